This is an optimization exercise on Yosys and OpenROAD, whose aim is small area, a short achievable clock period and few clock cycles per item, not a production implementation.
RTL that was checked went through simulation tests only; none was proved equivalent to the original.
Runs are listed by start time; runs that overlapped did not see each other's results, and the first one shown may already differ from the original design.
Not every run is shown, and edits may drop behaviour that the tests do not exercise.
Only the layout flow was run in run 2; the RTL was not checked for function there.
Power figures rest on the tool's default switching activity, not on a simulated workload.

==> design/flow/design.v <==
`default_nettype none
package atb_pkg;
  localparam int WGT_W = 31;
  localparam int SUM_W = 37;
  localparam int NUM_W = 38;
  localparam int IDX_W  = 6;
  localparam int FRAC_W = 25;
  typedef struct packed {
    logic signed [31:0] weight;
    logic               not_finite;
    logic               last_weight;
  } atb_in_t;
  typedef struct packed {
    logic [IDX_W-1:0]  entry_index;
    logic [FRAC_W-1:0] pmf_value;
    logic [FRAC_W-1:0] keep_probability;
    logic [IDX_W-1:0]  alias_index;
    logic [SUM_W-1:0]  total_weight;
    logic              uniform_fallback;
    logic              overflow;
    logic              last_entry;
  } atb_out_t;
  typedef struct packed {
    logic             start;
    logic [NUM_W-1:0] num;
    logic [SUM_W-1:0] den;
  } atb_div_req_t;
endpackage
`default_nettype wire
`default_nettype none
module atb_ram #(
  parameter int WIDTH = 8,
  parameter int DEPTH = 64,
  localparam int AW   = (DEPTH > 1) ? $clog2(DEPTH) : 1
) (
  input  wire logic             clk,
  input  wire logic             we,
  input  wire logic [AW-1:0]    waddr,
  input  wire logic [WIDTH-1:0] wdata,
  input  wire logic [AW-1:0]    raddr,
  output logic      [WIDTH-1:0] rdata
);
  logic [WIDTH-1:0] mem_r [DEPTH];
  always_ff @(posedge clk) begin
    if (we) begin
      mem_r[waddr] <= wdata;
    end
    rdata <= mem_r[raddr];
  end
endmodule
`default_nettype wire
`default_nettype none
module atb_div #(
  parameter int FRACTION_BITS = 24,
  parameter int QW            = 31
) (
  input  wire logic                 clk,
  input  wire logic                 rst_n,
  input  wire atb_pkg::atb_div_req_t req,
  output logic                      done,
  output logic [QW-1:0]             quot
);
  localparam int STEPS = atb_pkg::NUM_W + FRACTION_BITS;
  localparam int CNT_W = $clog2(STEPS + 1);
  logic                        busy_r, busy_nxt;
  logic                        done_r, done_nxt;
  logic [CNT_W-1:0]            cnt_r, cnt_nxt;
  logic [atb_pkg::SUM_W-1:0]   rem_r, rem_nxt;
  logic [atb_pkg::SUM_W-1:0]   den_r, den_nxt;
  logic [atb_pkg::NUM_W-1:0]   num_r, num_nxt;
  logic [QW-1:0]               q_r, q_nxt;
  logic [atb_pkg::SUM_W:0]     trial;
  logic [atb_pkg::SUM_W:0]     diff;
  logic                        ge;
  always_comb begin
    trial    = {rem_r, num_r[atb_pkg::NUM_W-1]};
    diff     = trial - {1'b0, den_r};
    ge       = trial >= {1'b0, den_r};
    busy_nxt = busy_r;
    done_nxt = 1'b0;
    cnt_nxt  = cnt_r;
    rem_nxt  = rem_r;
    den_nxt  = den_r;
    num_nxt  = num_r;
    q_nxt    = q_r;
    if (req.start) begin
      busy_nxt = 1'b1;
      cnt_nxt  = CNT_W'(STEPS);
      rem_nxt  = '0;
      den_nxt  = req.den;
      num_nxt  = req.num;
      q_nxt    = '0;
    end else if (busy_r) begin
      rem_nxt = ge ? diff[atb_pkg::SUM_W-1:0] : trial[atb_pkg::SUM_W-1:0];
      num_nxt = {num_r[atb_pkg::NUM_W-2:0], 1'b0};
      q_nxt   = {q_r[QW-2:0], ge};
      cnt_nxt = cnt_r - CNT_W'(1);
      if (cnt_r == CNT_W'(1)) begin
        busy_nxt = 1'b0;
        done_nxt = 1'b1;
      end
    end
  end
  always_ff @(posedge clk) begin
    cnt_r <= cnt_nxt;
    rem_r <= rem_nxt;
    den_r <= den_nxt;
    num_r <= num_nxt;
    q_r   <= q_nxt;
    if (!rst_n) begin
      busy_r <= 1'b0;
      done_r <= 1'b0;
    end else begin
      busy_r <= busy_nxt;
      done_r <= done_nxt;
    end
  end
  assign done = done_r;
  assign quot = q_r;
endmodule
`default_nettype wire
`default_nettype none
module alias_table_builder #(
  parameter int ENTRIES       = 64,
  parameter int FRACTION_BITS = 24
) (
  input  wire logic              clk,
  input  wire logic              rst_n,
  input  wire logic              in_valid,
  output logic                   in_ready,
  input  wire logic [33:0]       in_data,
  output logic                   out_valid,
  input  wire logic              out_ready,
  output logic [101:0]           out_data
);
  localparam int AW = (ENTRIES > 1) ? $clog2(ENTRIES) : 1;
  localparam int NW = $clog2(ENTRIES + 1);
  localparam int CW = FRACTION_BITS + NW;
  localparam int KW = FRACTION_BITS + 1;
  localparam int PW = atb_pkg::WGT_W + NW;
  localparam logic [CW-1:0] ONE_FX = CW'(1) << FRACTION_BITS;
  typedef enum logic [3:0] {
    S_LOAD, S_PREP, S_SC_RD, S_SC_MUL, S_SC_GO, S_SC_WAIT,
    S_PR_CHK, S_PR_RDS, S_PR_RDL, S_PR_UPD,
    S_OUT_RD, S_OUT_GO, S_OUT_WAIT, S_OUT_EMIT
  } state_t;
  state_t                     state_r, state_nxt;
  logic [NW-1:0]              cnt_r, cnt_nxt;
  logic [atb_pkg::SUM_W-1:0]  sum_r, sum_nxt;
  logic                       drop_r, drop_nxt;
  logic [atb_pkg::SUM_W-1:0]  total_r, total_nxt;
  logic                       uni_r, uni_nxt;
  logic [NW-1:0]              i_r, i_nxt;
  logic [NW-1:0]              ns_r, ns_nxt;
  logic [NW-1:0]              nl_r, nl_nxt;
  logic [atb_pkg::NUM_W-1:0]  prod_r, prod_nxt;
  logic [AW-1:0]              l_r, l_nxt;
  logic [CW-1:0]              sv_r, sv_nxt;
  logic [KW-1:0]              keepv_r, keepv_nxt;
  logic [AW-1:0]              aliasv_r, aliasv_nxt;
  logic [CW-1:0]              pmf_r, pmf_nxt;
  logic                       out_valid_r, out_valid_nxt;
  atb_pkg::atb_out_t          out_data_r, out_data_nxt;
  logic                      w_we, sc_we, sm_we, lg_we, kp_we, al_we;
  logic [AW-1:0]             w_wa, sc_wa, sm_wa, lg_wa, kp_wa, al_wa;
  logic [AW-1:0]             w_ra, sc_ra, sm_ra, lg_ra, kp_ra, al_ra;
  logic [atb_pkg::WGT_W-1:0] w_wd, w_rd;
  logic [CW-1:0]             sc_wd, sc_rd;
  logic [AW-1:0]             sm_wd, sm_rd, lg_wd, lg_rd, al_wd, al_rd;
  logic [KW-1:0]             kp_wd, kp_rd;
  atb_pkg::atb_div_req_t     div_req;
  logic                      div_done;
  logic [CW-1:0]             div_quot;
  logic [atb_pkg::WGT_W-1:0]    w_in;
  logic [atb_pkg::WGT_W-1:0]    w_eff;
  logic [PW-1:0]                prod_w;
  logic [CW:0]                  nv_w;
  logic [NW-1:0]                ns_dec, nl_dec, i_inc;
  logic [63:0]                  pmf_wide, keep_wide;
  atb_pkg::atb_in_t             in_d;
  assign in_d = atb_pkg::atb_in_t'(in_data);
  atb_ram #(.WIDTH(atb_pkg::WGT_W), .DEPTH(ENTRIES)) u_weight (
    .clk(clk), .we(w_we), .waddr(w_wa), .wdata(w_wd), .raddr(w_ra), .rdata(w_rd));
  atb_ram #(.WIDTH(CW), .DEPTH(ENTRIES)) u_scaled (
    .clk(clk), .we(sc_we), .waddr(sc_wa), .wdata(sc_wd), .raddr(sc_ra), .rdata(sc_rd));
  atb_ram #(.WIDTH(AW), .DEPTH(ENTRIES)) u_small (
    .clk(clk), .we(sm_we), .waddr(sm_wa), .wdata(sm_wd), .raddr(sm_ra), .rdata(sm_rd));
  atb_ram #(.WIDTH(AW), .DEPTH(ENTRIES)) u_large (
    .clk(clk), .we(lg_we), .waddr(lg_wa), .wdata(lg_wd), .raddr(lg_ra), .rdata(lg_rd));
  atb_ram #(.WIDTH(KW), .DEPTH(ENTRIES)) u_keep (
    .clk(clk), .we(kp_we), .waddr(kp_wa), .wdata(kp_wd), .raddr(kp_ra), .rdata(kp_rd));
  atb_ram #(.WIDTH(AW), .DEPTH(ENTRIES)) u_alias (
    .clk(clk), .we(al_we), .waddr(al_wa), .wdata(al_wd), .raddr(al_ra), .rdata(al_rd));
  atb_div #(.FRACTION_BITS(FRACTION_BITS), .QW(CW)) u_div (
    .clk(clk), .rst_n(rst_n), .req(div_req), .done(div_done), .quot(div_quot));
  assign w_in   = (!in_d.not_finite && !in_d.weight[31]) ?
                  in_d.weight[atb_pkg::WGT_W-1:0] : '0;
  assign w_eff  = uni_r ? atb_pkg::WGT_W'(1) : w_rd;
  assign prod_w = PW'(w_eff) * PW'(cnt_r);
  assign nv_w   = {1'b0, sc_rd} + {1'b0, sv_r} - {1'b0, ONE_FX};
  assign ns_dec = ns_r - NW'(1);
  assign nl_dec = nl_r - NW'(1);
  assign i_inc  = i_r + NW'(1);
  assign pmf_wide  = 64'(pmf_r);
  assign keep_wide = 64'(keepv_r);
  always_comb begin
    state_nxt     = state_r;
    cnt_nxt       = cnt_r;
    sum_nxt       = sum_r;
    drop_nxt      = drop_r;
    total_nxt     = total_r;
    uni_nxt       = uni_r;
    i_nxt         = i_r;
    ns_nxt        = ns_r;
    nl_nxt        = nl_r;
    prod_nxt      = prod_r;
    l_nxt         = l_r;
    sv_nxt        = sv_r;
    keepv_nxt     = keepv_r;
    aliasv_nxt    = aliasv_r;
    pmf_nxt       = pmf_r;
    out_valid_nxt = out_valid_r && !out_ready;
    out_data_nxt  = out_data_r;
    w_we = 1'b0; w_wa = cnt_r[AW-1:0]; w_wd = w_in; w_ra = i_r[AW-1:0];
    sc_we = 1'b0; sc_wa = i_r[AW-1:0]; sc_wd = div_quot; sc_ra = sm_rd;
    sm_we = 1'b0; sm_wa = ns_r[AW-1:0]; sm_wd = i_r[AW-1:0]; sm_ra = ns_dec[AW-1:0];
    lg_we = 1'b0; lg_wa = nl_r[AW-1:0]; lg_wd = i_r[AW-1:0]; lg_ra = nl_dec[AW-1:0];
    kp_we = 1'b0; kp_wa = i_r[AW-1:0]; kp_wd = ONE_FX[KW-1:0]; kp_ra = i_r[AW-1:0];
    al_we = 1'b0; al_wa = i_r[AW-1:0]; al_wd = i_r[AW-1:0]; al_ra = i_r[AW-1:0];
    div_req.start = 1'b0;
    div_req.num   = prod_r;
    div_req.den   = total_r;
    unique case (state_r)
      S_LOAD: begin
        if (in_valid) begin
          if (cnt_r < NW'(ENTRIES)) begin
            w_we    = 1'b1;
            sum_nxt = sum_r + atb_pkg::SUM_W'(w_in);
            cnt_nxt = cnt_r + NW'(1);
          end else begin
            drop_nxt = 1'b1;
          end
          if (in_d.last_weight) begin
            state_nxt = S_PREP;
          end
        end
      end
      S_PREP: begin
        uni_nxt   = (sum_r == '0);
        total_nxt = (sum_r == '0) ? atb_pkg::SUM_W'(cnt_r) : sum_r;
        i_nxt     = '0;
        ns_nxt    = '0;
        nl_nxt    = '0;
        state_nxt = S_SC_RD;
      end
      S_SC_RD: begin
        state_nxt = S_SC_MUL;
      end
      S_SC_MUL: begin
        prod_nxt  = atb_pkg::NUM_W'(prod_w);
        state_nxt = S_SC_GO;
      end
      S_SC_GO: begin
        div_req.start = 1'b1;
        state_nxt     = S_SC_WAIT;
      end
      S_SC_WAIT: begin
        if (div_done) begin
          sc_we = 1'b1;
          kp_we = 1'b1;
          al_we = 1'b1;
          if (div_quot < ONE_FX) begin
            sm_we  = 1'b1;
            ns_nxt = ns_r + NW'(1);
          end else begin
            lg_we  = 1'b1;
            nl_nxt = nl_r + NW'(1);
          end
          i_nxt     = i_inc;
          state_nxt = (i_inc == cnt_r) ? S_PR_CHK : S_SC_RD;
        end
      end
      S_PR_CHK: begin
        if (ns_r != '0 && nl_r != '0) begin
          ns_nxt    = ns_dec;
          nl_nxt    = nl_dec;
          state_nxt = S_PR_RDS;
        end else begin
          i_nxt     = '0;
          state_nxt = S_OUT_RD;
        end
      end
      S_PR_RDS: begin
        sc_ra      = sm_rd;
        aliasv_nxt = sm_rd;
        l_nxt      = lg_rd;
        state_nxt  = S_PR_RDL;
      end
      S_PR_RDL: begin
        sc_ra     = l_r;
        sv_nxt    = sc_rd;
        state_nxt = S_PR_UPD;
      end
      S_PR_UPD: begin
        kp_we = 1'b1;
        kp_wa = aliasv_r;
        kp_wd = (sv_r < ONE_FX) ? sv_r[KW-1:0] : ONE_FX[KW-1:0];
        al_we = 1'b1;
        al_wa = aliasv_r;
        al_wd = l_r;
        sc_we = 1'b1;
        sc_wa = l_r;
        sc_wd = nv_w[CW-1:0];
        if (nv_w[CW-1:0] < ONE_FX) begin
          sm_we  = 1'b1;
          sm_wd  = l_r;
          ns_nxt = ns_r + NW'(1);
        end else begin
          lg_we  = 1'b1;
          lg_wd  = l_r;
          nl_nxt = nl_r + NW'(1);
        end
        state_nxt = S_PR_CHK;
      end
      S_OUT_RD: begin
        state_nxt = S_OUT_GO;
      end
      S_OUT_GO: begin
        div_req.start = 1'b1;
        div_req.num   = atb_pkg::NUM_W'(w_eff);
        keepv_nxt     = kp_rd;
        aliasv_nxt    = al_rd;
        state_nxt     = S_OUT_WAIT;
      end
      S_OUT_WAIT: begin
        if (div_done) begin
          pmf_nxt   = div_quot;
          state_nxt = S_OUT_EMIT;
        end
      end
      S_OUT_EMIT: begin
        if (!out_valid_r || out_ready) begin
          out_valid_nxt                 = 1'b1;
          out_data_nxt.entry_index      = atb_pkg::IDX_W'(i_r);
          out_data_nxt.pmf_value        = pmf_wide[atb_pkg::FRAC_W-1:0];
          out_data_nxt.keep_probability = keep_wide[atb_pkg::FRAC_W-1:0];
          out_data_nxt.alias_index      = atb_pkg::IDX_W'(aliasv_r);
          out_data_nxt.total_weight     = total_r;
          out_data_nxt.uniform_fallback = uni_r;
          out_data_nxt.overflow         = drop_r;
          out_data_nxt.last_entry       = (i_inc == cnt_r);
          i_nxt                         = i_inc;
          if (i_inc == cnt_r) begin
            cnt_nxt   = '0;
            sum_nxt   = '0;
            drop_nxt  = 1'b0;
            state_nxt = S_LOAD;
          end else begin
            state_nxt = S_OUT_RD;
          end
        end
      end
      default: begin
        state_nxt = S_LOAD;
      end
    endcase
  end
  always_ff @(posedge clk) begin
    total_r    <= total_nxt;
    uni_r      <= uni_nxt;
    prod_r     <= prod_nxt;
    l_r        <= l_nxt;
    sv_r       <= sv_nxt;
    keepv_r    <= keepv_nxt;
    aliasv_r   <= aliasv_nxt;
    pmf_r      <= pmf_nxt;
    out_data_r <= out_data_nxt;
    if (!rst_n) begin
      state_r     <= S_LOAD;
      cnt_r       <= '0;
      sum_r       <= '0;
      drop_r      <= 1'b0;
      i_r         <= '0;
      ns_r        <= '0;
      nl_r        <= '0;
      out_valid_r <= 1'b0;
    end else begin
      state_r     <= state_nxt;
      cnt_r       <= cnt_nxt;
      sum_r       <= sum_nxt;
      drop_r      <= drop_nxt;
      i_r         <= i_nxt;
      ns_r        <= ns_nxt;
      nl_r        <= nl_nxt;
      out_valid_r <= out_valid_nxt;
    end
  end
  assign in_ready  = (state_r == S_LOAD);
  assign out_valid = out_valid_r;
  assign out_data  = 102'(out_data_r);
endmodule
`default_nettype wire
==> design/flow/run.sh <==
#!/bin/bash
# synth_recipe.tcl (not shown) runs the flow's synth.tcl, then flattens the netlist and writes it again
# the make line also repeats each setting of config.mk as NAME=value (left out here)
make -C /OpenROAD-flow-scripts/flow DESIGN_CONFIG=/design/flow/config.mk WORK_HOME=/design/flow/orfs CLKGATE_MAP_FILE= SYNTH_SCRIPT=/design/flow/synth_recipe.tcl finish
==> design/flow/config.mk <==
export PLATFORM = sky130hd
export DESIGN_NAME = alias_table_builder
export DESIGN_NICKNAME = alias_table_builder
export VERILOG_FILES = /design/flow/design.v
export SDC_FILE = /design/flow/constraint.sdc
export NUM_CORES = 4
export LEC_CHECK = 0
export CAP_MARGIN = 20
export CORE_MARGIN = 2
export CORE_UTILIZATION = 40
export SLEW_MARGIN = 20
==> design/flow/constraint.sdc <==
create_clock -name core_clock -period 8.0 [get_ports {clk}]
set_input_delay 1.6000 -clock core_clock [delete_from_list [all_inputs] [get_ports {clk}]]
set_output_delay 1.6000 -clock core_clock [all_outputs]
set_load 0.01 [all_outputs]
==> results of run 1 <==
## how the worst min path moves through the flow
stage / from / end / slack [ns] / depth (start not counted)
4_1_cts: u_keep.rdata[4] / keepv_r[4] / 0.40 / 0
2_1_floorplan: u_keep.rdata[0] / keepv_r[0] / 0.39 / 0
5_1_grt: u_keep.rdata[17] / keepv_r[17] / 0.41 / 0
3_3_place_gp: u_keep.rdata[19] / keepv_r[19] / 0.39 / 0
6_report: u_keep.rdata[24] / keepv_r[24] / 0.40 / 0
3_5_place_dp: u_keep.rdata[17] / keepv_r[17] / 0.39 / 0
## layer usage
layer | part of all wire | track usage | vias to the layer above
met3 | 0.071 | 0.0333 | 1039
met1 | 0.41 | 0.283 | 76600
met2 | 0.49 | 0.333 | 5483
li1 | - | - | 58100
met5 | 0.00010 | 0 | -
met4 | 0.035 | 0.0645 | 10
## area by class of cell
cell class | instances | area (um^2)
Antenna cell | 68 | 170
Clock buffer | 949 | 19600
Clock inverter | 391 | 4000
Fill cell | 59700 | 391000
Inverter | 235 | 891
Multi-Input combinational cell | 5453 | 71000
Sequential cell | 7318 | 217000
Tap cell | 9577 | 12000
Timing Repair Buffer | 608 | 5800
## per-stage QoR
stage	hold slack (ns)	area (um^2)	utilization	power [mW]	cells
floorplan	0.386	290000	-	47.1	13800
global placement	0.386	306000	0.424	49.9	23200
detailed placement	0.389	307000	0.425	50.0	23200
CTS	0.403	330000	0.457	83.7	24500
global route	0.407	331000	0.458	85.5	24600
finish	0.401	331000	0.458	83.1	24600
## registers in the layout (all words and copies together), names as in the netlist, 25 cells and up
name	flops
pmf_r	25
u_small.mem_r	384
u_scaled.mem_r	1984
u_alias.mem_r	384
u_div.den_r	37
keepv_r	25
u_keep.mem_r	1600
u_scaled.rdata	31
sv_r	31
u_div.q_r	31
u_weight.mem_r	1984
sum_r	37
u_div.num_r	38
u_weight.rdata	31
total_r	37
u_keep.rdata	25
u_large.mem_r	384
out_data_r	102
u_div.rem_r	37
prod_r	38
## cell usage after synthesis (5+ instances only)
cell type	number	share of area
edfxtp_1	7066	0.73
mux4_2	2020	0.16
nand2_1	597	0.0077
clkbuf_1	574	0.0074
nor2_1	433	0.0056
and2_1	344	0.0074
dfxtp_1	252	0.017
a21oi_1	242	0.0042
inv_1	232	0.0030
a211oi_1	227	0.0059
ha_1	193	0.0083
o21ai_0	173	0.0030
fa_1	147	0.010
buf_1	124	0.0016
mux2i_1	124	0.0043
nor2b_1	102	0.0022
xnor2_1	87	0.0026
a31oi_1	86	0.0019
nor3_1	78	0.0013
a21o_1	76	0.0020
a311oi_1	65	0.0020
xor2_1	58	0.0018
buf_2	56	0.00097
nand3_1	50	0.00086
nand2b_1	34	0.00073
and3_1	23	0.00050
or3_1	23	0.00050
a22oi_1	20	0.00052
a21boi_0	18	0.00047
nand4_1	18	0.00039
o21a_1	18	0.00047
nor4_1	17	0.00037
o22ai_1	16	0.00035
nand3b_1	14	0.00036
o31ai_1	14	0.00036
mux2_2	13	0.00050
o21bai_1	11	0.00028
a31o_2	9	0.00027
o211ai_1	7	0.00018
or2_2	7	0.00015
o221ai_1	6	0.00018
a221oi_1	5	0.00015
## critical path: stages (launching register included)
cell and delay (ns):
edfxtp_1 0.57, buf_4 0.29, nor2b_1 0.47, and2_1 0.24
fa_1 0.43, fa_1 0.51, fa_1 0.49, inv_1 0.06
fa_1 0.47, inv_1 0.04, ha_1 0.31, inv_1 0.14
o22ai_1 0.12, a311oi_1 0.59, o31ai_2 0.29, a221oi_1 0.51
o21ai_0 0.24, nand2_1 0.11, nand2_1 0.06, a21oi_1 0.21
a21oi_1 0.11, xnor2_1 0.13
## power breakdown
group | total [mW] | internal (mW) | leakage [nW] | switching [mW]
clock network | 33.9 | 19.2 | 11.5 | 14.7
logic | 6.83 | 2.24 | 23.7 | 4.59
registers | 42.3 | 42.0 | 66.5 | 0.369
total | 83.1 | 63.4 | 102 | 19.7
## kinds of logic (layout without fill, tap and decap cells)
logic type               Yosys count  in the layout  synth area share
adder cells (fa/ha/maj)          340            340            0.0185
multiplexers                    2157           2157             0.162
other                              0             68                 0
AND/OR/NAND/NOR                 1775           1775            0.0295
AO/OA/AOI/OAI                   1036           1036            0.0236
flip-flops                      7318           7318             0.749
XOR/XNOR                         145            145           0.00438
buffers and inverters            991           2183            0.0131
==> reports/qor.yml, run 1 <==
grt:
  grt_max_degree: 137
  grt_use_total: 0.204
  grt_pass1_vias: 142000
  grt_pass1_wl_um: 1080000
  grt-ovfl-total: 0
  antenna_found_initial: 53
cts:
  tritoncts: "done"
  cts_hold_buf: 0
  clk-insertion-delay-late_ns: 1.16
  h-tree-depth: 6
  clockBufferDepth: 4
  cts.clk_slew.worst_paths_ns: 0.06
  cts_sinks: 7318
  cts_root_buffer: "clkbuf_16"
  post_cts_buffers: 0
  cts_made_buffers: 733
  cts_resized: 0
setup_path:
  r2r-end: "prod_r[37]"
  crit_path_start: "uni_r"
  worstSetupPathType: "reg2reg"
  crit_end: "prod_r[37]"
  end_kind: "flop"
  startpoint_type: "flop"
  rr_startpoint: "uni_r"
  rrSetupSlack_ns: 1.36
  arrival_ns: 7.52
  worstPathMaxFanout: 21
  r2r_cells: 21
  crit_required_ns: 8.88
finish:
  nets: 14700
  final_cell_mix: "7,066 x edfxtp_1, 2,020 x mux4_2, 743 x clkbuf_16"
  layout_commonest_cell: "edfxtp_1"
  syn_to_final_growth_pct: 14.1
  final_layout_size_suffix_gt1_frac: 0.261
timing:
  fin_skew_ns: 0.0931
  setup_viol: 0
  final.period_utilization: 0.830
  setup_tns_ns: 0
  rsz0062_at_grt: "false"
  worstMarginPinSlew_ns: 1.34
  fmax_mhz: 151
  timing.final.ws_setup_ns: 1.36
  hold_viol_final: 0
  relSlewSlack: 0.105
  slew_viol_final: 0
  period_needed_ns: 6.64
synthesis:
  yosysSeqAreaShare: 0.749
  ys_async_sr_fraction: 0
  ys_ff_latch: 7318
  postSynthAreaPerCell_um2: 21.1
  syn_inst: 13800
  yosys_most_used_dff: "edfxtp_1"
  synth_edf_count: 7066
  syn_area_um2: 290000
  yosysUniqueCellTypes: 89
  synth_warnings: 5
floorplan:
  dieArea_um2: 732000
  fp.coreArea_um2: 722000
  start_util: 0.401
  io_pins: 142
  die_height_um: 855
  rows: 312
  dieWidth_um: 855
routing:
  post_drt_wl_per_cell_um: 30.9
  drc: 0
  num_vias: 141000
  wirelength_um: 761000
  avgViaCountPerCell: 5.74
  dr.pass1.iters: 6
  ant_nets: 0
  drt-initial-drc-count: 15900
hold_path:
  holdCritPathClass: "reg2reg"
placement:
  pre_cts_ws_ns: 1.25
  io_buffers: 141
  gp_congestion: 0.836
  hpwlAfterDp_um: 446000
pwr:
  vdd_drop_max_v: 0.000213
  cellLeakagePower_nw: 102
  power_density_nw_per_um2: 251
outcome:
  outcome: "timing/DRC/antenna clean"
flow_run:
  cap_violations: 0
Testbench counts, summed over its fixed seeds: cycles 154,836, items 1,134.
==> run 2, diff against run 1 <==
==> design/flow/design.v (replaced) <==
`default_nettype none
package atb_pkg;
  localparam int WGT_W = 31;
  localparam int SUM_W = 37;
  localparam int SCL_W = 31;
  localparam int IDX_W  = 6;
  localparam int FRAC_W = 25;
  typedef struct packed {
    logic signed [31:0] weight;
    logic               not_finite;
    logic               last_weight;
  } atb_in_t;
  typedef struct packed {
    logic [IDX_W-1:0]  entry_index;
    logic [FRAC_W-1:0] pmf_value;
    logic [FRAC_W-1:0] keep_probability;
    logic [IDX_W-1:0]  alias_index;
    logic [SUM_W-1:0]  total_weight;
    logic              uniform_fallback;
    logic              overflow;
    logic              last_entry;
  } atb_out_t;
endpackage
`default_nettype wire
`default_nettype none
module atb_ram #(
  parameter int WIDTH = 8,
  parameter int DEPTH = 64,
  localparam int AW   = (DEPTH > 1) ? $clog2(DEPTH) : 1
) (
  input  wire logic             clk,
  input  wire logic             we,
  input  wire logic [AW-1:0]    waddr,
  input  wire logic [WIDTH-1:0] wdata,
  input  wire logic [AW-1:0]    raddr,
  output logic      [WIDTH-1:0] rdata
);
  logic [WIDTH-1:0] mem_r [DEPTH];
  always_ff @(posedge clk) begin
    if (we) begin
      mem_r[waddr] <= wdata;
    end
  end
  assign rdata = mem_r[raddr];
endmodule
`default_nettype wire
`default_nettype none
module atb_add #(
  parameter int W = 8
) (
  input  wire logic [W-1:0] a,
  input  wire logic [W-1:0] b,
  input  wire logic         ci,
  output logic      [W-1:0] s,
  output logic              co
);
  logic [W-1:0] g, p, x;
  logic [W:0]   c;
  always_comb begin
    x = a ^ b;
    g = a & b;
    p = x;
    for (int d = 1; d < W; d = d * 2) begin
      for (int i = W - 1; i >= d; i--) begin
        g[i] = g[i] | (p[i] & g[i-d]);
        p[i] = p[i] & p[i-d];
      end
    end
    c[0] = ci;
    for (int i = 0; i < W; i++) begin
      c[i+1] = g[i] | (p[i] & ci);
    end
  end
  assign s  = x ^ c[W-1:0];
  assign co = c[W];
endmodule
module atb_div #(
  parameter int IDW = 6
) (
  input  wire logic                 clk,
  input  wire logic                 rst_n,
  input  wire logic                 in_v,
  input  wire logic [IDW-1:0]       in_idx,
  input  wire logic [36:0]          in_wn,
  input  wire logic [36:0]          den,
  input  wire logic [6:0]           n,
  output logic                      out_v,
  output logic [IDW-1:0]            out_idx,
  output logic [30:0]               out_q,
  output logic [24:0]               out_pq
);
  localparam int STEPS  = 31;
  localparam int NSTAGE = STEPS + 1;
  logic [NSTAGE-1:0]            v_r;
  logic [NSTAGE-1:0][IDW-1:0]   idx_r;
  logic [NSTAGE-1:0][36:0]      rem_r;
  logic [NSTAGE-1:0][6:0]       nlo_r;
  logic [NSTAGE-1:0][30:0]      q_r;
  logic [NSTAGE-1:0][5:0]       srem_r;
  logic [NSTAGE-1:0][24:0]      pq_r;
  for (genvar s = 0; s < NSTAGE; s++) begin : g_stage
    logic              v_i;
    logic [IDW-1:0]    idx_i;
    logic [36:0]       rem_i;
    logic [6:0]        nlo_i;
    logic [30:0]       q_i;
    logic [5:0]        srem_i;
    logic [24:0]       pq_i;
    logic [36:0]       rem_o;
    logic [30:0]       q_o;
    logic [5:0]        srem_o;
    logic [24:0]       pq_o;
    if (s == 0) begin : g_first
      assign v_i    = in_v;
      assign idx_i  = in_idx;
      assign rem_i  = {7'd0, in_wn[36:7]};
      assign nlo_i  = in_wn[6:0];
      assign q_i    = '0;
      assign srem_i = '0;
      assign pq_i   = '0;
    end else begin : g_next
      assign v_i    = v_r[s-1];
      assign idx_i  = idx_r[s-1];
      assign rem_i  = rem_r[s-1];
      assign nlo_i  = nlo_r[s-1];
      assign q_i    = q_r[s-1];
      assign srem_i = srem_r[s-1];
      assign pq_i   = pq_r[s-1];
    end
    if (s < STEPS) begin : g_main
      logic [37:0] trial, diff;
      logic        ge;
      assign trial = {rem_i, nlo_i[6]};
      atb_add #(.W(38)) u_sub (
        .a(trial), .b(~{1'b0, den}), .ci(1'b1), .s(diff), .co(ge));
      assign rem_o = ge ? diff[36:0] : trial[36:0];
      assign q_o   = {q_i[29:0], ge};
    end else begin : g_nomain
      assign rem_o = rem_i;
      assign q_o   = q_i;
    end
    if (s > 0) begin : g_small
      logic [6:0] strial;
      logic [7:0] sdiff;
      logic       sge;
      assign strial = {srem_i, q_i[0]};
      assign sdiff  = {1'b0, strial} - {1'b0, n};
      assign sge    = !sdiff[7];
      assign srem_o = sge ? sdiff[5:0] : strial[5:0];
      assign pq_o   = {pq_i[23:0], sge};
    end else begin : g_nosmall
      assign srem_o = srem_i;
      assign pq_o   = pq_i;
    end
    always_ff @(posedge clk) begin
      idx_r[s]  <= idx_i;
      rem_r[s]  <= rem_o;
      nlo_r[s]  <= {nlo_i[5:0], 1'b0};
      q_r[s]    <= q_o;
      srem_r[s] <= srem_o;
      pq_r[s]   <= pq_o;
      if (!rst_n) v_r[s] <= 1'b0;
      else        v_r[s] <= v_i;
    end
  end
  assign out_v   = v_r[NSTAGE-1];
  assign out_idx = idx_r[NSTAGE-1];
  assign out_q   = q_r[NSTAGE-1];
  assign out_pq  = pq_r[NSTAGE-1];
endmodule
`default_nettype wire
`default_nettype none
module alias_table_builder #(
  parameter int ENTRIES       = 64,
  parameter int FRACTION_BITS = 24
) (
  input  wire logic              clk,
  input  wire logic              rst_n,
  input  wire logic              in_valid,
  output logic                   in_ready,
  input  wire logic [33:0]       in_data,
  output logic                   out_valid,
  input  wire logic              out_ready,
  output logic [101:0]           out_data
);
  localparam int AW = 6;
  localparam int NW = 7;
  localparam int SW = atb_pkg::SUM_W;
  localparam int CW = atb_pkg::SCL_W;
  localparam int WW = atb_pkg::WGT_W;
  localparam logic [24:0] ONE_FX = 25'(1) << FRACTION_BITS;
  typedef enum logic [2:0] {
    S_LOAD, S_WAIT, S_PREP, S_DIV, S_PINIT, S_PFILL, S_PAIR
  } state_t;
  atb_pkg::atb_in_t in_d;
  assign in_d = atb_pkg::atb_in_t'(in_data);
  state_t            state_r;
  logic              in_ready_r;
  logic [NW-1:0]     acc_r;
  logic              iq_v_r;
  logic [WW-1:0]     iq_w_r;
  logic [NW-1:0]     iq_a_r;
  logic [SW-1:0]     sum_r;
  logic              drop_r;
  logic [NW-1:0]     n_r;
  logic [SW-1:0]     tot_r;
  logic              uni_r;
  logic              ovf_r;
  logic [NW-1:0]     f_r;
  logic              a_v_r;
  logic [AW-1:0]     a_i_r;
  logic [WW-1:0]     a_w_r;
  logic              b_v_r;
  logic [AW-1:0]     b_i_r;
  logic [SW-1:0]     b_s_r, b_c_r;
  logic              c_v_r;
  logic [AW-1:0]     c_i_r;
  logic [SW-1:0]     c_wn_r;
  logic [NW-1:0]     rc_r;
  logic [ENTRIES-1:0] cls_r;       
  logic [ENTRIES-1:0] avs_r, avl_r, paired_r;
  logic              ts_v_r, tl_v_r;
  logic [AW-1:0]     ts_i_r, tl_i_r;
  logic              hs_v_r, hl_v_r, pd_v_r, cu_v_r;
  logic [AW-1:0]     hs_i_r, hl_i_r, pd_i_r, cu_i_r;
  logic [23:0]       hs_val_r, pd_val_r;
  logic [CW-1:0]     hl_val_r, cu_val_r;
  logic              o_act_r;
  logic [AW-1:0]     o_i_r;
  logic              o_last_r;
  logic              out_valid_r;
  atb_pkg::atb_out_t out_data_r;
  logic          wm_we;
  logic [AW-1:0] wm_wa, wm_ra;
  logic [WW-1:0] wm_wd, wm_rd;
  atb_ram #(.WIDTH(WW), .DEPTH(ENTRIES)) u_wm (
    .clk(clk), .we(wm_we), .waddr(wm_wa), .wdata(wm_wd), .raddr(wm_ra), .rdata(wm_rd));
  logic          al_we;
  logic [AW-1:0] al_wa;
  logic [AW-1:0] al_wd, al_rd;
  atb_ram #(.WIDTH(AW), .DEPTH(ENTRIES)) u_al (
    .clk(clk), .we(al_we), .waddr(al_wa), .wdata(al_wd), .raddr(o_i_r), .rdata(al_rd));
  logic [CW-1:0] sc_mem [ENTRIES];
  logic          sc_we;
  logic [AW-1:0] sc_wa, sc_raa, sc_rab;
  logic [CW-1:0] sc_wd, sc_rda, sc_rdb;
  always_ff @(posedge clk) begin
    if (sc_we) sc_mem[sc_wa] <= sc_wd;
  end
  assign sc_rda = sc_mem[sc_raa];
  assign sc_rdb = sc_mem[sc_rab];
  logic          d_v;
  logic [AW-1:0] d_i;
  logic [CW-1:0] d_q;
  logic [24:0]   d_pq;
  atb_div #(.IDW(AW)) u_div (
    .clk(clk), .rst_n(rst_n), .in_v(c_v_r), .in_idx(c_i_r), .in_wn(c_wn_r),
    .den(tot_r), .n(n_r), .out_v(d_v), .out_idx(d_i), .out_q(d_q), .out_pq(d_pq));
  function automatic logic [2:0] top8(input logic [7:0] v);
    top8 = '0;
    for (int i = 0; i < 8; i++) begin
      if (v[i]) top8 = 3'(i);
    end
  endfunction
  function automatic logic [AW-1:0] top64(input logic [63:0] v);
    logic [7:0] any;
    logic [2:0] grp;
    for (int g = 0; g < 8; g++) any[g] = |v[8*g +: 8];
    grp   = top8(any);
    top64 = {grp, top8(v[8*grp +: 8])};
  endfunction
  function automatic logic [2*SW-1:0] csa(input logic [SW-1:0] x, y, z);
    csa = {x ^ y ^ z, SW'({(x & y) | (x & z) | (y & z)} << 1)};
  endfunction
  logic [SW-1:0] pp [7];
  logic [SW-1:0] pp_s, pp_c, wn_sum;
  logic [SW-1:0] s1, c1, s2, c2, s3, c3, s4, c4;
  always_comb begin
    for (int k = 0; k < 7; k++) pp[k] = n_r[k] ? (SW'(a_w_r) << k) : '0;
    {s1, c1} = csa(pp[0], pp[1], pp[2]);
    {s2, c2} = csa(pp[3], pp[4], pp[5]);
    {s3, c3} = csa(s1, c1, s2);
    {s4, c4} = csa(s3, c3, c2);
    {pp_s, pp_c} = csa(s4, c4, pp[6]);
  end
  logic wn_co;
  atb_add #(.W(SW)) u_wn (.a(b_s_r), .b(b_c_r), .ci(1'b0), .s(wn_sum), .co(wn_co));
  logic [SW-1:0] sum_add;
  logic          sum_co;
  atb_add #(.W(SW)) u_sum (.a(sum_r), .b(SW'(iq_w_r)), .ci(1'b0), .s(sum_add), .co(sum_co));
  logic [AW-1:0]      s_i, l_i;
  logic [23:0]        s_val;
  logic [CW-1:0]      l_val, vsum;
  logic               vsum_co;
  logic               vsmall, s_ok, l_ok, step, take_s, take_l;
  assign s_ok   = pd_v_r || hs_v_r;
  assign l_ok   = cu_v_r || hl_v_r;
  assign step   = (state_r == S_PAIR) && s_ok && l_ok;
  assign take_s = (state_r == S_PFILL) || (step && !pd_v_r);
  assign take_l = (state_r == S_PFILL) || (step && !cu_v_r);
  assign s_i    = pd_v_r ? pd_i_r : hs_i_r;
  assign s_val  = pd_v_r ? pd_val_r : hs_val_r;
  assign l_i    = cu_v_r ? cu_i_r : hl_i_r;
  assign l_val  = cu_v_r ? cu_val_r : hl_val_r;
  atb_add #(.W(CW)) u_pair (.a(l_val), .b(CW'(s_val)), .ci(1'b0), .s(vsum), .co(vsum_co));
  assign vsmall = (vsum[CW-1:25] == '0);
  logic [ENTRIES-1:0] nmask, avs_nxt, avl_nxt;
  assign nmask = ~({ENTRIES{1'b1}} << n_r);
  always_comb begin
    avs_nxt = avs_r;
    avl_nxt = avl_r;
    if (state_r == S_PINIT) begin
      avs_nxt = cls_r & nmask;
      avl_nxt = ~cls_r & nmask;
    end
    if (take_s && ts_v_r) avs_nxt[ts_i_r] = 1'b0;
    if (take_l && tl_v_r) avl_nxt[tl_i_r] = 1'b0;
  end
  logic accept;
  logic [WW-1:0] w_in;
  assign accept = in_valid && in_ready_r;
  assign w_in   = (!in_d.not_finite && !in_d.weight[31]) ? in_d.weight[WW-1:0] : '0;
  assign sc_raa = o_act_r ? o_i_r : ts_i_r;
  assign sc_rab = tl_i_r;
  assign wm_ra  = o_act_r ? o_i_r : f_r[AW-1:0];
  logic          o_adv;
  assign o_adv = o_act_r && (!out_valid_r || out_ready);
  state_t        state_nxt;
  always_comb begin
    state_nxt = state_r;
    unique case (state_r)
      S_LOAD:  if (accept && in_d.last_weight) state_nxt = S_WAIT;
      S_WAIT:  if (!iq_v_r && !o_act_r) state_nxt = S_PREP;
      S_PREP:  state_nxt = S_DIV;
      S_DIV:   if (d_v && (rc_r == n_r - NW'(1))) state_nxt = S_PINIT;
      S_PINIT: state_nxt = S_PFILL;
      S_PFILL: state_nxt = S_PAIR;
      S_PAIR:  if (!(s_ok && l_ok)) state_nxt = S_LOAD;
      default: state_nxt = S_LOAD;
    endcase
  end
  logic [NW-1:0] acc_inc;
  logic [AW-1:0] o_inc;
  logic          ir_aa, ir_an, ir_na, ir_nn, o_done_adv;
  assign acc_inc    = acc_r + NW'(1);
  assign o_inc      = o_i_r + AW'(1);
  assign o_done_adv = o_last_r;
  assign ir_nn = acc_r[NW-1] || !o_act_r || (acc_r < {1'b0, o_i_r});
  assign ir_na = acc_r[NW-1] || o_done_adv || !o_act_r || (acc_r < {1'b0, o_inc});
  assign ir_an = acc_inc[NW-1] || !o_act_r || (acc_inc < {1'b0, o_i_r});
  assign ir_aa = acc_inc[NW-1] || o_done_adv || !o_act_r || (acc_inc < {1'b0, o_inc});
  always_comb begin
    wm_we = 1'b0;
    wm_wa = iq_a_r[AW-1:0];
    wm_wd = iq_w_r;
    sc_we = 1'b0;
    sc_wa = d_i;
    sc_wd = d_q;
    al_we = step;
    al_wa = s_i;
    al_wd = l_i;
    if (iq_v_r && !iq_a_r[NW-1]) wm_we = 1'b1;
    if (state_r == S_DIV && d_v) begin
      wm_we = 1'b1;
      wm_wa = d_i;
      wm_wd = WW'(d_pq);
      sc_we = 1'b1;
    end
    if (step && pd_v_r) begin
      sc_we = 1'b1;
      sc_wa = pd_i_r;
      sc_wd = CW'(pd_val_r);
    end
  end
  always_ff @(posedge clk) begin
    if (accept) begin
      iq_w_r <= w_in;
      iq_a_r <= acc_r;
    end
    a_i_r  <= f_r[AW-1:0];
    a_w_r  <= uni_r ? WW'(1) : wm_rd;
    b_i_r  <= a_i_r;
    b_s_r  <= pp_s;
    b_c_r  <= pp_c;
    c_i_r  <= b_i_r;
    c_wn_r <= wn_sum;
    if (state_r == S_PREP) begin
      n_r   <= acc_r;
      tot_r <= (sum_r == '0) ? SW'(acc_r) : sum_r;
      uni_r <= (sum_r == '0);
      ovf_r <= drop_r;
    end
    if (state_r == S_DIV && d_v) cls_r[d_i] <= (d_q[CW-1:24] == '0);
    avs_r  <= avs_nxt;
    avl_r  <= avl_nxt;
    ts_v_r <= |avs_nxt;
    tl_v_r <= |avl_nxt;
    ts_i_r <= top64(avs_nxt);
    tl_i_r <= top64(avl_nxt);
    if (state_r == S_PINIT) begin
      paired_r <= '0;
      pd_v_r   <= 1'b0;
      cu_v_r   <= 1'b0;
    end
    if (take_s) begin
      hs_v_r   <= ts_v_r;
      hs_i_r   <= ts_i_r;
      hs_val_r <= sc_rda[23:0];
    end
    if (take_l) begin
      hl_v_r   <= tl_v_r;
      hl_i_r   <= tl_i_r;
      hl_val_r <= sc_rdb;
    end
    if (step) begin
      paired_r[s_i] <= 1'b1;
      pd_v_r        <= vsmall;
      cu_v_r        <= !vsmall;
      pd_i_r        <= l_i;
      cu_i_r        <= l_i;
      pd_val_r      <= vsum[23:0];
      cu_val_r      <= {vsum[CW-1:24] - 7'd1, vsum[23:0]};
    end
    if (o_adv) begin
      out_data_r.entry_index      <= o_i_r;
      out_data_r.pmf_value        <= wm_rd[24:0];
      out_data_r.keep_probability <= paired_r[o_i_r] ? {1'b0, sc_rda[23:0]} : ONE_FX;
      out_data_r.alias_index      <= paired_r[o_i_r] ? al_rd : o_i_r;
      out_data_r.total_weight     <= tot_r;
      out_data_r.uniform_fallback <= uni_r;
      out_data_r.overflow         <= ovf_r;
      out_data_r.last_entry       <= o_last_r;
    end
    if (!rst_n) begin
      state_r     <= S_LOAD;
      in_ready_r  <= 1'b0;
      acc_r       <= '0;
      iq_v_r      <= 1'b0;
      sum_r       <= '0;
      drop_r      <= 1'b0;
      f_r         <= '0;
      a_v_r       <= 1'b0;
      b_v_r       <= 1'b0;
      c_v_r       <= 1'b0;
      rc_r        <= '0;
      o_act_r     <= 1'b0;
      o_i_r       <= '0;
      o_last_r    <= 1'b0;
      out_valid_r <= 1'b0;
    end else begin
      state_r <= state_nxt;
      if (state_r == S_PREP)             acc_r <= '0;
      else if (accept && !acc_r[NW-1])   acc_r <= acc_inc;
      if (state_r != S_LOAD || state_nxt != S_LOAD) in_ready_r <= 1'b0;
      else if (accept)
        in_ready_r <= o_adv ? ir_aa : ir_an;
      else
        in_ready_r <= o_adv ? ir_na : ir_nn;
      iq_v_r <= accept;
      if (iq_v_r) begin
        if (iq_a_r[NW-1]) drop_r <= 1'b1;
        else              sum_r  <= sum_add;
      end
      if (state_r == S_PREP) begin
        sum_r  <= '0;
        drop_r <= 1'b0;
      end
      a_v_r <= (state_r == S_DIV) && (f_r < n_r);
      b_v_r <= a_v_r;
      c_v_r <= b_v_r;
      if (state_r == S_PREP) begin
        f_r  <= '0;
        rc_r <= '0;
      end else if (state_r == S_DIV) begin
        if (f_r < n_r) f_r <= f_r + NW'(1);
        if (d_v) rc_r <= rc_r + NW'(1);
      end
      if (state_r == S_PAIR && !(s_ok && l_ok)) begin
        o_act_r  <= 1'b1;
        o_i_r    <= '0;
        o_last_r <= (n_r == NW'(1));
      end else if (o_adv) begin
        o_act_r  <= !o_last_r;
        o_i_r    <= o_inc;
        o_last_r <= ({1'b0, o_inc} == n_r - NW'(1));
      end
      if (o_adv)          out_valid_r <= 1'b1;
      else if (out_ready) out_valid_r <= 1'b0;
    end
  end
  assign in_ready  = in_ready_r;
  assign out_valid = out_valid_r;
  assign out_data  = 102'(out_data_r);
endmodule
`default_nettype wire
--- a/design/flow/config.mk
+++ b/design/flow/config.mk
@@ -7,2 +7,3 @@
 export LEC_CHECK = 0
+export ABC_CLOCK_PERIOD_IN_PS = 3000
 export CAP_MARGIN = 20
==> reports/qor.yml, run 2 <==
routing:
  avgViaCountPerCell: 5.73
  drt-initial-drc-count: 20700
  num_vias: 216000
  wirelength_um: 941000
  post_drt_wl_per_cell_um: 25.0
  ant_nets: 0
  dr.pass1.iters: 8
  drc: 0
grt:
  grt_max_degree: 122
  grt-ovfl-total: 0
  grt_pass1_wl_um: 1380000
  grt_use_total: 0.213
  antenna_found_initial: 75
  grt_pass1_vias: 214000
cts:
  cts_root_buffer: "clkbuf_16"
  clk-insertion-delay-late_ns: 1.18
  cts_made_buffers: 787
  h-tree-depth: 6
  post_cts_buffers: 0
  cts.clk_slew.worst_paths_ns: 0.06
  cts_sinks: 7540
  clockBufferDepth: 4
  tritoncts: "done"
  cts_resized: 0
  cts_hold_buf: 0
synthesis:
  synth_warnings: 8
  synth_fa_ha_area_frac: 0.0677
  syn_inst: 25400
  synthXorXnorAreaFrac: 0.0279
  synth_commonest_cells: "4,710 x edfxtp_1, 2,830 x dfxtp_1, 2,063 x nand2_1"
  yosysUniqueCellTypes: 101
  yosysSeqAreaShare: 0.586
  syn_area_um2: 338000
  synth_comb_area_leader: "multiplexers"
  synthTopCellsByArea: "edfxtp_1 42%, dfxtp_1 17%, mux4_2 9.3%"
  ys_ff_latch: 7540
  yosysTopAreaCellShare: 0.418
  synth_edf_count: 4710
  synthSimpleGateAreaFrac: 0.0750
  ys_async_sr_fraction: 0
  synthMuxAreaShare: 0.117
  synth_compound_area_frac: 0.106
  postSynthAreaPerCell_um2: 13.3
  synth_top_area_cell: "edfxtp_1"
  synth_most_common_cell: "edfxtp_1"
  yosys_most_used_dff: "edfxtp_1"
finish:
  layout_commonest_cell: "edfxtp_1"
  final_cell_mix: "4,710 x edfxtp_1, 2,817 x dfxtp_1, 2,010 x nand2_1"
  syn_to_final_growth_pct: 13.0
  final_layout_size_suffix_gt1_frac: 0.150
  reg_top3: "sc_mem (1984), u_wm.mem_r (1984), u_div.rem_r (1110)"
  postLayoutCellArea_um2: 382000
  nets: 27500
floorplan:
  dieWidth_um: 923
  start_util: 0.401
  rows: 337
  io_pins: 142
  dieArea_um2: 853000
  fp.coreArea_um2: 842000
  die_height_um: 923
setup_path:
  worstPathMaxFanout: 53
  crit_required_ns: 8.95
  end_kind: "flop"
  worstSetupPathType: "reg2reg"
  arrival_ns: 6.91
  startpoint_type: "flop"
timing:
  worstMarginPinSlew_ns: 1.27
  hold_viol_final: 0
  setup_tns_ns: 0
  relSlewSlack: 0.147
  fmax_mhz: 168
  setup_viol: 0
  holdWs_ns: 0.234
  period_needed_ns: 5.95
  rsz0062_at_grt: "false"
  fin_skew_ns: 0.147
  final.period_utilization: 0.744
  slew_viol_final: 0
placement:
  hpwlAfterDp_um: 618000
  gp_congestion: 0.930
  io_buffers: 141
  placed_area_um2: 355000
flow_run:
  cap_violations: 0
pwr:
  cellLeakagePower_nw: 139
  vdd_drop_max_v: 0.000323
  power.total_mw: 141
  power_density_nw_per_um2: 369
hold_path:
  holdCritPathClass: "reg2reg"
outcome:
  outcome: "timing/DRC/antenna clean"
==> run 2: cell types whose count changed after synthesis, sizes merged, moves of 429 or more <==
cell    previous run  this run
a21o              76       562
inv              233       696
mux2              13       442
ha               193      1506
edfxtp          7066      4710
a21oi            242      1717
mux4            2020      1403
xnor2             87       638
nor2             433      1286
nand2            599      2063
dfxtp            252      2830
o21ai            178      1317
==> run 2: kinds of logic (layout without fill, tap and decap cells) <==
logic type | after synthesis | in the layout
compound gates | 5706 | 5706
xor+xnor | 1076 | 1076
fa+ha+maj | 1708 | 1708
buf+inv | 1776 | 2798
flops | 7540 | 7540
mux | 2154 | 2154
other cells | 1 | 46
simple gates | 5470 | 5470
==> run 2: per-stage QoR <==
stage	cells	utilization	setup WS, ns
after global routing	37700	0.453	1.63
after detailed placement	36200	0.422	1.83
after global placement	36200	0.422	1.80
final	37700	0.454	2.05
after floorplan	25400	-	1.35
after CTS	37600	0.453	1.75
==> run 2: critical path: stages, from the launching register on <==
cell	delay, ns
edfxtp_1	0.40
inv_2	0.51
buf_4	0.34
ha_1	0.27
ha_1	0.18
o21a_1	0.16
o21ai_0	0.21
a21oi_1	0.11
a2111oi_0	0.76
o31ai_1	0.27
o211ai_1	0.42
a21oi_1	0.26
o211ai_1	0.28
a41oi_1	0.16
o21ai_0	0.23
and2_2	0.72
mux2_2	0.41
==> run 2: path summary, 6_finish.rpt <==
| check | slack (ns) | from | cells after the start | end |
|---|---|---|---|---|
| worst max-delay path | 2.05 | tot_r[1] | 16 | u_div.rem_r[536] |
| worst min register to register | 0.23 | c_i_r[5] | 0 | u_div.idx_r[5] |
| worst min-delay path | 0.23 | c_i_r[5] | 0 | u_div.idx_r[5] |
| worst max register to register | 2.05 | tot_r[1] | 16 | u_div.rem_r[536] |
==> run 2: layout make-up <==
cell class                 instances  area, um^2
antenna                           38        95.1
clock buffer                    1039       21900
clock inverter                   416        4500
fill                           74000      460000
inverter                         702        2650
multi-input combinational      16100      135000
sequential                      7540      198000
tap                            11200       14000
timing repair buffer             641        5790
==> run 2: metal layers <==
metal / GRT usage / wire (um)
met2: 0.348 / 437000
met5: 0 / 94
met3: 0.0408 / 75300
met4: 0.0775 / 37400
met1: 0.283 / 391000
==> run 2: report_power, final <==
group / switching, mW / internal (mW)
clock network: 15.9 / 21.2
registers: 3.46 / 49.3
logic: 29.3 / 21.7
==> run 3, diff against run 2 <==
--- a/design/flow/design.v
+++ b/design/flow/design.v
@@ -77,3 +77,4 @@
 module atb_div #(
-  parameter int IDW = 6
+  parameter int IDW = 6,
+  parameter int K   = 1
 ) (
@@ -92,3 +93,4 @@
   localparam int STEPS  = 31;
-  localparam int NSTAGE = STEPS + 1;
+  localparam int NMAIN  = (STEPS + K - 1) / K;
+  localparam int NSTAGE = NMAIN + 1;
   logic [NSTAGE-1:0]            v_r;
@@ -100,3 +102,9 @@
   logic [NSTAGE-1:0][24:0]      pq_r;
+  logic [36:0]                  nden;
+  assign nden = ~den;
   for (genvar s = 0; s < NSTAGE; s++) begin : g_stage
+    localparam int M0 = s * K;
+    localparam int M1 = ((s + 1) * K < STEPS) ? (s + 1) * K : STEPS;
+    localparam int S0 = (s - 1) * K;
+    localparam int S1 = (s * K < STEPS) ? s * K : STEPS;
     logic              v_i;
@@ -109,2 +117,3 @@
     logic [36:0]       rem_o;
+    logic [6:0]        nlo_o;
     logic [30:0]       q_o;
@@ -129,12 +138,21 @@
     end
-    if (s < STEPS) begin : g_main
-      logic [37:0] trial, diff;
-      logic        ge;
-      assign trial = {rem_i, nlo_i[6]};
-      atb_add #(.W(38)) u_sub (
-        .a(trial), .b(~{1'b0, den}), .ci(1'b1), .s(diff), .co(ge));
-      assign rem_o = ge ? diff[36:0] : trial[36:0];
-      assign q_o   = {q_i[29:0], ge};
+    if (M0 < STEPS) begin : g_main
+      logic [36:0] rem_c [M1-M0+1];
+      logic [M1-M0-1:0] qb;
+      assign rem_c[0] = rem_i;
+      for (genvar j = 0; j < M1 - M0; j++) begin : g_step
+        logic [37:0] trial, diff;
+        logic        ge;
+        assign trial = {rem_c[j], nlo_i[6-j]};
+        atb_add #(.W(38)) u_sub (
+          .a(trial), .b({1'b1, nden}), .ci(1'b1), .s(diff), .co(ge));
+        assign rem_c[j+1] = ge ? diff[36:0] : trial[36:0];
+        assign qb[M1-M0-1-j] = ge;
+      end
+      assign rem_o = rem_c[M1-M0];
+      assign nlo_o = nlo_i << (M1 - M0);
+      assign q_o   = 31'({q_i, qb});
     end else begin : g_nomain
       assign rem_o = rem_i;
+      assign nlo_o = nlo_i;
       assign q_o   = q_i;
@@ -142,10 +160,17 @@
     if (s > 0) begin : g_small
-      logic [6:0] strial;
-      logic [7:0] sdiff;
-      logic       sge;
-      assign strial = {srem_i, q_i[0]};
-      assign sdiff  = {1'b0, strial} - {1'b0, n};
-      assign sge    = !sdiff[7];
-      assign srem_o = sge ? sdiff[5:0] : strial[5:0];
-      assign pq_o   = {pq_i[23:0], sge};
+      logic [5:0] srem_c [S1-S0+1];
+      logic [S1-S0-1:0] pb;
+      assign srem_c[0] = srem_i;
+      for (genvar j = 0; j < S1 - S0; j++) begin : g_sstep
+        logic [6:0] strial;
+        logic [7:0] sdiff;
+        logic       sge;
+        assign strial = {srem_c[j], q_i[S1-S0-1-j]};
+        assign sdiff  = {1'b0, strial} - {1'b0, n};
+        assign sge    = !sdiff[7];
+        assign srem_c[j+1] = sge ? sdiff[5:0] : strial[5:0];
+        assign pb[S1-S0-1-j] = sge;
+      end
+      assign srem_o = srem_c[S1-S0];
+      assign pq_o   = 25'({pq_i, pb});
     end else begin : g_nosmall
@@ -157,3 +182,3 @@
       rem_r[s]  <= rem_o;
-      nlo_r[s]  <= {nlo_i[5:0], 1'b0};
+      nlo_r[s]  <= nlo_o;
       q_r[s]    <= q_o;
@@ -174,3 +199,4 @@
   parameter int ENTRIES       = 64,
-  parameter int FRACTION_BITS = 24
+  parameter int FRACTION_BITS = 24,
+  parameter int DIV_K         = 1
 ) (
@@ -191,4 +217,4 @@
   localparam logic [24:0] ONE_FX = 25'(1) << FRACTION_BITS;
-  typedef enum logic [2:0] {
-    S_LOAD, S_WAIT, S_PREP, S_DIV, S_PINIT, S_PFILL, S_PAIR
+  typedef enum logic [1:0] {
+    S_LOAD, S_WAIT, S_PREP, S_BUILD
   } state_t;
@@ -208,3 +234,4 @@
   logic              ovf_r;
-  logic [NW-1:0]     f_r;
+  logic [AW-1:0]     f_r;
+  logic [NW-1:0]     fl_r;
   logic              a_v_r;
@@ -219,3 +246,3 @@
   logic [NW-1:0]     rc_r;
-  logic [ENTRIES-1:0] cls_r;       
+  logic              dd_r;         
   logic [ENTRIES-1:0] avs_r, avl_r, paired_r;
@@ -248,2 +275,3 @@
     if (sc_we) sc_mem[sc_wa] <= sc_wd;
+    if (step && pd_v_r) sc_mem[pd_i_r][23:0] <= pd_val_r;
   end
@@ -255,3 +283,3 @@
   logic [24:0]   d_pq;
-  atb_div #(.IDW(AW)) u_div (
+  atb_div #(.IDW(AW), .K(DIV_K)) u_div (
     .clk(clk), .rst_n(rst_n), .in_v(c_v_r), .in_idx(c_i_r), .in_wn(c_wn_r),
@@ -297,5 +325,9 @@
   assign l_ok   = cu_v_r || hl_v_r;
-  assign step   = (state_r == S_PAIR) && s_ok && l_ok;
-  assign take_s = (state_r == S_PFILL) || (step && !pd_v_r);
-  assign take_l = (state_r == S_PFILL) || (step && !cu_v_r);
+  assign step   = (state_r == S_BUILD) && s_ok && l_ok;
+  assign take_s = (state_r == S_BUILD) && (!hs_v_r || (step && !pd_v_r));
+  assign take_l = (state_r == S_BUILD) && (!hl_v_r || (step && !cu_v_r));
+  logic s_empty, l_empty, build_end;
+  assign s_empty   = !pd_v_r && !hs_v_r && !ts_v_r;
+  assign l_empty   = !cu_v_r && !hl_v_r && !tl_v_r;
+  assign build_end = (state_r == S_BUILD) && dd_r && (s_empty || l_empty);
   assign s_i    = pd_v_r ? pd_i_r : hs_i_r;
@@ -306,4 +338,5 @@
   assign vsmall = (vsum[CW-1:25] == '0);
-  logic [ENTRIES-1:0] nmask, avs_nxt, avl_nxt;
-  assign nmask = ~({ENTRIES{1'b1}} << n_r);
+  logic [ENTRIES-1:0] avs_nxt, avl_nxt;
+  logic               d_small;
+  assign d_small = (d_q[CW-1:24] == '0);
   always_comb begin
@@ -311,8 +344,12 @@
     avl_nxt = avl_r;
-    if (state_r == S_PINIT) begin
-      avs_nxt = cls_r & nmask;
-      avl_nxt = ~cls_r & nmask;
-    end
     if (take_s && ts_v_r) avs_nxt[ts_i_r] = 1'b0;
     if (take_l && tl_v_r) avl_nxt[tl_i_r] = 1'b0;
+    if (d_v) begin
+      avs_nxt[d_i] = d_small;
+      avl_nxt[d_i] = !d_small;
+    end
+    if (state_r == S_PREP) begin
+      avs_nxt = '0;
+      avl_nxt = '0;
+    end
   end
@@ -324,3 +361,3 @@
   assign sc_rab = tl_i_r;
-  assign wm_ra  = o_act_r ? o_i_r : f_r[AW-1:0];
+  assign wm_ra  = o_act_r ? o_i_r : f_r;
   logic          o_adv;
@@ -333,7 +370,4 @@
       S_WAIT:  if (!iq_v_r && !o_act_r) state_nxt = S_PREP;
-      S_PREP:  state_nxt = S_DIV;
-      S_DIV:   if (d_v && (rc_r == n_r - NW'(1))) state_nxt = S_PINIT;
-      S_PINIT: state_nxt = S_PFILL;
-      S_PFILL: state_nxt = S_PAIR;
-      S_PAIR:  if (!(s_ok && l_ok)) state_nxt = S_LOAD;
+      S_PREP:  state_nxt = S_BUILD;
+      S_BUILD: if (build_end) state_nxt = S_LOAD;
       default: state_nxt = S_LOAD;
@@ -362,3 +396,3 @@
     if (iq_v_r && !iq_a_r[NW-1]) wm_we = 1'b1;
-    if (state_r == S_DIV && d_v) begin
+    if (d_v) begin
       wm_we = 1'b1;
@@ -368,7 +402,2 @@
     end
-    if (step && pd_v_r) begin
-      sc_we = 1'b1;
-      sc_wa = pd_i_r;
-      sc_wd = CW'(pd_val_r);
-    end
   end
@@ -379,3 +408,3 @@
     end
-    a_i_r  <= f_r[AW-1:0];
+    a_i_r  <= f_r;
     a_w_r  <= uni_r ? WW'(1) : wm_rd;
@@ -392,3 +421,2 @@
     end
-    if (state_r == S_DIV && d_v) cls_r[d_i] <= (d_q[CW-1:24] == '0);
     avs_r  <= avs_nxt;
@@ -399,3 +427,3 @@
     tl_i_r <= top64(avl_nxt);
-    if (state_r == S_PINIT) begin
+    if (state_r == S_PREP) begin
       paired_r <= '0;
@@ -403,2 +431,4 @@
       cu_v_r   <= 1'b0;
+      hs_v_r   <= 1'b0;
+      hl_v_r   <= 1'b0;
     end
@@ -440,3 +470,4 @@
       drop_r      <= 1'b0;
-      f_r         <= '0;
+      fl_r        <= '0;
+      dd_r        <= 1'b0;
       a_v_r       <= 1'b0;
@@ -467,3 +498,3 @@
       end
-      a_v_r <= (state_r == S_DIV) && (f_r < n_r);
+      a_v_r <= (state_r == S_BUILD) && (fl_r != '0);
       b_v_r <= a_v_r;
@@ -471,9 +502,15 @@
       if (state_r == S_PREP) begin
-        f_r  <= '0;
-        rc_r <= '0;
-      end else if (state_r == S_DIV) begin
-        if (f_r < n_r) f_r <= f_r + NW'(1);
-        if (d_v) rc_r <= rc_r + NW'(1);
+        f_r  <= AW'(acc_r - NW'(1));
+        fl_r <= acc_r;
+        rc_r <= acc_r;
+        dd_r <= 1'b0;
+      end else if (state_r == S_BUILD) begin
+        if (fl_r != '0) begin
+          f_r  <= f_r - AW'(1);
+          fl_r <= fl_r - NW'(1);
+        end
+        if (d_v) rc_r <= rc_r - NW'(1);
+        if (d_v && rc_r == NW'(1)) dd_r <= 1'b1;
       end
-      if (state_r == S_PAIR && !(s_ok && l_ok)) begin
+      if (build_end) begin
         o_act_r  <= 1'b1;
==> reports/qor.yml, run 3 <==
outcome:
  outcome: "timing/DRC/antenna clean"
routing:
  num_vias: 247000
  drt-initial-drc-count: 27800
  avgViaCountPerCell: 5.85
  drc: 0
  ant_nets: 0
  post_drt_wl_per_cell_um: 26.6
  wirelength_um: 1120000
  dr.pass1.iters: 10
floorplan:
  dieArea_um2: 902000
  start_util: 0.401
  rows: 347
  fp.coreArea_um2: 892000
  dieWidth_um: 950
  io_pins: 142
  die_height_um: 950
synthesis:
  synth_commonest_cells: "4,681 x nand2_1, 4,652 x edfxtp_1, 2,830 x dfxtp_1"
  yosysTopAreaCellShare: 0.391
  yosysUniqueCellTypes: 117
  syn_area_um2: 358000
  yosysSeqAreaShare: 0.549
  ys_ff_latch: 7482
  synth_edf_count: 4652
  ys_async_sr_fraction: 0
  synth_most_common_cell: "nand2_1"
  syn_inst: 29800
  synth_top_area_cell: "edfxtp_1"
  yosys_most_used_dff: "edfxtp_1"
  synthTopCellsByArea: "edfxtp_1 39%, dfxtp_1 16%, mux4_2 11%"
  synth_warnings: 70
  postSynthAreaPerCell_um2: 12.0
setup_path:
  crit_slowest_cell: "buf_4"
  r2r_cells: 18
  worstSetupPathType: "reg2reg"
  cpPeakStageDelay_ns: 0.76
  startpoint_type: "flop"
  arrival_ns: 6.93
  crit_chain: "buf_4 > mux2i_1 > inv_1 > ha_1 > a21o_1 > a21oi_1 > o211ai_1 > a311oi_1 > o21ai_0 > a31oi_1 > o211ai_1 > a21oi_1 > o21bai_1 > mux2i_1 > o31ai_1 > and2_1 > nand2_1 > xor2_1"
  end_kind: "flop"
  worstPathMaxFanout: 66
  crit_required_ns: 8.86
finish:
  postLayoutCellArea_um2: 401000
  syn_to_final_growth_pct: 12.0
  layout_commonest_cell: "nand2_1"
  final_layout_size_suffix_gt1_frac: 0.150
  final_cell_mix: "4,677 x nand2_1, 4,652 x edfxtp_1, 2,786 x dfxtp_1"
  reg_top3: "sc_mem (1984), u_wm.mem_r (1984), u_div.rem_r (1110)"
  nets: 31300
pwr:
  power.total_mw: 123
  power_density_nw_per_um2: 306
  cellLeakagePower_nw: 145
  vdd_drop_max_v: 0.000244
grt:
  grt-ovfl-total: 0
  antenna_found_initial: 65
  grt_pass1_wl_um: 1630000
  grt_util_met2: 0.381
  grt-busiest-layer: "met2"
  grt_max_degree: 117
  grt_pass1_vias: 243000
  use_met3: 0.0562
  use_met1: 0.315
  grt_use_total: 0.241
timing:
  fmax_mhz: 165
  rsz0062_at_grt: "false"
  setup_tns_ns: 0
  period_needed_ns: 6.08
  hold_viol_final: 0
  fin_skew_ns: 0.0854
  timing.final.ws_setup_ns: 1.92
  final.period_utilization: 0.759
  slew_viol_final: 0
  relSlewSlack: 0.125
  worstMarginPinSlew_ns: 1.30
  setup_viol: 0
cts:
  cts.clk_slew.worst_paths_ns: 0.06
  clockBufferDepth: 4
  cts_sinks: 7482
  clk-insertion-delay-late_ns: 1.19
  cts_resized: 0
  h-tree-depth: 6
  cts_made_buffers: 777
  cts_root_buffer: "clkbuf_16"
  tritoncts: "done"
  cts_hold_buf: 0
  post_cts_buffers: 0
placement:
  placed_area_um2: 375000
  gp_congestion: 0.930
  pre_cts_ws_ns: 1.90
  hpwlAfterDp_um: 705000
  io_buffers: 141
flow_run:
  cap_violations: 0
hold_path:
  holdCritPathClass: "reg2reg"
  whs_path_depth: 0
[run 3: worst paths after layout]
check / start / end / slack, ns
hold reg to reg: u_div.q_r[934] / u_div.q_r[965] / 0.30
hold / removal: u_div.q_r[934] / u_div.q_r[965] / 0.30
setup / recovery: pd_val_r[1] / cu_val_r[29] / 1.92
setup reg to reg: pd_val_r[1] / cu_val_r[29] / 1.92
[run 3: where the power goes]
part | internal [mW] | total [mW] | switching, mW | leakage [nW]
clock | 20.7 | 36.5 | 15.8 | 12.5
sequential | 46.9 | 50.3 | 3.41 | 69.7
combinational | 15.4 | 35.9 | 20.6 | 62.9
total | 82.9 | 123 | 39.8 | 145
[run 3: kinds of logic after synthesis]
logic type,share of synthesized area
AO/OA/AOI/OAI,0.110
multiplexers,0.122
other,0.0000105
AND/OR/NAND/NOR,0.102
adder cells (fa/ha/maj),0.0637
buffers and inverters,0.0267
XOR/XNOR,0.0271
flip-flops,0.549
[run 3: critical path: cells and delay by family, from the launching register on]
kind / cells / cell delay [ns]
xor+xnor: 1 / 0.15
fa+ha+maj: 1 / 0.23
flops: 1 / 0.33
mux: 2 / 0.45
buf+inv: 2 / 0.88
compound gates: 10 / 3.40
simple gates: 2 / 0.33
[run 3: metal layers]
metal	vias to the layer above	wire length [um]
met3	2764	111000
met1	122000	447000
met4	10	59500
met5	-	310
met2	12200	504000
li1	110000	-
[run 3: layout make-up]
type	count	area, um^2
multi-input combinational	19800	154000
clock inverter	399	4150
sequential	7482	196000
inverter	699	2630
tap	11900	14800
fill	80100	491000
timing repair buffer	828	7180
clock buffer	1034	21400
antenna	24	60.1
[run 3: metrics by stage]
stage | util | std cells | hold slack [ns]
final | 0.449 | 42100 | 0.301
after CTS | 0.449 | 42100 | 0.297
after detailed placement | 0.420 | 40700 | 0.312
after global placement | 0.420 | 40700 | 0.310
after global routing | 0.449 | 42100 | 0.296
after floorplan | - | 29800 | 0.310
Testbench counts for the RTL of run 3, summed over its fixed seeds: cycles 4,447, items 1,134.
==> run 4, diff against run 3 <==
--- a/design/flow/design.v
+++ b/design/flow/design.v
@@ -78,3 +78,4 @@
   parameter int IDW = 6,
-  parameter int K   = 1
+  parameter int K   = 1,
+  parameter bit R4  = 1'b1
 ) (
@@ -86,3 +87,6 @@
   input  wire logic [36:0]          den,
+  input  wire logic [38:0]          den3,
   input  wire logic [6:0]           n,
+  input  wire logic [7:0]           n2,
+  input  wire logic [8:0]           n3,
   output logic                      out_v,
@@ -138,3 +142,13 @@
     end
-    if (M0 < STEPS) begin : g_main
+    if (R4 && M0 < STEPS && M1 - M0 == 2) begin : g_main4
+      logic [38:0] trial, d1, d2, d3;
+      logic        ge1, ge2, ge3;
+      assign trial = {rem_i, nlo_i[6:5]};
+      atb_add #(.W(39)) u_s1 (.a(trial), .b({2'b11, nden}), .ci(1'b1), .s(d1), .co(ge1));
+      atb_add #(.W(39)) u_s2 (.a(trial), .b({1'b1, nden, 1'b1}), .ci(1'b1), .s(d2), .co(ge2));
+      atb_add #(.W(39)) u_s3 (.a(trial), .b(~den3), .ci(1'b1), .s(d3), .co(ge3));
+      assign rem_o = ge3 ? d3[36:0] : ge2 ? d2[36:0] : ge1 ? d1[36:0] : trial[36:0];
+      assign nlo_o = nlo_i << 2;
+      assign q_o   = 31'({q_i, ge2, ge3 | (ge1 & !ge2)});
+    end else if (M0 < STEPS) begin : g_main
       logic [36:0] rem_c [M1-M0+1];
@@ -159,3 +173,16 @@
     end
-    if (s > 0) begin : g_small
+    if (s > 0 && S1 - S0 == 2) begin : g_small4
+      logic [7:0] strial;
+      logic [8:0] e1, e2, e3;
+      logic       g1, g2, g3;
+      assign strial = {srem_i, q_i[1:0]};
+      assign e1     = {1'b0, strial} - {2'b0, n};
+      assign e2     = {1'b0, strial} - {1'b0, n2};
+      assign e3     = {1'b0, strial} - n3;
+      assign g1     = !e1[8];
+      assign g2     = !e2[8];
+      assign g3     = !e3[8];
+      assign srem_o = g3 ? e3[5:0] : g2 ? e2[5:0] : g1 ? e1[5:0] : strial[5:0];
+      assign pq_o   = 25'({pq_i, g2, g3 | (g1 & !g2)});
+    end else if (s > 0) begin : g_small
       logic [5:0] srem_c [S1-S0+1];
@@ -200,3 +227,3 @@
   parameter int FRACTION_BITS = 24,
-  parameter int DIV_K         = 1
+  parameter int DIV_K         = 2
 ) (
@@ -232,2 +259,3 @@
   logic [SW-1:0]     tot_r;
+  logic [SW+1:0]     tot3_r;       
   logic              uni_r;
@@ -245,2 +273,4 @@
   logic [SW-1:0]     c_wn_r;
+  logic [NW:0]       n2_r;         
+  logic [NW+1:0]     n3_r;
   logic [NW-1:0]     rc_r;
@@ -264,17 +294,6 @@
     .clk(clk), .we(wm_we), .waddr(wm_wa), .wdata(wm_wd), .raddr(wm_ra), .rdata(wm_rd));
-  logic          al_we;
-  logic [AW-1:0] al_wa;
-  logic [AW-1:0] al_wd, al_rd;
-  atb_ram #(.WIDTH(AW), .DEPTH(ENTRIES)) u_al (
-    .clk(clk), .we(al_we), .waddr(al_wa), .wdata(al_wd), .raddr(o_i_r), .rdata(al_rd));
   logic [CW-1:0] sc_mem [ENTRIES];
   logic          sc_we;
-  logic [AW-1:0] sc_wa, sc_raa, sc_rab;
-  logic [CW-1:0] sc_wd, sc_rda, sc_rdb;
-  always_ff @(posedge clk) begin
-    if (sc_we) sc_mem[sc_wa] <= sc_wd;
-    if (step && pd_v_r) sc_mem[pd_i_r][23:0] <= pd_val_r;
-  end
-  assign sc_rda = sc_mem[sc_raa];
-  assign sc_rdb = sc_mem[sc_rab];
+  logic [AW-1:0] sc_wa, sc_raa;
+  logic [CW-1:0] sc_wd, sc_rda;
   logic          d_v;
@@ -283,5 +302,6 @@
   logic [24:0]   d_pq;
-  atb_div #(.IDW(AW), .K(DIV_K)) u_div (
+  atb_div #(.IDW(AW), .K(DIV_K), .R4(1'b1)) u_div (
     .clk(clk), .rst_n(rst_n), .in_v(c_v_r), .in_idx(c_i_r), .in_wn(c_wn_r),
-    .den(tot_r), .n(n_r), .out_v(d_v), .out_idx(d_i), .out_q(d_q), .out_pq(d_pq));
+    .den(tot_r), .den3(tot3_r), .n(n_r), .n2(n2_r), .n3(n3_r),
+    .out_v(d_v), .out_idx(d_i), .out_q(d_q), .out_pq(d_pq));
   function automatic logic [2:0] top8(input logic [7:0] v);
@@ -315,2 +335,8 @@
   atb_add #(.W(SW)) u_wn (.a(b_s_r), .b(b_c_r), .ci(1'b0), .s(wn_sum), .co(wn_co));
+  logic [SW+1:0] tot3;
+  logic          tot3_co;
+  logic [SW-1:0] tot_new;
+  assign tot_new = sum_zero ? SW'(acc_r) : sum_r;
+  atb_add #(.W(SW+2)) u_tot3 (.a({2'b0, tot_new}), .b({1'b0, tot_new, 1'b0}), .ci(1'b0),
+                              .s(tot3), .co(tot3_co));
   logic [SW-1:0] sum_add;
@@ -322,3 +348,3 @@
   logic               vsum_co;
-  logic               vsmall, s_ok, l_ok, step, take_s, take_l;
+  logic               vsmall, s_ok, l_ok, step, take_s, take_l, cons_s, cons_l, want_s;
   assign s_ok   = pd_v_r || hs_v_r;
@@ -326,4 +352,11 @@
   assign step   = (state_r == S_BUILD) && s_ok && l_ok;
-  assign take_s = (state_r == S_BUILD) && (!hs_v_r || (step && !pd_v_r));
-  assign take_l = (state_r == S_BUILD) && (!hl_v_r || (step && !cu_v_r));
+  assign cons_s = step && !pd_v_r;
+  assign cons_l = step && !cu_v_r;
+  assign want_s = (!hs_v_r || cons_s) && ts_v_r;
+  assign take_s = (state_r == S_BUILD) && want_s;
+  assign take_l = (state_r == S_BUILD) && (!hl_v_r || cons_l) && tl_v_r && !want_s;
+  logic byp_s, byp_l, d_small;
+  assign d_small = (d_q[CW-1:24] == '0);
+  assign byp_s  = (state_r == S_BUILD) && (!hs_v_r || cons_s) && !ts_v_r && d_v && d_small;
+  assign byp_l  = (state_r == S_BUILD) && (!hl_v_r || cons_l) && !tl_v_r && d_v && !d_small;
   logic s_empty, l_empty, build_end;
@@ -338,5 +371,11 @@
   assign vsmall = (vsum[CW-1:25] == '0);
+  logic          pw_v_r;
+  logic [AW-1:0] pw_a_r;
+  logic [29:0]   pw_d_r;
+  always_ff @(posedge clk) begin
+    if (sc_we) sc_mem[sc_wa] <= sc_wd;
+    if (pw_v_r) sc_mem[pw_a_r][29:0] <= pw_d_r;
+  end
+  assign sc_rda = sc_mem[sc_raa];
   logic [ENTRIES-1:0] avs_nxt, avl_nxt;
-  logic               d_small;
-  assign d_small = (d_q[CW-1:24] == '0);
   always_comb begin
@@ -344,7 +383,7 @@
     avl_nxt = avl_r;
-    if (take_s && ts_v_r) avs_nxt[ts_i_r] = 1'b0;
-    if (take_l && tl_v_r) avl_nxt[tl_i_r] = 1'b0;
+    if (take_s) avs_nxt[ts_i_r] = 1'b0;
+    if (take_l) avl_nxt[tl_i_r] = 1'b0;
     if (d_v) begin
-      avs_nxt[d_i] = d_small;
-      avl_nxt[d_i] = !d_small;
+      avs_nxt[d_i] = d_small && !byp_s;
+      avl_nxt[d_i] = !d_small && !byp_l;
     end
@@ -355,2 +394,27 @@
   end
+  logic [ENTRIES-1:0] avs_rest, avl_rest;
+  logic               ss_v, sl_v, ts_v_nxt, tl_v_nxt;
+  logic [AW-1:0]      ss_i, sl_i, ts_i_nxt, tl_i_nxt;
+  assign avs_rest = avs_r & ~(ENTRIES'(1) << ts_i_r);
+  assign avl_rest = avl_r & ~(ENTRIES'(1) << tl_i_r);
+  assign ss_v     = |avs_rest;
+  assign sl_v     = |avl_rest;
+  assign ss_i     = top64(avs_rest);
+  assign sl_i     = top64(avl_rest);
+  logic               bs_v, bl_v;
+  logic [AW-1:0]      bs_i, bl_i;
+  always_comb begin
+    bs_v = take_s ? ss_v : ts_v_r;
+    bs_i = take_s ? ss_i : ts_i_r;
+    bl_v = take_l ? sl_v : tl_v_r;
+    bl_i = take_l ? sl_i : tl_i_r;
+    ts_v_nxt = bs_v || (d_v && d_small && !byp_s);
+    ts_i_nxt = bs_v ? bs_i : d_i;
+    tl_v_nxt = bl_v || (d_v && !d_small && !byp_l);
+    tl_i_nxt = bl_v ? bl_i : d_i;
+    if (state_r == S_PREP) begin
+      ts_v_nxt = 1'b0;
+      tl_v_nxt = 1'b0;
+    end
+  end
   logic accept;
@@ -359,5 +423,24 @@
   assign w_in   = (!in_d.not_finite && !in_d.weight[31]) ? in_d.weight[WW-1:0] : '0;
-  assign sc_raa = o_act_r ? o_i_r : ts_i_r;
-  assign sc_rab = tl_i_r;
-  assign wm_ra  = o_act_r ? o_i_r : f_r;
+  assign sc_raa = o_act_r ? o_i_r : (want_s ? ts_i_r : tl_i_r);
+  logic [AW-1:0] top_i;
+  logic          sum_zero;
+  assign top_i    = AW'(acc_r - NW'(1));
+  assign sum_zero = (sum_r == '0);
+  logic [AW-1:0] wm_ra_r, f_nxt, o_i_nxt;
+  logic          o_act_nxt;
+  always_comb begin
+    f_nxt = f_r;
+    if (state_r == S_PREP)                       f_nxt = AW'(acc_r - NW'(2));
+    else if (state_r == S_BUILD && fl_r != '0)   f_nxt = f_r - AW'(1);
+    o_act_nxt = o_act_r;
+    o_i_nxt   = o_i_r;
+    if (build_end) begin
+      o_act_nxt = 1'b1;
+      o_i_nxt   = '0;
+    end else if (o_adv) begin
+      o_act_nxt = !o_last_r;
+      o_i_nxt   = o_inc;
+    end
+  end
+  assign wm_ra = wm_ra_r;
   logic          o_adv;
@@ -369,3 +452,3 @@
       S_LOAD:  if (accept && in_d.last_weight) state_nxt = S_WAIT;
-      S_WAIT:  if (!iq_v_r && !o_act_r) state_nxt = S_PREP;
+      S_WAIT:  if (!o_act_r) state_nxt = S_PREP;
       S_PREP:  state_nxt = S_BUILD;
@@ -392,5 +475,2 @@
     sc_wd = d_q;
-    al_we = step;
-    al_wa = s_i;
-    al_wd = l_i;
     if (iq_v_r && !iq_a_r[NW-1]) wm_we = 1'b1;
@@ -408,4 +488,4 @@
     end
-    a_i_r  <= f_r;
-    a_w_r  <= uni_r ? WW'(1) : wm_rd;
+    a_i_r  <= (state_r == S_PREP) ? top_i : f_r;
+    a_w_r  <= ((state_r == S_PREP) ? sum_zero : uni_r) ? WW'(1) : wm_rd;
     b_i_r  <= a_i_r;
@@ -417,12 +497,18 @@
       n_r   <= acc_r;
-      tot_r <= (sum_r == '0) ? SW'(acc_r) : sum_r;
-      uni_r <= (sum_r == '0);
+      tot_r  <= tot_new;
+      tot3_r <= tot3;
+      n2_r   <= {acc_r, 1'b0};
+      n3_r   <= {1'b0, acc_r, 1'b0} + {2'b0, acc_r};
+      uni_r <= sum_zero;
       ovf_r <= drop_r;
     end
+    wm_ra_r <= o_act_nxt ? o_i_nxt : (state_nxt == S_PREP) ? top_i : f_nxt;
+    pw_a_r  <= s_i;
+    pw_d_r  <= {l_i, s_val};
     avs_r  <= avs_nxt;
     avl_r  <= avl_nxt;
-    ts_v_r <= |avs_nxt;
-    tl_v_r <= |avl_nxt;
-    ts_i_r <= top64(avs_nxt);
-    tl_i_r <= top64(avl_nxt);
+    ts_v_r <= ts_v_nxt;
+    tl_v_r <= tl_v_nxt;
+    ts_i_r <= ts_i_nxt;
+    tl_i_r <= tl_i_nxt;
     if (state_r == S_PREP) begin
@@ -435,10 +521,22 @@
     if (take_s) begin
-      hs_v_r   <= ts_v_r;
+      hs_v_r   <= 1'b1;
       hs_i_r   <= ts_i_r;
       hs_val_r <= sc_rda[23:0];
+    end else if (byp_s) begin
+      hs_v_r   <= 1'b1;
+      hs_i_r   <= d_i;
+      hs_val_r <= d_q[23:0];
+    end else if (cons_s) begin
+      hs_v_r   <= 1'b0;
     end
     if (take_l) begin
-      hl_v_r   <= tl_v_r;
+      hl_v_r   <= 1'b1;
       hl_i_r   <= tl_i_r;
-      hl_val_r <= sc_rdb;
+      hl_val_r <= sc_rda;
+    end else if (byp_l) begin
+      hl_v_r   <= 1'b1;
+      hl_i_r   <= d_i;
+      hl_val_r <= d_q;
+    end else if (cons_l) begin
+      hl_v_r   <= 1'b0;
     end
@@ -457,3 +555,3 @@
       out_data_r.keep_probability <= paired_r[o_i_r] ? {1'b0, sc_rda[23:0]} : ONE_FX;
-      out_data_r.alias_index      <= paired_r[o_i_r] ? al_rd : o_i_r;
+      out_data_r.alias_index      <= paired_r[o_i_r] ? sc_rda[29:24] : o_i_r;
       out_data_r.total_weight     <= tot_r;
@@ -480,3 +578,5 @@
       out_valid_r <= 1'b0;
+      pw_v_r      <= 1'b0;
     end else begin
+      pw_v_r  <= step;
       state_r <= state_nxt;
@@ -498,3 +598,3 @@
       end
-      a_v_r <= (state_r == S_BUILD) && (fl_r != '0);
+      a_v_r <= (state_r == S_PREP) || ((state_r == S_BUILD) && (fl_r != '0));
       b_v_r <= a_v_r;
@@ -502,4 +602,4 @@
       if (state_r == S_PREP) begin
-        f_r  <= AW'(acc_r - NW'(1));
-        fl_r <= acc_r;
+        f_r  <= AW'(acc_r - NW'(2));
+        fl_r <= acc_r - NW'(1);
         rc_r <= acc_r;
--- a/design/flow/config.mk
+++ b/design/flow/config.mk
@@ -7,3 +7,3 @@
 export LEC_CHECK = 0
-export ABC_CLOCK_PERIOD_IN_PS = 3000
+export ABC_CLOCK_PERIOD_IN_PS = 1000
 export CAP_MARGIN = 20
@@ -11,2 +11,4 @@
 export CORE_UTILIZATION = 40
+export SETUP_SLACK_MARGIN = 3.0
 export SLEW_MARGIN = 20
+export TNS_END_PERCENT = 5
==> reports/qor.yml, run 4 <==
outcome:
  outcome: "timing/DRC/antenna clean"
timing:
  hold_viol_final: 0
  setup_viol: 0
  period_needed_ns: 5.37
  slew_viol_final: 0
  final.period_utilization: 0.671
  setup_tns_ns: 0
  holdWs_ns: 0.288
  timing.final.ws_setup_ns: 2.63
  fin_skew_ns: 0.136
  worstMarginPinSlew_ns: 1.28
  rsz0062_at_grt: "true"
  fmax_mhz: 186
  relSlewSlack: 0.148
routing:
  wirelength_um: 1250000
  dr.pass1.iters: 7
  post_drt_wl_per_cell_um: 28.6
  ant_nets: 0
  num_vias: 271000
  drt-initial-drc-count: 31700
  drc: 0
  avgViaCountPerCell: 6.21
synthesis:
  synth_warnings: 10
  synth_commonest_cells: "4,323 x edfxtp_1, 3,774 x nand2_1, 2,174 x ha_1"
  synth_edf_count: 4323
  ys_async_sr_fraction: 0
  synth_top_area_cell: "edfxtp_1"
  yosysUniqueCellTypes: 123
  syn_area_um2: 348000
  ys_ff_latch: 6050
  yosysSeqAreaShare: 0.473
  postSynthAreaPerCell_um2: 10.9
  synthTopCellsByArea: "edfxtp_1 37%, dfxtp_1 9.9%, ha_1 7.8%"
  yosys_most_used_dff: "edfxtp_1"
  yosysTopAreaCellShare: 0.373
  syn_inst: 32000
  synth_most_common_cell: "edfxtp_1"
grt:
  antenna_found_initial: 91
  grt_use_total: 0.272
  grt_pass1_wl_um: 1780000
  grt-ovfl-total: 0
  grt_pass1_vias: 259000
  grt_max_degree: 152
setup_path:
  worstSetupPathType: "reg2reg"
  rr_startpoint: "pd_v_r"
  end_kind: "flop"
  crit_chain: "buf_6 > o31ai_2 > nand2_1 > a21oi_4 > o21ai_4 > buf_4 > buf_4 > a311oi_1 > a31oi_1 > a32oi_1 > and3_1 > mux2_2"
  crit_path_start: "pd_v_r"
  crit_path_frequent_cell: "buf_4"
  crit_buf_inv: 3
  cpPeakStageDelay_ns: 0.81
  startpoint_type: "flop"
  arrival_ns: 6.40
  crit_slowest_cell: "a32oi_1"
  crit_required_ns: 9.03
  critPathTopFamily: "compound AO/OA/AOI/OAI gates"
  worstPathMaxFanout: 39
cts:
  cts_hold_buf: 0
  tritoncts: "done"
  clockBufferDepth: 4
  cts_root_buffer: "clkbuf_16"
  cts_sinks: 6050
  cts_made_buffers: 666
  cts.clk_slew.worst_paths_ns: 0.06
  h-tree-depth: 6
  clk-insertion-delay-late_ns: 1.17
pwr:
  combPwrFrac: 0.449
  netSwitchingFraction: 0.407
  seq_power_share: 0.317
  power_density_nw_per_um2: 344
  netSwitchingPower_mw: 54.2
  power_frac_clock: 0.234
  cellLeakagePower_nw: 148
  internal_power_mw: 79.0
  vdd_drop_max_v: 0.000372
floorplan:
  rows: 342
  io_pins: 142
  start_util: 0.401
  dieArea_um2: 877000
  die_height_um: 936
  dieWidth_um: 936
  fp.coreArea_um2: 867000
finish:
  final_cell_mix: "4,323 x edfxtp_1, 3,764 x nand2_1, 2,167 x ha_1"
  layout_commonest_cell: "edfxtp_1"
  final_util: 0.446
  nets: 33900
  syn_to_final_growth_pct: 11.3
  final_layout_size_suffix_gt1_frac: 0.109
  fill_cells: 79600
  reg_top3: "sc_mem (1984), u_wm.mem_r (1984), u_div.rem_r (555)"
  postLayoutCellArea_um2: 387000
placement:
  gp_congestion: 0.937
  io_buffers: 141
  hpwlAfterDp_um: 808000
  pre_cts_ws_ns: 2.01
  placed_area_um2: 363000
flow_run:
  cap_violations: 0
hold_path:
  worstHoldStart: "u_div.idx_r[13]"
  holdCritPathClass: "reg2reg"
run 4: changes by cell type in the layout (fill, tap and decap cells not counted), moves of 329 or more:
cell / delta
a22o_1: +1457
dfxtp_1: -1134
nand2_1: -913
mux4_2: -765
o21ai_0: -719
ha_1: +669
nand3_1: +540
a21oi_1: +496
xnor2_1: +410
a21o_1: +364
edfxtp_1: -329
run 4: cell type report:
| cell class | count | area [um^2] | area share |
|---|---|---|---|
| Inverter | 841 | 3270 | 0.00844 |
| Clock buffer | 908 | 18400 | 0.0474 |
| Antenna cell | 45 | 113 | 0.000291 |
| Multi-Input combinational cell | 23100 | 175000 | 0.453 |
| Sequential cell | 6050 | 165000 | 0.425 |
| Tap cell | 11500 | 14400 | 0.0373 |
| Timing Repair Buffer | 817 | 7370 | 0.0190 |
| Clock inverter | 317 | 3500 | 0.00905 |
run 4: through the flow:
stage                     power (mW)  cells
after detailed placement         101  42300
after global placement           100  42300
after CTS                        132  43600
after global routing             141  43600
after floorplan                 84.8  32000
final                            133  43600
run 4: what timing repair did:
item / CTS / global route
pin swaps: 9 / 27
resized for setup: 71 / 167
endpoints found under the setup margin: 677 / 671
cloned: 3 / 2
setup buffers: 23 / 23
run 4: logic make-up (layout without fill, tap and decap cells):
| family | count (synthesis) | count (layout) | synth area share |
|---|---|---|---|
| muxes | 1264 | 1264 | 0.0698 |
| buffers and inverters | 2829 | 2883 | 0.0319 |
| xor gates and xnor gates | 1664 | 1664 | 0.0419 |
| DFF | 6050 | 6050 | 0.473 |
| AOI/OAI and AO/OA | 9254 | 9259 | 0.181 |
| other | 1 | 50 | 0.0000108 |
| and+or+nand+nor | 8568 | 8568 | 0.112 |
| adders and majority gates | 2383 | 2383 | 0.0903 |
run 4: metal layers:
layer  up-vias  GRT usage  wire (um)
li1     120000          -          -
met1    135000      0.361     499000
met2     13700      0.424     554000
met3      2722     0.0559     123000
met4        44      0.130      69300
met5         -          0        316
run 4: worst paths after layout:
check                    endpoint  slack, ns  cells past startpoint
setup / recovery   out_data_r[42]       2.63                     12
hold reg to reg   u_div.idx_r[19]       0.29                      0
setup reg to reg   out_data_r[42]       2.63                     12
hold / removal    u_div.idx_r[19]       0.29                      0
run 4: power by group through the flow:
stage                     Combinational (mW)  Clock, mW  Sequential (mW)
after global placement                  57.3          0             42.8
after CTS                               58.6       31.4             42.1
after floorplan                         45.4          0             39.4
after detailed placement                58.1          0             42.7
after global routing                    65.9       32.7             42.4
final                                   59.8       31.2             42.3
Testbench counts for the RTL of run 4, summed over its fixed seeds: cycles 3,818, items 1,134.
==> run 5, diff against run 4 <==
--- a/design/flow/design.v
+++ b/design/flow/design.v
@@ -63,5 +63,7 @@
     for (int d = 1; d < W; d = d * 2) begin
-      for (int i = W - 1; i >= d; i--) begin
-        g[i] = g[i] | (p[i] & g[i-d]);
-        p[i] = p[i] & p[i-d];
+      for (int i = W - 1; i >= 0; i--) begin
+        if ((i / d) % 2 == 1) begin
+          g[i] = g[i] | (p[i] & g[(i / d) * d - 1]);
+          p[i] = p[i] & p[(i / d) * d - 1];
+        end
       end
==> reports/qor.yml, run 5 <==
grt:
  grt_pass1_wl_um: 1640000
  grt_pass1_vias: 237000
  antenna_found_initial: 76
  grt_max_degree: 158
  grt-ovfl-total: 0
  grt_use_total: 0.263
setup_path:
  r2r-end: "tot3_r[37]"
  end_kind: "flop"
  rrSetupSlack_ns: 2.84
  worstSetupPathType: "reg2reg"
  crit_path_start: "sum_r[32]"
  worstPathMaxFanout: 8
  rr_startpoint: "sum_r[32]"
  r2r_cells: 19
  crit_required_ns: 8.92
  arrival_ns: 6.08
  startpoint_type: "flop"
cts:
  cts_root_buffer: "clkbuf_16"
  cts_hold_buf: 0
  clk-insertion-delay-late_ns: 1.15
  tritoncts: "done"
  cts_sinks: 6050
  cts_made_buffers: 667
  h-tree-depth: 6
  cts.clk_slew.worst_paths_ns: 0.06
  clockBufferDepth: 4
synthesis:
  synth_edf_count: 4323
  yosysUniqueCellTypes: 120
  synth_top_area_cell: "edfxtp_1"
  yosys_most_used_dff: "edfxtp_1"
  syn_inst: 28600
  synthTopCellsByArea: "edfxtp_1 39%, dfxtp_1 10%, ha_1 8.1%"
  synth_commonest_cells: "4,323 x edfxtp_1, 2,670 x nand2_1, 2,165 x ha_1"
  postSynthAreaPerCell_um2: 11.7
  ys_ff_latch: 6050
  syn_area_um2: 333000
  synth_most_common_cell: "edfxtp_1"
  yosysSeqAreaShare: 0.493
  synth_warnings: 10
  ys_async_sr_fraction: 0
  yosysTopAreaCellShare: 0.389
timing:
  hold_viol_final: 0
  rsz0062_at_grt: "true"
  period_needed_ns: 5.16
  worstMarginPinSlew_ns: 1.83
  fmax_mhz: 194
  slew_viol_final: 7
  fin_skew_ns: 0.105
  setup_tns_ns: 0
  timing.final.ws_setup_ns: 2.84
  relSlewSlack: -0.229
  setup_viol: 0
  final.period_utilization: 0.645
placement:
  io_buffers: 141
  pre_cts_ws_ns: 1.70
  gp_congestion: 0.924
  placed_area_um2: 350000
  hpwlAfterDp_um: 723000
pwr:
  internal_power_mw: 76.5
  netSwitchingPower_mw: 47.9
  seq_power_share: 0.338
  power_density_nw_per_um2: 332
  vdd_drop_max_v: 0.000260
  netSwitchingFraction: 0.385
  power.total_mw: 124
  combPwrFrac: 0.415
  cellLeakagePower_nw: 142
  power_frac_clock: 0.247
finish:
  final_layout_size_suffix_gt1_frac: 0.137
  multiInputGateArea_um2: 163000
  syn_to_final_growth_pct: 12.4
  final_cell_mix: "4,323 x edfxtp_1, 2,653 x nand2_1, 2,156 x ha_1"
  layout_commonest_cell: "edfxtp_1"
  reg_top3: "sc_mem (1984), u_wm.mem_r (1984), u_div.rem_r (555)"
  postLayoutCellArea_um2: 375000
  register_area_um2: 165000
  fill_cells: 74800
  nets: 30800
routing:
  num_vias: 245000
  avgViaCountPerCell: 6.10
  post_drt_wl_per_cell_um: 28.7
  drt-initial-drc-count: 28400
  drc: 0
  ant_nets: 0
  wirelength_um: 1150000
  dr.pass1.iters: 6
hold_path:
  worstHoldStart: "u_div.q_r[473]"
  holdCritPathClass: "reg2reg"
  hold_end: "u_div.q_r[504]"
  whs_path_depth: 0
floorplan:
  fp.coreArea_um2: 831000
  die_height_um: 917
  dieWidth_um: 917
  dieArea_um2: 841000
  io_pins: 142
  rows: 335
  start_util: 0.401
outcome:
  outcome: "failed layout checks"
  so.violations: "capacitance limit, slew limit"
flow_run:
  cap_violations: 1
-- run 5: cells by family (layout without fill, tap and decap cells) --
| logic type | after synthesis | after routing | share of synthesized area |
|---|---|---|---|
| mux | 1765 | 1765 | 0.0977 |
| buf+inv | 2539 | 2871 | 0.0295 |
| simple gates | 7110 | 7115 | 0.0990 |
| fa+ha+maj | 2411 | 2411 | 0.0960 |
| xor+xnor | 1456 | 1456 | 0.0383 |
| other cells | 1 | 65 | 0.0000113 |
| compound gates | 7237 | 7248 | 0.146 |
| flops | 6050 | 6050 | 0.493 |
-- run 5: how the worst max path moves through the flow --
stage	cells after the start	end	slack, ns
global placement	17	u_div.rem_r[416]	1.64
floorplan	5	flop	2.95
global route	20	tot3_r[36]	2.75
finish	19	tot3_r[37]	2.84
CTS	16	u_div.rem_r[41]	2.79
detailed placement	17	u_div.rem_r[138]	1.70
-- run 5: metal layers --
| metal | GRT usage | share of wire | vias to the layer above |
|---|---|---|---|
| met5 | 0.000283 | 0.00020 | - |
| li1 | - | - | 107000 |
| met3 | 0.0568 | 0.099 | 2458 |
| met2 | 0.407 | 0.44 | 12300 |
| met1 | 0.353 | 0.40 | 122000 |
| met4 | 0.122 | 0.053 | 38 |
-- run 5: worst max-delay path, cell delays in order (launching register included) --
cell	delay, ns
dfxtp_4	0.38
nor4_4	0.29
nand4_1	0.49
nor3_4	0.48
a21oi_2	0.11
inv_1	0.11
ha_1	0.24
a21o_1	0.19
a21o_1	0.20
a21o_1	0.19
a21oi_2	0.19
o211a_1	0.23
o21ai_4	0.12
a31oi_4	0.21
nor2_1	0.10
a21o_1	0.18
o41a_1	0.42
a211o_1	0.38
a21oi_4	0.20
mux2i_1	0.26
-- run 5: final cells by class --
type                    instances  area share
diodes                         60    0.000401
clock buffers                 887      0.0481
clock inverters               328     0.00929
inverters                     741     0.00801
multi-input cells           20000       0.434
flip-flops and latches       6050       0.440
well taps                   11100      0.0372
repair buffers                914      0.0230
repair inverters                1   0.0000134
-- run 5: what timing repair did --
| item | CTS | global route |
|---|---|---|
| setup buffers | 49 | 45 |
| endpoints found under the setup margin | 690 | 668 |
| gates cloned | 8 | 14 |
| resized for setup | 181 | 270 |
| pin swaps | 26 | 37 |
-- run 5: through the flow --
stage / util / hold WS (ns) / cells
6_report: 0.451 / 0.282 / 40100
5_1_grt: 0.451 / 0.292 / 40100
4_1_cts: 0.448 / 0.287 / 40000
3_5_place_dp: 0.421 / 0.312 / 38700
3_3_place_gp: 0.420 / 0.310 / 38700
2_1_floorplan: - / 0.310 / 28600
-- run 5: power groups by stage --
stage | Combinational (mW) | Clock, mW | Sequential [mW]
finish | 51.7 | 30.8 | 42.0
global route | 57.3 | 32.4 | 42.2
CTS | 50.5 | 31.1 | 41.9
detailed placement | 49.6 | 0 | 42.5
global placement | 48.8 | 0 | 42.6
floorplan | 39.2 | 0 | 39.4
Testbench counts for the RTL of run 5, summed over its fixed seeds: cycles 3,818, items 1,134.
==> run 6, diff against run 5 <==
--- a/design/flow/design.v
+++ b/design/flow/design.v
@@ -79,3 +79,2 @@
 module atb_div #(
-  parameter int IDW = 6,
   parameter int K   = 1,
@@ -86,3 +85,2 @@
   input  wire logic                 in_v,
-  input  wire logic [IDW-1:0]       in_idx,
   input  wire logic [36:0]          in_wn,
@@ -90,7 +88,6 @@
   input  wire logic [38:0]          den3,
-  input  wire logic [6:0]           n,
-  input  wire logic [7:0]           n2,
-  input  wire logic [8:0]           n3,
+  input  wire logic [8:0]           nn1,    
+  input  wire logic [8:0]           nn2,
+  input  wire logic [8:0]           nn3,
   output logic                      out_v,
-  output logic [IDW-1:0]            out_idx,
   output logic [30:0]               out_q,
@@ -102,3 +99,2 @@
   logic [NSTAGE-1:0]            v_r;
-  logic [NSTAGE-1:0][IDW-1:0]   idx_r;
   logic [NSTAGE-1:0][36:0]      rem_r;
@@ -116,3 +112,2 @@
     logic              v_i;
-    logic [IDW-1:0]    idx_i;
     logic [36:0]       rem_i;
@@ -129,3 +124,2 @@
       assign v_i    = in_v;
-      assign idx_i  = in_idx;
       assign rem_i  = {7'd0, in_wn[36:7]};
@@ -137,3 +131,2 @@
       assign v_i    = v_r[s-1];
-      assign idx_i  = idx_r[s-1];
       assign rem_i  = rem_r[s-1];
@@ -178,7 +171,7 @@
       logic [8:0] e1, e2, e3;
-      logic       g1, g2, g3;
+      logic       g1, g2, g3, c1, c2, c3;
       assign strial = {srem_i, q_i[1:0]};
-      assign e1     = {1'b0, strial} - {2'b0, n};
-      assign e2     = {1'b0, strial} - {1'b0, n2};
-      assign e3     = {1'b0, strial} - n3;
+      atb_add #(.W(9)) u_e1 (.a({1'b0, strial}), .b(nn1), .ci(1'b0), .s(e1), .co(c1));
+      atb_add #(.W(9)) u_e2 (.a({1'b0, strial}), .b(nn2), .ci(1'b0), .s(e2), .co(c2));
+      atb_add #(.W(9)) u_e3 (.a({1'b0, strial}), .b(nn3), .ci(1'b0), .s(e3), .co(c3));
       assign g1     = !e1[8];
@@ -194,7 +187,7 @@
         logic [6:0] strial;
-        logic [7:0] sdiff;
+        logic [8:0] sdiff;
         logic       sge;
         assign strial = {srem_c[j], q_i[S1-S0-1-j]};
-        assign sdiff  = {1'b0, strial} - {1'b0, n};
-        assign sge    = !sdiff[7];
+        assign sdiff  = {2'b0, strial} + nn1;
+        assign sge    = !sdiff[8];
         assign srem_c[j+1] = sge ? sdiff[5:0] : strial[5:0];
@@ -209,3 +202,2 @@
     always_ff @(posedge clk) begin
-      idx_r[s]  <= idx_i;
       rem_r[s]  <= rem_o;
@@ -220,3 +212,2 @@
   assign out_v   = v_r[NSTAGE-1];
-  assign out_idx = idx_r[NSTAGE-1];
   assign out_q   = q_r[NSTAGE-1];
@@ -267,12 +258,10 @@
   logic              a_v_r;
-  logic [AW-1:0]     a_i_r;
   logic [WW-1:0]     a_w_r;
   logic              b_v_r;
-  logic [AW-1:0]     b_i_r;
   logic [SW-1:0]     b_s_r, b_c_r;
   logic              c_v_r;
-  logic [AW-1:0]     c_i_r;
   logic [SW-1:0]     c_wn_r;
-  logic [NW:0]       n2_r;         
-  logic [NW+1:0]     n3_r;
+  logic [NW+1:0]     nn1_r;        
+  logic [NW+1:0]     nn2_r;
+  logic [NW+1:0]     nn3_r;
   logic [NW-1:0]     rc_r;
@@ -304,6 +293,8 @@
   logic [24:0]   d_pq;
-  atb_div #(.IDW(AW), .K(DIV_K), .R4(1'b1)) u_div (
-    .clk(clk), .rst_n(rst_n), .in_v(c_v_r), .in_idx(c_i_r), .in_wn(c_wn_r),
-    .den(tot_r), .den3(tot3_r), .n(n_r), .n2(n2_r), .n3(n3_r),
-    .out_v(d_v), .out_idx(d_i), .out_q(d_q), .out_pq(d_pq));
+  atb_div #(.K(DIV_K), .R4(1'b1)) u_div (
+    .clk(clk), .rst_n(rst_n), .in_v(c_v_r), .in_wn(c_wn_r),
+    .den(tot_r), .den3(tot3_r), .nn1(nn1_r), .nn2(nn2_r), .nn3(nn3_r),
+    .out_v(d_v), .out_q(d_q), .out_pq(d_pq));
+  logic [AW-1:0] d_i_r;
+  assign d_i = d_i_r;
   function automatic logic [2:0] top8(input logic [7:0] v);
@@ -340,4 +331,6 @@
   logic [SW-1:0] tot_new;
+  logic [NW+1:0] acc3;
   assign tot_new = sum_zero ? SW'(acc_r) : sum_r;
-  atb_add #(.W(SW+2)) u_tot3 (.a({2'b0, tot_new}), .b({1'b0, tot_new, 1'b0}), .ci(1'b0),
+  assign acc3    = {1'b0, acc_r, 1'b0} + {2'b0, acc_r};
+  atb_add #(.W(SW+2)) u_tot3 (.a({2'b0, sum_r}), .b({1'b0, sum_r, 1'b0}), .ci(1'b0),
                               .s(tot3), .co(tot3_co));
@@ -371,4 +364,4 @@
   assign l_val  = cu_v_r ? cu_val_r : hl_val_r;
-  atb_add #(.W(CW)) u_pair (.a(l_val), .b(CW'(s_val)), .ci(1'b0), .s(vsum), .co(vsum_co));
-  assign vsmall = (vsum[CW-1:25] == '0);
+  atb_add #(.W(CW)) u_pair (.a(l_val), .b({7'h7f, s_val}), .ci(1'b0), .s(vsum), .co(vsum_co));
+  assign vsmall = (vsum[CW-1:24] == '0);
   logic          pw_v_r;
@@ -490,9 +483,8 @@
     end
-    a_i_r  <= (state_r == S_PREP) ? top_i : f_r;
     a_w_r  <= ((state_r == S_PREP) ? sum_zero : uni_r) ? WW'(1) : wm_rd;
-    b_i_r  <= a_i_r;
     b_s_r  <= pp_s;
     b_c_r  <= pp_c;
-    c_i_r  <= b_i_r;
     c_wn_r <= wn_sum;
+    if (state_r == S_PREP) d_i_r <= top_i;
+    else if (d_v)          d_i_r <= d_i_r - AW'(1);
     if (state_r == S_PREP) begin
@@ -500,5 +492,6 @@
       tot_r  <= tot_new;
-      tot3_r <= tot3;
-      n2_r   <= {acc_r, 1'b0};
-      n3_r   <= {1'b0, acc_r, 1'b0} + {2'b0, acc_r};
+      tot3_r <= sum_zero ? (SW+2)'(acc3) : tot3;
+      nn1_r  <= -{2'b0, acc_r};
+      nn2_r  <= -{1'b0, acc_r, 1'b0};
+      nn3_r  <= -acc3;
       uni_r <= sum_zero;
@@ -551,3 +544,3 @@
       pd_val_r      <= vsum[23:0];
-      cu_val_r      <= {vsum[CW-1:24] - 7'd1, vsum[23:0]};
+      cu_val_r      <= vsum;
     end
--- a/design/flow/config.mk
+++ b/design/flow/config.mk
@@ -11,4 +11,4 @@
 export CORE_UTILIZATION = 40
-export SETUP_SLACK_MARGIN = 3.0
+export SETUP_SLACK_MARGIN = 4.0
 export SLEW_MARGIN = 20
-export TNS_END_PERCENT = 5
+export TNS_END_PERCENT = 10
==> reports/qor.yml, run 6 <==
setup_path:
  r2r_cells: 6
  cp.depth: 6
  crit_chain: "inv_1 > nand2_1 > nor2_2 > nand2_1 > nor2_2 > a22o_1"
  r2r-end: "sc_mem[18][0]"
  critPathTopFamily: "simple AND/OR/NAND/NOR gates"
  crit_buf_inv: 1
  crit_required_ns: 9.01
  worstSetupPathType: "reg2reg"
  worstPathMaxFanout: 15
  arrival_ns: 5.44
  startpoint_type: "flop"
  rr_startpoint: "d_i_r[0]"
  cpPeakStageDelay_ns: 1.03
  crit_slowest_cell: "nor2_2"
  rrSetupSlack_ns: 3.57
  end_kind: "flop"
timing:
  slew_viol_final: 0
  fin_skew_ns: 0.160
  setup_viol: 0
  fmax_mhz: 226
  timing.final.ws_setup_ns: 3.57
  setup_tns_ns: 0
  final.period_utilization: 0.554
  hold_viol_final: 0
  worstMarginPinSlew_ns: 1.39
  relSlewSlack: 0.0634
  rsz0062_at_grt: "true"
  period_needed_ns: 4.43
synthesis:
  synth_most_common_cell: "edfxtp_1"
  syn_area_um2: 330000
  synth_edf_count: 4337
  yosysTopAreaCellShare: 0.395
  yosysSeqAreaShare: 0.493
  synth_top_area_cell: "edfxtp_1"
  synthTopCellsByArea: "edfxtp_1 40%, dfxtp_1 9.8%, ha_1 8.3%"
  yosys_most_used_dff: "edfxtp_1"
  postSynthAreaPerCell_um2: 12.0
  yosysUniqueCellTypes: 107
  ys_async_sr_fraction: 0
  syn_inst: 27400
  synth_warnings: 11
  ys_ff_latch: 5944
  synth_commonest_cells: "4,337 x edfxtp_1, 2,174 x ha_1, 1,799 x nand2_1"
routing:
  num_vias: 246000
  avgViaCountPerCell: 6.18
  post_drt_wl_per_cell_um: 29.3
  ant_nets: 0
  drt-initial-drc-count: 27200
  dr.pass1.iters: 9
  wirelength_um: 1170000
  drc: 0
finish:
  reg_top3: "sc_mem (1984), u_wm.mem_r (1984), u_div.rem_r (555)"
  register_area_um2: 163000
  final_cell_mix: "4,337 x edfxtp_1, 2,069 x ha_1, 1,750 x nand2_1"
  fill_cells: 71100
  multiInputGateArea_um2: 171000
  postLayoutCellArea_um2: 396000
  layout_commonest_cell: "edfxtp_1"
  layout.cells.non_filler: 39800
  syn_to_final_growth_pct: 20.1
  nets: 30900
  final_layout_size_suffix_gt1_frac: 0.215
grt:
  grt_pass1_vias: 243000
  grt_max_degree: 144
  grt-ovfl-total: 0
  grt_use_total: 0.263
  grt_pass1_wl_um: 1640000
  antenna_found_initial: 71
outcome:
  outcome: "timing/DRC/antenna clean"
cts:
  cts_sinks: 5944
  tritoncts: "done"
  cts_root_buffer: "clkbuf_16"
  h-tree-depth: 6
  cts_hold_buf: 0
  clk-insertion-delay-late_ns: 1.21
  clockBufferDepth: 4
  cts_made_buffers: 653
  cts.clk_slew.worst_paths_ns: 0.06
hold_path:
  hold_end: "u_div.q_r[511]"
  worstHoldStart: "u_div.q_r[480]"
  whs_path_depth: 0
  holdCritPathClass: "reg2reg"
placement:
  dp_cells: 37300
  pre_cts_ws_ns: 1.71
  io_buffers: 141
  hpwlAfterDp_um: 693000
  placed_area_um2: 347000
  gp_congestion: 0.907
floorplan:
  dieArea_um2: 831000
  fp.coreArea_um2: 822000
  dieWidth_um: 912
  io_pins: 142
  rows: 333
  die_height_um: 912
  start_util: 0.401
pwr:
  vdd_drop_max_v: 0.000294
  power_density_nw_per_um2: 344
  cellLeakagePower_nw: 142
flow_run:
  cap_violations: 0
run 6: routing by layer:
metal / up-vias / GRT usage / wire length [um]
li1: 107000 / - / -
met3: 2995 / 0.0504 / 106000
met2: 12700 / 0.428 / 538000
met4: 18 / 0.132 / 76300
met5: - / 0 / 116
met1: 124000 / 0.337 / 448000
run 6: worst max path at each step:
stage / from / to / slack [ns]
3_3_place_gp: state_r[1] / hl_val_r[4] / 1.46
6_report: d_i_r[0] / sc_mem[18][0] / 3.57
2_1_floorplan: out_ready / flop / 2.94
4_1_cts: d_i_r[0] / avl_r[48] / 3.57
5_1_grt: tot_r[1] / u_div.rem_r[240] / 3.47
3_5_place_dp: state_r[1] / hl_val_r[4] / 1.71
run 6: area by class of cell:
cell class              instances  area share
inverters                     753     0.00834
repair inverters                8    0.000206
clock buffers                 877      0.0451
well taps                   10900      0.0344
flip-flops and latches       5944       0.411
clock inverters               322     0.00877
multi-input cells           19000       0.432
repair buffers               1972      0.0598
diodes                         58    0.000367
run 6: cells by family after synthesis:
group | share of synthesized area
xor+xnor | 0.0380
mux | 0.0986
flops | 0.493
buf+inv | 0.0288
fa+ha+maj | 0.102
other cells | 0.0000114
simple gates | 0.0839
compound gates | 0.156
run 6: timing repair:
action                      CTS  global route
setup buffers               691           321
setup endpoints to repair  2854          3515
gates resized for setup    1903          1014
cloned                      144            76
pin swaps                   505           475
run 6: report_power, final:
part | switching [mW] | total, mW | internal [mW]
logic | 35.4 | 64.7 | 29.3
clock network | 13.2 | 30.4 | 17.2
registers | 4.52 | 41.1 | 36.6
run 6: metrics by stage:
stage | utilization | hold WS [ns] | power [mW]
3_3_place_gp | 0.421 | 0.310 | 90.4
3_5_place_dp | 0.422 | 0.312 | 91.4
6_report | 0.482 | 0.179 | 136
4_1_cts | 0.471 | 0.195 | 130
5_1_grt | 0.481 | 0.204 | 143
2_1_floorplan | - | 0.310 | 78.8
Testbench counts for the RTL of run 6, summed over its fixed seeds: cycles 3,818, items 1,134.
==> run 7, diff against run 6 <==
--- a/design/flow/design.v
+++ b/design/flow/design.v
@@ -447,3 +447,3 @@
       S_LOAD:  if (accept && in_d.last_weight) state_nxt = S_WAIT;
-      S_WAIT:  if (!o_act_r) state_nxt = S_PREP;
+      S_WAIT:  if (!o_act_r || (o_adv && o_last_r)) state_nxt = S_PREP;
       S_PREP:  state_nxt = S_BUILD;
==> reports/qor.yml, run 7 <==
synthesis:
  yosysUniqueCellTypes: 120
  postSynthAreaPerCell_um2: 11.9
  yosysTopAreaCellShare: 0.392
  ys_async_sr_fraction: 0
  synth_top_area_cell: "edfxtp_1"
  synth_most_common_cell: "edfxtp_1"
  ys_ff_latch: 5944
  syn_area_um2: 332000
  synth_commonest_cells: "4,337 x edfxtp_1, 2,293 x nand2_1, 2,174 x ha_1"
  syn_inst: 28000
  synth_edf_count: 4337
  synthTopCellsByArea: "edfxtp_1 39%, dfxtp_1 9.7%, ha_1 8.2%"
  yosysSeqAreaShare: 0.489
  yosys_most_used_dff: "edfxtp_1"
  synth_warnings: 11
grt:
  antenna_found_initial: 57
  grt_use_total: 0.264
  grt_pass1_vias: 244000
  grt-ovfl-total: 0
  grt_max_degree: 140
  grt_pass1_wl_um: 1650000
routing:
  num_vias: 248000
  post_drt_wl_per_cell_um: 29.2
  wirelength_um: 1170000
  avgViaCountPerCell: 6.19
  drt-initial-drc-count: 30000
  ant_nets: 0
  dr.pass1.iters: 18
  drc: 0
cts:
  clockBufferDepth: 4
  h-tree-depth: 6
  cts.clk_slew.worst_paths_ns: 0.06
  cts_made_buffers: 646
  cts_sinks: 5944
  cts_root_buffer: "clkbuf_16"
  tritoncts: "done"
  clk-insertion-delay-late_ns: 1.21
  cts_hold_buf: 0
setup_path:
  crit_required_ns: 8.96
  arrival_ns: 5.37
  worstPathMaxFanout: 7
  worstSetupPathType: "reg2reg"
  crit_path_start: "cu_v_r"
  rr_startpoint: "cu_v_r"
  r2r_cells: 17
  crit_end: "out_data_r[44]"
  rrSetupSlack_ns: 3.59
  startpoint_type: "flop"
  r2r-end: "out_data_r[44]"
  end_kind: "flop"
finish:
  syn_to_final_growth_pct: 17.4
  nets: 31200
  layout_commonest_cell: "edfxtp_1"
  reg_top3: "sc_mem (1984), u_wm.mem_r (1984), u_div.rem_r (555)"
  register_area_um2: 163000
  final_cell_mix: "4,337 x edfxtp_1, 2,256 x nand2_1, 2,111 x ha_1"
  final_layout_size_suffix_gt1_frac: 0.192
  layout.cells.non_filler: 40100
  fill_cells: 72500
  multiInputGateArea_um2: 170000
floorplan:
  dieArea_um2: 838000
  fp.coreArea_um2: 827000
  rows: 334
  die_height_um: 915
  io_pins: 142
  start_util: 0.401
  dieWidth_um: 915
pwr:
  netSwitchingFraction: 0.398
  seq_power_share: 0.305
  combPwrFrac: 0.472
  vdd_drop_max_v: 0.000319
  power_density_nw_per_um2: 346
  power_frac_clock: 0.224
  netSwitchingPower_mw: 53.7
  cellLeakagePower_nw: 147
  internal_power_mw: 81.3
timing:
  fmax_mhz: 227
  final.period_utilization: 0.552
  hold_viol_final: 0
  fin_skew_ns: 0.159
  slew_viol_final: 0
  period_needed_ns: 4.41
  rsz0062_at_grt: "true"
  relSlewSlack: 0.0657
  worstMarginPinSlew_ns: 1.39
  setup_viol: 0
  setup_tns_ns: 0
flow_run:
  cap_violations: 0
placement:
  dp_cells: 38000
  hpwlAfterDp_um: 714000
  io_buffers: 141
  gp_congestion: 0.935
outcome:
  outcome: "timing/DRC/antenna clean"
hold_path:
  holdCritPathClass: "reg2reg"
[run 7: layout make-up]
| type | count | area share |
|---|---|---|
| sequential | 5944 | 0.417 |
| timing repair buffer | 1659 | 0.0483 |
| clock buffer | 840 | 0.0453 |
| inverter | 761 | 0.00869 |
| multi-input combinational | 19600 | 0.436 |
| tap | 10900 | 0.0351 |
| timing repair inverter | 14 | 0.000315 |
| clock inverter | 335 | 0.00910 |
| antenna | 24 | 0.000154 |
[run 7: cell families (layout without fill, tap and decap cells)]
family                   after synthesis  after routing  synth area share
adder cells (fa/ha/maj)             2490           2490             0.101
AO/OA/AOI/OAI                       7353           7380             0.152
AND/OR/NAND/NOR                     6556           6572            0.0931
flip-flops                          5944           5944             0.489
buffers and inverters               2495           3609            0.0292
multiplexers                        1776           1776            0.0986
XOR/XNOR                            1398           1398            0.0369
other                                  1             29         0.0000113
[run 7: worst max-delay path, cell delays in order, from the launching register on]
cell and delay (ns):
edfxtp_1 0.49, nor2_4 0.05, o31a_1 0.36, nor3_4 0.22
a21oi_4 0.06, o21ai_4 0.17, buf_12 0.17, buf_16 0.17
buf_4 0.14, buf_4 0.13, buf_16 0.14, mux4_2 0.51
nor2b_1 0.16, a211oi_1 0.55, a21oi_1 0.12, a21oi_2 0.23
a21oi_1 0.16, mux2_2 0.33
[run 7: worst min-delay path by stage]
stage	from	to	slack, ns	cells after the start
floorplan	b_s_r[0]	c_wn_r[0]	0.31	0
global placement	u_div.q_r[486]	u_div.q_r[517]	0.31	0
detailed placement	u_div.q_r[485]	u_div.q_r[516]	0.31	0
CTS	u_div.q_r[443]	u_div.q_r[475]	0.21	0
global route	u_div.q_r[443]	u_div.q_r[475]	0.22	0
finish	u_div.q_r[443]	u_div.q_r[475]	0.18	0
[run 7: metal layers]
| layer | wire length, um | GRT usage |
|---|---|---|
| met1 | 459000 | 0.348 |
| met2 | 521000 | 0.412 |
| met3 | 117000 | 0.0587 |
| met4 | 73300 | 0.131 |
| met5 | 460 | 0.00294 |
[run 7: stage by stage]
| step | utilization | setup slack [ns] | hold slack, ns | instance area [um^2] | power [mW] |
|---|---|---|---|---|---|
| after global placement | 0.421 | 2.08 | 0.309 | 348000 | 93.5 |
| after detailed placement | 0.421 | 2.13 | 0.312 | 348000 | 94.3 |
| after floorplan | - | 3.13 | 0.310 | 333000 | 80.0 |
| after global routing | 0.471 | 3.59 | 0.218 | 390000 | 142 |
| after CTS | 0.462 | 3.57 | 0.212 | 382000 | 131 |
| final | 0.471 | 3.59 | 0.180 | 390000 | 135 |
[run 7: timing repair]
item / in CTS / in global routing
resized for setup: 1309 / 816
cloned: 113 / 58
setup endpoints to repair: 1941 / 1731
pin swaps: 307 / 281
setup buffers: 473 / 292
[run 7: power groups by stage]
stage,clock (mW),sequential [mW],combinational (mW)
final,30.2,41.1,63.7
after global routing,31.7,41.4,69.2
after CTS,30.5,41.0,59.5
after detailed placement,0,41.6,52.7
after global placement,0,41.6,51.9
after floorplan,0,38.8,41.2
Testbench counts for the RTL of run 7, summed over its fixed seeds: cycles 3,804, items 1,134.
==> run 8, diff against run 7 <==
--- a/design/flow/config.mk
+++ b/design/flow/config.mk
@@ -11,2 +11,4 @@
 export CORE_UTILIZATION = 40
+export CTS_CLUSTER_DIAMETER = 150
+export CTS_CLUSTER_SIZE = 20
 export SETUP_SLACK_MARGIN = 4.0
==> reports/qor.yml, run 8 <==
outcome:
  outcome: "timing/DRC/antenna clean"
synthesis:
  postSynthAreaPerCell_um2: 11.9
  yosysSeqAreaShare: 0.489
  synthTopCellsByArea: "edfxtp_1 39%, dfxtp_1 9.7%, ha_1 8.2%"
  synth_top_area_cell: "edfxtp_1"
  yosysUniqueCellTypes: 120
  synth_most_common_cell: "edfxtp_1"
  yosys_most_used_dff: "edfxtp_1"
  ys_ff_latch: 5944
  yosysTopAreaCellShare: 0.392
  synth_warnings: 11
  syn_area_um2: 332000
  ys_async_sr_fraction: 0
  synth_edf_count: 4337
  synth_commonest_cells: "4,337 x edfxtp_1, 2,293 x nand2_1, 2,174 x ha_1"
  syn_inst: 28000
placement:
  io_buffers: 141
  pre_cts_ws_ns: 2.13
  placed_area_um2: 348000
  gp_congestion: 0.935
  hpwlAfterDp_um: 714000
cts:
  tritoncts: "done"
  h-tree-depth: 5
  clk-insertion-delay-late_ns: 1.14
  cts.clk_slew.worst_paths_ns: 0.10
  clockBufferDepth: 4
  cts_made_buffers: 339
  cts_root_buffer: "clkbuf_16"
  cts_hold_buf: 0
  cts_sinks: 5944
finish:
  final_util: 0.455
  syn_to_final_growth_pct: 13.4
  reg_top3: "sc_mem (1984), u_wm.mem_r (1984), u_div.rem_r (555)"
  multiInputGateArea_um2: 169000
  nets: 30800
  fill_cells: 73700
  postLayoutCellArea_um2: 377000
  layout_commonest_cell: "edfxtp_1"
  final_layout_size_suffix_gt1_frac: 0.172
  register_area_um2: 163000
  final_cell_mix: "4,337 x edfxtp_1, 2,265 x nand2_1, 2,108 x ha_1"
pwr:
  seq_power_share: 0.336
  power.total_mw: 122
  netSwitchingPower_mw: 50.6
  cellLeakagePower_nw: 141
  power_frac_clock: 0.154
  netSwitchingFraction: 0.413
  combPwrFrac: 0.510
  internal_power_mw: 71.8
  power_density_nw_per_um2: 325
  vdd_drop_max_v: 0.000252
setup_path:
  worstPathMaxFanout: 8
  startpoint_type: "flop"
  end_kind: "flop"
  crit_required_ns: 8.86
  rrSetupSlack_ns: 3.53
  arrival_ns: 5.33
  worstSetupPathType: "reg2reg"
routing:
  dr.pass1.iters: 7
  drc: 0
  num_vias: 245000
  avgViaCountPerCell: 6.22
  ant_nets: 0
  post_drt_wl_per_cell_um: 29.4
  wirelength_um: 1160000
  drt-initial-drc-count: 30500
floorplan:
  start_util: 0.401
  die_height_um: 915
  fp.coreArea_um2: 827000
  rows: 334
  io_pins: 142
  dieArea_um2: 838000
  dieWidth_um: 915
grt:
  grt_max_degree: 140
  grt_pass1_vias: 240000
  grt-ovfl-total: 0
  antenna_found_initial: 55
  grt_pass1_wl_um: 1640000
  grt_use_total: 0.263
timing:
  setup_viol: 0
  period_needed_ns: 4.47
  worstMarginPinSlew_ns: 1.42
  slew_viol_final: 0
  setup_tns_ns: 0
  hold_viol_final: 0
  final.period_utilization: 0.559
  fmax_mhz: 224
  fin_skew_ns: 0.195
  timing.final.ws_setup_ns: 3.53
  rsz0062_at_grt: "true"
  relSlewSlack: 0.0494
hold_path:
  holdCritPathClass: "reg2reg"
flow_run:
  cap_violations: 0
## run 8: changes by cell type in the layout (fill, tap and decap cells not counted), moves of 25 or more
cell / delta
a211oi_1: +25
buf_12: -33
bufinv_16: -31
clkbuf_16: -324
clkbuf_8: -43
clkinv_1: -94
clkinv_2: -99
clkinvlp_4: -25
## run 8: critical path, stage by stage, from the launching register on
cell      delay, ns
edfxtp_1       0.37
buf_4          0.14
nor2_4         0.03
buf_4          0.14
o31ai_4        0.27
nand2_2        0.14
a21oi_4        0.18
o21ai_4        0.08
buf_6          0.14
buf_12         0.13
buf_16         0.17
buf_12         0.15
buf_16         0.16
buf_12         0.14
buf_16         0.14
mux4_2         0.47
mux2i_4        0.34
a211oi_1       0.20
a211oi_2       0.39
a21oi_2        0.08
mux2_2         0.29
## run 8: cells by family after synthesis
kind of cell / Yosys count / share of synthesized area
AOI/OAI and AO/OA: 7353 / 0.152
other: 1 / 0.0000113
muxes: 1776 / 0.0986
buffers and inverters: 2495 / 0.0292
and+or+nand+nor: 6556 / 0.0931
xor gates and xnor gates: 1398 / 0.0369
adders and majority gates: 2490 / 0.101
DFF: 5944 / 0.489
## run 8: power by group through the flow
stage               combinational, mW  sequential (mW)  clock, mW
floorplan                        41.2             38.8          0
global placement                 51.9             41.6          0
detailed placement               52.7             41.6          0
CTS                              59.1             40.9       19.1
global route                     67.9             41.4       20.1
finish                           62.4             41.1       18.8
## run 8: final timing paths
kind                                      from        endpoint  cells past startpoint
worst max register to register          cu_v_r     hs_val_r[8]                     20
worst min register to register  u_div.q_r[379]  u_div.q_r[412]                      0
worst max-delay path                    cu_v_r     hs_val_r[8]                     20
worst min-delay path            u_div.q_r[379]  u_div.q_r[412]                      0
## run 8: area by class of cell
type	instances	area share
antenna	32	0.000213
clock buffer	482	0.0242
clock inverter	39	0.00162
inverter	761	0.00896
multi-input combinational	19600	0.449
sequential	5944	0.432
tap	10900	0.0363
timing repair buffer	1611	0.0473
timing repair inverter	12	0.000262
## run 8: stage by stage
stage / hold slack, ns / std cells
2_1_floorplan: 0.310 / 28000
3_3_place_gp: 0.309 / 38000
3_5_place_dp: 0.312 / 38000
4_1_cts: 0.169 / 39100
5_1_grt: 0.194 / 39400
6_report: 0.142 / 39400
## run 8: metal layers
layer / global-route usage / wire [um] / vias to the layer above
met5: 0.00147 / 265 / -
met4: 0.123 / 70700 / 16
met3: 0.0551 / 112000 / 2568
met2: 0.413 / 517000 / 12600
met1: 0.349 / 460000 / 123000
li1: - / - / 107000
## run 8: repair_timing
item                       in CTS  in global routing
pin swaps                     256                224
resized for setup            1235                693
setup buffers                 469                258
setup endpoints to repair    2022               1900
cloned                        106                 53
==> run 9, diff against run 8 <==
--- a/design/flow/config.mk
+++ b/design/flow/config.mk
@@ -11,6 +11,4 @@
 export CORE_UTILIZATION = 40
-export CTS_CLUSTER_DIAMETER = 150
-export CTS_CLUSTER_SIZE = 20
 export SETUP_SLACK_MARGIN = 4.0
 export SLEW_MARGIN = 20
-export TNS_END_PERCENT = 10
+export TNS_END_PERCENT = 5
==> reports/qor.yml, run 9 <==
cts:
  cts_root_buffer: "clkbuf_16"
  cts_made_buffers: 644
  clockBufferDepth: 4
  cts_sinks: 5944
  clk-insertion-delay-late_ns: 1.20
  cts.clk_slew.worst_paths_ns: 0.06
  cts_hold_buf: 0
  h-tree-depth: 6
  tritoncts: "done"
synthesis:
  synth_edf_count: 4337
  synth_most_common_cell: "edfxtp_1"
  postSynthAreaPerCell_um2: 11.9
  ys_ff_latch: 5944
  ys_async_sr_fraction: 0
  yosysSeqAreaShare: 0.489
  synth_warnings: 11
  syn_inst: 28000
  synth_commonest_cells: "4,337 x edfxtp_1, 2,293 x nand2_1, 2,174 x ha_1"
  syn_area_um2: 332000
  yosysUniqueCellTypes: 120
  yosys_most_used_dff: "edfxtp_1"
  synthTopCellsByArea: "edfxtp_1 39%, dfxtp_1 9.7%, ha_1 8.2%"
  yosysTopAreaCellShare: 0.392
  synth_top_area_cell: "edfxtp_1"
routing:
  ant_nets: 0
  num_vias: 252000
  avgViaCountPerCell: 6.28
  dr.pass1.iters: 13
  drt-initial-drc-count: 32100
  post_drt_wl_per_cell_um: 31.2
  wirelength_um: 1250000
  drc: 0
timing:
  worstMarginPinSlew_ns: 1.31
  fin_skew_ns: 0.132
  final.period_utilization: 0.571
  setup_viol: 0
  period_needed_ns: 4.57
  slew_viol_final: 0
  rsz0062_at_grt: "true"
  timing.final.ws_setup_ns: 3.43
  hold_viol_final: 0
  fmax_mhz: 219
  relSlewSlack: 0.124
  setup_tns_ns: 0
  holdWs_ns: 0.256
setup_path:
  end_kind: "flop"
  worstPathMaxFanout: 19
  startpoint_type: "flop"
  crit_required_ns: 8.71
  arrival_ns: 5.28
  crit_buf_inv: 3
  worstSetupPathType: "reg2reg"
  crit_slowest_cell: "nor2_4"
  cpPeakStageDelay_ns: 0.75
  critPathTopFamily: "simple AND/OR/NAND/NOR gates"
  crit_chain: "buf_4 > inv_1 > nor2_1 > nand2_1 > o21ai_0 > nand2_1 > nor2_4 > buf_4"
grt:
  antenna_found_initial: 95
  grt_max_degree: 148
  grt-ovfl-total: 0
  grt_pass1_vias: 242000
  grt_pass1_wl_um: 1740000
  grt_use_total: 0.283
flow_run:
  cap_violations: 0
placement:
  gp_congestion: 0.954
  io_buffers: 141
  pre_cts_ws_ns: 1.82
  hpwlAfterDp_um: 767000
  dp_cells: 38000
floorplan:
  dieArea_um2: 838000
  rows: 334
  io_pins: 142
  die_height_um: 915
  fp.coreArea_um2: 827000
  dieWidth_um: 915
  start_util: 0.401
finish:
  syn_to_final_growth_pct: 16.9
  final_layout_size_suffix_gt1_frac: 0.186
  final_cell_mix: "4,337 x edfxtp_1, 2,276 x nand2_1, 2,111 x ha_1"
  layout.cells.non_filler: 40200
  layout_commonest_cell: "edfxtp_1"
  reg_top3: "sc_mem (1984), u_wm.mem_r (1984), u_div.rem_r (555)"
  nets: 31200
  fill_cells: 73200
pwr:
  cellLeakagePower_nw: 147
  vdd_drop_max_v: 0.000263
  power_density_nw_per_um2: 348
  power.total_mw: 135
outcome:
  outcome: "timing/DRC/antenna clean"
hold_path:
  holdCritPathClass: "reg2reg"
run 9: cell counts after synthesis:
Identical to the previous run, type by type.
run 9: cell families after synthesis:
kind of cell             share of synthesized area
other                                    0.0000113
multiplexers                                0.0986
AND/OR/NAND/NOR                             0.0931
XOR/XNOR                                    0.0369
buffers and inverters                       0.0292
flip-flops                                   0.489
adder cells (fa/ha/maj)                      0.101
AO/OA/AOI/OAI                                0.152
run 9: where the power goes:
part | leakage (nW) | internal, mW | switching (mW)
sequential | 56.6 | 36.4 | 5.50
clock | 10.1 | 16.5 | 13.2
combinational | 80.4 | 27.3 | 36.3
total | 147 | 80.2 | 55.0
run 9: layout make-up:
cell class | instances | area [um^2] | share of cell area
Timing Repair Buffer | 1666 | 18600 | 0.0480
Clock buffer | 859 | 17700 | 0.0456
Tap cell | 10900 | 13700 | 0.0352
Inverter | 761 | 3800 | 0.00980
Antenna cell | 69 | 173 | 0.000445
Timing Repair inverter | 11 | 95.1 | 0.000245
Clock inverter | 314 | 2940 | 0.00757
Multi-Input combinational cell | 19600 | 168000 | 0.434
Sequential cell | 5944 | 163000 | 0.419
run 9: per-layer routing:
metal / part of all wire / track usage / routed length, um / vias to the layer above
li1: - / - / - / 108000
met1: 0.39 / 0.372 / 487000 / 127000
met3: 0.11 / 0.0632 / 133000 / 3212
met2: 0.43 / 0.431 / 543000 / 14300
met5: 0.00021 / 0 / 266 / -
met4: 0.071 / 0.164 / 89300 / 38
run 9: worst register-to-register path, stage by stage, from the launching register on:
cell and delay, ns:
edfxtp_1 0.32, buf_4 0.43, inv_1 0.45, nor2_1 0.68, nand2_1 0.11, o21ai_0 0.30, nand2_1 0.63, nor2_4 0.75
buf_4 0.49
run 9: timing repair:
| action | 4_1_cts | 5_1_grt |
|---|---|---|
| cloned | 85 | 68 |
| resized for setup | 1178 | 854 |
| pin swaps | 210 | 310 |
| setup buffers | 363 | 396 |
| setup endpoints to repair | 2055 | 2714 |
run 9: worst paths after layout:
path | from | to | slack (ns) | depth (start not counted)
worst min-delay path | u_div.q_r[424] | u_div.q_r[457] | 0.26 | 0
worst max-delay path | d_i_r[3] | u_wm.mem_r[9][1] | 3.43 | 8
worst min register to register | u_div.q_r[424] | u_div.q_r[457] | 0.26 | 0
worst max register to register | d_i_r[3] | u_wm.mem_r[9][1] | 3.43 | 8
run 9: stage by stage:
stage | util | instance area, um^2
6_report | 0.469 | 388000
4_1_cts | 0.458 | 379000
2_1_floorplan | - | 332000
3_5_place_dp | 0.421 | 348000
3_3_place_gp | 0.420 | 348000
5_1_grt | 0.469 | 388000

-- port drivers added, routing unchanged --
No port has a modelled driver above. Below, the same layouts with a new extraction and two added sets of constraints.
Step 1: set_driving_cell puts a clkbuf_16 on clk and a buf_2 on each other input, an assumption about the parent block.
Step 2, shift: input delay + t, output delay - t, t = (earliest + latest rising clock arrival at the registers) / 2. This alone moves slack from input paths to output paths.
a / b / c = ideal ports / drivers / drivers and shift; a / b = the first two.
run	t, ns	slack for setup (ns)	worst setup path after step 2	cell pins on the clock port's net
run 1	1.260	1.361 / 1.361 / 1.361	register to register	1
run 2	1.259	2.045 / 2.045 / 2.045	register to register	1
run 3	1.290	1.925 / 1.925 / 1.925	register to register	1
run 4	1.251	2.633 / 2.633 / 2.633	register to register	1
run 5	1.240	2.840 / 2.840 / 2.840	register to register	1
run 6	1.289	3.571 / 3.517 / 3.240	input to register	1
run 7	1.296	3.588 / 3.588 / 3.212	input to register	1
run 8	1.186	3.527 / 3.527 / 3.209	input to register	1
run 9	1.268	3.430 / 3.430 / 2.959	input to register	1
For run 9, which loses most, drivers alone change the setup slack by 0.000 ns; drivers and shift together by -0.471 ns.
